This is an optimization exercise on Yosys and OpenROAD, whose aim is small area, a short achievable clock period and few clock cycles per item, not a production implementation. The RTL was checked by simulation tests, not by an equivalence proof against the original design. Runs are listed by start time; runs that overlapped did not see each other's results, and the first one shown may already differ from the original design. Not every run is shown, and edits may drop behaviour that the tests do not exercise. Power is estimated from default activity; no workload was simulated.

===== flow/design.v =====
package vec_pkg;
  localparam int unsigned NrLanes      = 4;
  localparam int unsigned LaneIdxWidth = $clog2(NrLanes);
  localparam int unsigned ElemWidth    = 32;
  localparam int unsigned NrVRegs      = 8;
  localparam int unsigned RegIdxWidth  = $clog2(NrVRegs);
  localparam int unsigned FifoDepth    = 4;
  localparam int unsigned FifoPtrWidth = $clog2(FifoDepth);
  localparam int unsigned FifoCntWidth = $clog2(FifoDepth + 1);
  typedef logic [ElemWidth-1:0]    elem_t;
  typedef logic [RegIdxWidth-1:0]  reg_idx_t;
  typedef logic [LaneIdxWidth-1:0] lane_idx_t;
  typedef enum logic [2:0] {
    OP_VADD   = 3'd0,
    OP_VSUB   = 3'd1,
    OP_VAND   = 3'd2,
    OP_VXOR   = 3'd3,
    OP_VMV_VX = 3'd4,
    OP_VID    = 3'd5,
    OP_VEXT   = 3'd6
  } vec_op_e;
  typedef struct packed {
    vec_op_e  op;
    reg_idx_t vd;
    reg_idx_t vs1;
    reg_idx_t vs2;
    elem_t    scalar;
  } vec_insn_t;
  typedef struct packed {
    elem_t data;
    logic  illegal;
  } vec_resp_t;
  typedef struct packed {
    vec_op_e  op;
    reg_idx_t vd;
    reg_idx_t vs1;
    reg_idx_t vs2;
  } lane_req_t;
  typedef struct packed {
    logic  valid;
    logic  last;
    elem_t data;
  } bc_t;
endpackage
`timescale 1ns/1ps
module vec_top (
  input  logic        clk_i,
  input  logic        reset_i,
  input  logic        req_valid_i,
  input  logic [43:0] req_i,
  output logic        req_ready_o,
  output logic        resp_valid_o,
  output logic [32:0] resp_o,
  input  logic        resp_ready_i
);
  localparam int unsigned NL = vec_pkg::NrLanes;
  localparam int unsigned NR = vec_pkg::NrVRegs;
  logic [2:0]  req_op, req_vd, req_vs1, req_vs2;
  logic [31:0] req_sc;
  assign {req_op, req_vd, req_vs1, req_vs2, req_sc} = req_i;
  logic                  rdy_q;           
  logic                  ex_v_q;          
  logic                  ex_arith_q;      
  logic                  ex_sub_q;
  logic                  ex_and_q;
  logic                  ex_xor_q;
  logic                  ex_mv_q;
  logic                  ex_vid_q;
  logic                  ex_ext_q;
  logic                  ex_ill_q;
  logic [NR-1:0]         ex_we_q;         
  logic [NR-1:0]         ex_sa_q;         
  logic [NR-1:0]         ex_sb_q;         
  logic [NL-1:0]         ex_lsel_q;       
  logic [31:0]           ex_sc_q;
  logic [NR-1:0]         zero_q;
  logic [NR-1:0][NL-1:0][31:0] regs_q;
  logic [2:0]            rq_v_q;          
  logic [2:0][32:0]      rq_q;
  logic          acc;
  logic [NR-1:0] zero_d;
  logic          req_wr;
  assign acc    = req_valid_i & rdy_q & ~reset_i;
  assign req_wr = ~req_op[2] | (req_op[1:0] == 2'b00) | (req_op[1:0] == 2'b01);
  always_comb begin
    for (int r = 0; r < NR; r++) begin
      zero_d[r] = zero_q[r] & ~ex_we_q[r];
    end
  end
  always_ff @(posedge clk_i) begin
    ex_v_q     <= acc;
    ex_arith_q <= acc & (req_op[2:1] == 2'b00);
    ex_sub_q   <= req_op[0];
    ex_and_q   <= acc & (req_op == 3'd2);
    ex_xor_q   <= acc & (req_op == 3'd3);
    ex_mv_q    <= acc & (req_op == 3'd4);
    ex_vid_q   <= acc & (req_op == 3'd5);
    ex_ext_q   <= acc & (req_op == 3'd6);
    ex_ill_q   <= acc & (req_op == 3'd7);
    ex_sc_q    <= req_sc;
    for (int r = 0; r < NR; r++) begin
      ex_we_q[r] <= acc & req_wr & (req_vd == 3'(r));
      ex_sa_q[r] <= (req_vs1 == 3'(r)) & ~zero_d[r];
      ex_sb_q[r] <= (req_vs2 == 3'(r)) & ~zero_d[r];
    end
    for (int l = 0; l < NL; l++) begin
      ex_lsel_q[l] <= (req_sc[1:0] == 2'(l));
    end
  end
  logic [NL-1:0][31:0] opa, opb, res;
  logic [31:0]         ext_data;
  always_comb begin
    ext_data = '0;
    for (int l = 0; l < NL; l++) begin
      opa[l] = '0;
      opb[l] = '0;
      for (int r = 0; r < NR; r++) begin
        opa[l] = opa[l] | ({32{ex_sa_q[r]}} & regs_q[r][l]);
        opb[l] = opb[l] | ({32{ex_sb_q[r]}} & regs_q[r][l]);
      end
      res[l] = ({32{ex_arith_q}} & (opa[l] + (opb[l] ^ {32{ex_sub_q}}) + {31'd0, ex_sub_q}))
             | ({32{ex_and_q}}   & (opa[l] & opb[l]))
             | ({32{ex_xor_q}}   & (opa[l] ^ opb[l]))
             | ({32{ex_mv_q}}    & ex_sc_q)
             | ({32{ex_vid_q}}   & 32'(l));
      ext_data = ext_data | ({32{ex_lsel_q[l]}} & opb[l]);
    end
  end
  always_ff @(posedge clk_i) begin
    for (int r = 0; r < NR; r++) begin
      if (ex_we_q[r]) begin
        regs_q[r] <= res;
      end
    end
  end
  always_ff @(posedge clk_i) begin
    if (reset_i) begin
      zero_q <= '1;
    end else begin
      zero_q <= zero_d;
    end
  end
  logic        pop, push;
  logic [32:0] new_resp;
  logic [2:0]  rq_v_d;
  logic [1:0]  cnt_d;
  assign pop      = rq_v_q[0] & resp_ready_i;
  assign push     = ex_v_q;
  assign new_resp = {{32{ex_ext_q}} & ext_data, ex_ill_q};
  always_comb begin
    if (pop) rq_v_d = {1'b0, rq_v_q[2:1]};
    else     rq_v_d = rq_v_q;
    if (push) begin
      if (!rq_v_d[0])      rq_v_d[0] = 1'b1;
      else if (!rq_v_d[1]) rq_v_d[1] = 1'b1;
      else                 rq_v_d[2] = 1'b1;
    end
    cnt_d = 2'(rq_v_d[0]) + 2'(rq_v_d[1]) + 2'(rq_v_d[2]);
  end
  always_ff @(posedge clk_i) begin
    if (reset_i) begin
      rq_v_q <= '0;
      rdy_q  <= 1'b1;
    end else begin
      rq_v_q <= rq_v_d;
      rdy_q  <= (3'(cnt_d) + 3'(acc)) <= 3'd2;
    end
  end
  always_ff @(posedge clk_i) begin
    if (pop) begin
      rq_q[0] <= rq_v_q[1] ? rq_q[1] : new_resp;
      rq_q[1] <= rq_v_q[2] ? rq_q[2] : new_resp;
      rq_q[2] <= new_resp;
    end else begin
      rq_q[0] <= rq_v_q[0] ? rq_q[0] : new_resp;
      rq_q[1] <= rq_v_q[1] ? rq_q[1] : new_resp;
      rq_q[2] <= rq_v_q[2] ? rq_q[2] : new_resp;
    end
  end
  assign req_ready_o  = rdy_q;
  assign resp_valid_o = rq_v_q[0];
  assign resp_o       = rq_q[0];
endmodule

===== flow/run.sh =====
#!/bin/bash
# synth_recipe.tcl (not shown) runs the flow's synth.tcl, then flattens the netlist and writes it again
# the make line also repeats each setting of config.mk as NAME=value (left out here)
make -C /OpenROAD-flow-scripts/flow DESIGN_CONFIG=/design/flow/config.mk WORK_HOME=/design/flow/orfs CLKGATE_MAP_FILE= SYNTH_SCRIPT=/design/flow/synth_recipe.tcl finish

===== flow/config.mk =====
export PLATFORM = sky130hd
export DESIGN_NAME = vec_top
export DESIGN_NICKNAME = vec_top
export VERILOG_FILES = /design/flow/design.v
export SDC_FILE = /design/flow/constraint.sdc
export NUM_CORES = 4
export LEC_CHECK = 0
export CAP_MARGIN = 20
export CORE_MARGIN = 2
export CORE_UTILIZATION = 40
export PLACE_DENSITY = 0.6
export SLEW_MARGIN = 20

===== flow/constraint.sdc =====
create_clock -name core_clock -period 10.0 [get_ports {clk_i}]
set_input_delay 2.0000 -clock core_clock [delete_from_list [all_inputs] [get_ports {clk_i}]]
set_output_delay 2.0000 -clock core_clock [all_outputs]
set_load 0.01 [all_outputs]

==> impl_metrics.py, run 1 <==
metrics = {
    "hold_path": {
        "hold_path_class": "reg -> reg",
    },
    "synthesis": {
        "yosys_warnings": 1,
        "synth_most_common_cell": "edfxtp_1",
        "synth_seq_cells": 1204,
        "yosysSeqAreaShare_pct": 59.0,
        "async_reset_ff_share_pct": 0,
        "yosys-top-cells-count": "edfxtp_1, a22oi_1, clkbuf_1",
        "synthCells": 4655,
        "synth.distinct_cells": 82,
        "syn_area_um2": 58800,
        "synthesis.nets": 4959,
        "synth.area.top_cells": "edfxtp_1, a22oi_1, ha_1",
        "synth.top_cell.area_share_pct": 54.0,
        "ys.flop_type": "edfxtp_1",
        "yosysTopAreaCell": "edfxtp_1",
        "synth_edf_count": 1057,
        "syn_avg_cell_area_um2": 12.6,
    },
    "global_routing": {
        "grt_pass1_vias": 43995,
        "grt_max_degree": 105,
        "grt.overflow.total": 0,
        "antenna_found_initial": 6,
        "grt_pass1_wl_um": 302000,
        "grt_use_total_pct": 27.1,
    },
    "placement": {
        "portBuffers": 82,
        "post-dp-hpwl_um": 120000,
        "pre_cts_ws_ps": 3460,
        "routabilityCongestion": 0.917,
    },
    "power_and_ir_drop": {
        "comb_power_share_pct": 5.1,
        "power.share.switching_pct": 22.7,
        "p_sw_w": 0.00252,
        "vdd_ir_drop_max_mv": 0.189,
        "cellInternalPower_w": 0.00856,
        "seqPwrFrac_pct": 50.2,
        "p_clk_share_pct": 44.6,
        "p_per_area_nw_per_um2": 169,
        "p_total_w": 0.0111,
        "p_leak_nw": 22.8,
    },
    "floorplan": {
        "rows": 140,
        "core_um2": 146000,
        "ios": 83,
        "initial_core_util_pct": 40.3,
        "die_w_um": 387,
        "die-area_um2": 150000,
        "dieHeight_um": 387,
    },
    "run": {
        "drv_cap": 0,
    },
    "clocking": {
        "clock_sinks": 1204,
        "cts_buffers": 132,
        "cts_tree": "done",
        "cts_setup_buffers": 0,
        "postCtsResizedCells": 0,
        "cts_root_buffer": "clkbuf_16",
        "cts.clk_slew.worst_paths_ps": 60,
        "clock_path_buffers": 3,
        "cts.htree.levels": 4,
        "hold_buffers": 0,
        "worst_skew_pair.late_latency_ps": 800,
    },
    "sta": {
        "period_share_pct": 68.8,
        "tightest_slew_ps": 1240,
        "min_period_ps": 6880,
        "fin_ws_ps": 3120,
        "holdWs_ps": 452,
        "drv_slew": 0,
        "grt_setup_unrepaired": "no",
        "fmaxAchievable_ghz": 0.145,
        "relSlewSlack_pct": 16.9,
        "hold_violations": 0,
        "setup_viol": 0,
        "finalSetupTns_ps": 0,
        "fin_skew_ps": 33.9,
    },
    "critical_path": {
        "path_class": "reg -> reg",
        "setup.worst_path.start_class": "flip-flop",
        "arrival_ps": 7340,
        "end_kind": "flip-flop",
        "crit_required_ps": 10460,
        "path_max_fanout": 41,
    },
    "final_layout": {
        "syn2layout_area_growth_pct": 11.9,
        "fill_cells": 12999,
        "ff_latch_area_um2": 34800,
        "post-route-util_pct": 45.1,
        "multi_input_area_um2": 22400,
        "fin_nets": 4870,
        "drive_above_1_share_pct": 7.96,
    },
    "drt": {
        "ant_nets": 0,
        "drc": 0,
        "wl_per_cell_um": 32.0,
        "initialDrtViolationCount": 7727,
        "vias_per_cell": 6.91,
        "wirelength_um": 211000,
        "via_count": 45578,
        "firstDrtPassIters": 9,
    },
    "run_status": {
        "status": "complete, no violations",
    },
}
layout make-up:
class	instances	share of cell area [%]
timing repair buffer	163	2.44
antenna	3	0.0114
clock buffer	163	5.50
multi-input combinational	3034	34.1
inverter	31	0.181
tap	1917	3.65
sequential	1204	52.9
clock inverter	79	1.20
per-layer routing:
| metal | up-vias | global-route usage, % | share of wire [%] | wire, um |
|---|---|---|---|---|
| met5 | - | 0 | 0 | 0 |
| met4 | 0 | 11.3 | 3.9 | 8140 |
| met3 | 589 | 7.48 | 14 | 28600 |
| met2 | 3590 | 41.3 | 44 | 92900 |
| met1 | 22390 | 36.4 | 39 | 81400 |
| li1 | 19009 | - | - | - |
power by group through the flow:
stage | Clock (W) | Sequential, W | Combinational (W)
final | 0.00494 | 0.00557 | 0.000570
after global routing | 0.00522 | 0.00557 | 0.000608
after CTS | 0.00501 | 0.00556 | 0.000555
after detailed placement | 0 | 0.00567 | 0.000552
after global placement | 0 | 0.00567 | 0.000546
after floorplan | 0 | 0.00565 | 0.000348
logic make-up (layout without fill, tap and decap cells):
kind of cell / Yosys count / after routing / share of synthesized area (%)
buf+inv: 417 / 436 / 2.90
flops: 1204 / 1204 / 59.0
simple gates: 680 / 680 / 6.12
mux: 5 / 5 / 0.102
fa+ha+maj: 256 / 256 / 5.51
compound gates: 1850 / 1850 / 22.7
xor+xnor: 243 / 243 / 3.62
other cells: 0 / 3 / 0
worst max-delay path, stage by stage, from the launching register on:
cell	delay (ps)
dfxtp_4	810
buf_4	740
a22oi_1	190
nand4_1	200
xor2_1	100
ha_1	270
a21oi_1	620
o21ai_0	550
a21bo_2	350
and2_1	200
o31ai_1	520
o21ai_1	350
nand3_1	310
a311oi_1	220
a31oi_1	260
xor2_1	100
o21ai_0	710
state kept, by name, indices dropped and copies added, names as in the netlist, 4 cells and up:
signal and count:
ex_sc_q 32, ex_we_q 8, ex_sb_q 8, ex_lsel_q 4
regs_q 1024, ex_sa_q 8, rq_q 99, zero_q 8
path summary, 6_finish.rpt:
path | from | endpoint | slack, ps | depth (start not counted)
setup / recovery | ex_sb_q[1]$_DFF_P_ | regs_q[990]$_DFFE_PP_ | 3120 | 16
hold / removal | rq_q[75]$_DFF_P_ | rq_q[75]$_DFF_P_ | 450 | 2
setup reg to reg | ex_sb_q[1]$_DFF_P_ | regs_q[990]$_DFFE_PP_ | 3120 | 16
hold reg to reg | rq_q[75]$_DFF_P_ | rq_q[75]$_DFF_P_ | 450 | 2
placed cells by master, fill, tap and decap left out, types with 16 or more instances in the layout:
cell type	n
nand2b_1	28
dfxtp_1	113
a21o_1	75
nand3_1	26
nand4_1	265
a22o_1	65
o21ai_0	220
a21oi_1	170
xor2_1	180
a211oi_1	43
a22oi_1	1025
dfxtp_4	28
o21ai_1	26
clkbuf_1	19
nor2_1	122
ha_1	251
clkbuf_16	139
o21bai_1	16
inv_1	30
a222oi_1	123
xnor2_1	63
clkinv_2	24
nor2b_1	16
clkdlybuf4s50_1	82
edfxtp_1	1057
a31oi_1	16
buf_4	67
nand2_1	150
through the flow:
stage	area, um2	cells
floorplan	58800	4655
CTS	65700	6591
global route	65700	6592
finish	65800	6594
detailed placement	61300	6349
global placement	61300	6349
Testbench counts, summed over its fixed seeds: cycles 4,816, items 4,800.
==> run 2: changes to the inputs <==
--- a/flow/config.mk
+++ b/flow/config.mk
@@ -10,3 +10,4 @@
 export CORE_UTILIZATION = 40
 export PLACE_DENSITY = 0.6
+export SETUP_SLACK_MARGIN = 5
 export SLEW_MARGIN = 20
==> impl_metrics.py, run 2 <==
metrics = {
    "run_status": {
        "status": "complete, no violations",
    },
    "placement": {
        "dpl-instance-area_um2": 61300,
        "routabilityCongestion": 0.917,
        "place_inst": 6349,
        "portBuffers": 82,
        "post-dp-hpwl_um": 120000,
    },
    "synthesis": {
        "async_reset_ff_share_pct": 0,
        "synth_xor_area_share_pct": 3.62,
        "ys.flop_type": "edfxtp_1",
        "syn_avg_cell_area_um2": 12.6,
        "synthesis.nets": 4959,
        "syn_area_um2": 58800,
        "muxShareOfSynthArea_pct": 0.102,
        "synth.area.top_cells": "edfxtp_1, a22oi_1, ha_1",
        "synth.distinct_cells": 82,
        "yosys-top-cells-count": "edfxtp_1, a22oi_1, clkbuf_1",
        "synth_most_common_cell": "edfxtp_1",
        "synthSimpleGateAreaFrac_pct": 6.12,
        "synth_edf_count": 1057,
        "yosysSeqAreaShare_pct": 59.0,
        "synthAdderAreaFrac_pct": 5.51,
        "synth.top_cell.area_share_pct": 54.0,
        "synth_seq_cells": 1204,
        "synthCells": 4655,
        "synth_compound_area_share_pct": 22.7,
        "yosys_warnings": 1,
        "yosysTopAreaCell": "edfxtp_1",
        "synth_comb_area_leader": "compound AO/OA/AOI/OAI gates",
    },
    "final_layout": {
        "ff_latch_area_um2": 34800,
        "finalInstanceArea_um2": 67100,
        "fill_cells": 12876,
        "drive_above_1_share_pct": 10.2,
        "instances_no_fill": 6654,
        "top_register": "regs_q",
        "multi_input_area_um2": 22700,
        "largestRegisters": "regs_q: 1024 flops, rq_q: 99 flops, ex_sc_q: 32 flops",
        "syn2layout_area_growth_pct": 14.2,
        "largest_register_ffs": 1024,
        "final_common_cell": "edfxtp_1",
        "final_cell_mix": "edfxtp_1, a22oi_1, nand4_1, ha_1, o21ai_0",
        "diodes": 0,
        "fin_nets": 4933,
    },
    "drt": {
        "vias_per_cell": 6.97,
        "via_count": 46410,
        "ant_nets": 0,
        "wirelength_um": 220000,
        "drc": 0,
        "firstDrtPassIters": 9,
        "initialDrtViolationCount": 8232,
        "wl_per_cell_um": 33.1,
    },
    "clocking": {
        "cts.htree.levels": 4,
        "cts_tree": "done",
        "cts.clk_slew.worst_paths_ps": 60,
        "clock_path_buffers": 3,
        "clock_sinks": 1204,
        "cts_buffers": 132,
        "worst_skew_pair.late_latency_ps": 800,
        "cts_root_buffer": "clkbuf_16",
    },
    "global_routing": {
        "grt_pass1_vias": 44234,
        "grt_use_total_pct": 28.3,
        "grt.overflow.total": 0,
        "grt_pass1_wl_um": 312000,
        "antenna_found_initial": 8,
        "grt_max_degree": 105,
    },
    "sta": {
        "min_period_ps": 5120,
        "fin_skew_ps": 34.9,
        "grt_setup_unrepaired": "yes",
        "tightest_slew_ps": 1170,
        "setup_viol": 0,
        "relSlewSlack_pct": 21.1,
        "fmaxAchievable_ghz": 0.195,
        "period_share_pct": 51.2,
        "finalSetupTns_ps": 0,
        "drv_slew": 0,
        "hold_violations": 0,
    },
    "floorplan": {
        "ios": 83,
        "rows": 140,
        "initial_core_util_pct": 40.3,
        "die-area_um2": 150000,
        "dieHeight_um": 387,
        "die_w_um": 387,
        "core_um2": 146000,
    },
    "power_and_ir_drop": {
        "vdd_ir_drop_max_mv": 0.188,
        "p_per_area_nw_per_um2": 166,
        "p_total_w": 0.0111,
        "p_leak_nw": 23.4,
    },
    "critical_path": {
        "slowest_delay_ps": 470,
        "r2r_setup_slack_ps": 4880,
        "path_max_fanout": 36,
        "crit_required_ps": 10500,
        "path_cells": "buf_12, buf_6, a22oi_1, nand4_1, xor2_1, ha_1, a21o_1, a2111oi_2, a21bo_2, and2_1, a211oi_2, o21ai_0, a21o_1, a21oi_1, xor2_1, o21ai_1",
        "end_kind": "flip-flop",
        "slowest_stage": "dfxtp_4",
        "arrival_ps": 5630,
        "setup.worst_path.start_class": "flip-flop",
        "path_class": "reg -> reg",
    },
    "run": {
        "drv_cap": 0,
    },
    "hold_path": {
        "hold_path_class": "reg -> reg",
    },
}
==> run 2: cell counts after synthesis <==
No cell type changed its count.
==> run 2: path summary, 6_finish.rpt <==
| kind | start | end | depth (start not counted) |
|---|---|---|---|
| max | ex_sb_q[4]$_DFF_P_ | regs_q[980]$_DFFE_PP_ | 16 |
| max reg2reg | ex_sb_q[4]$_DFF_P_ | regs_q[980]$_DFFE_PP_ | 16 |
| min reg2reg | rq_q[75]$_DFF_P_ | rq_q[75]$_DFF_P_ | 2 |
| min | rq_q[75]$_DFF_P_ | rq_q[75]$_DFF_P_ | 2 |
==> run 2: per-stage QoR <==
step | setup slack (ps) | util [%] | hold WS, ps
2_1_floorplan | 5430 | - | 425
3_3_place_gp | 3570 | 42.1 | 434
3_5_place_dp | 3460 | 42.1 | 442
4_1_cts | 4950 | 45.8 | 456
5_1_grt | 4840 | 46.1 | 476
6_report | 4880 | 46.1 | 452
==> run 2: cell type report <==
type,count,share of cell area [%]
tap,1917,3.57
inverter,31,0.177
clock buffer,163,5.39
timing repair buffer,226,4.05
multi-input combinational,3034,33.8
sequential,1204,51.8
clock inverter,79,1.17
==> run 2: critical path, delay by kind of cell, from the launching register on <==
family / cells / cell delay, ps
XOR/XNOR: 2 / 170
flip-flops: 1 / 470
adder cells (fa/ha/maj): 1 / 420
buffers and inverters: 2 / 570
AND/OR/NAND/NOR: 2 / 410
AO/OA/AOI/OAI: 9 / 2750
==> run 2: cells by family (layout without fill, tap and decap cells) <==
kind of cell / after synthesis / after routing
AOI/OAI and AO/OA: 1850 / 1850
xor gates and xnor gates: 243 / 243
adders and majority gates: 256 / 256
buffers and inverters: 417 / 499
DFF: 1204 / 1204
muxes: 5 / 5
and+or+nand+nor: 680 / 680
==> run 2: per-layer routing <==
layer	GRT usage [%]	vias up	wire (um)
met5	0	-	69
met4	13.4	8	11000
met3	7.93	717	31200
met2	42.4	3756	94900
met1	37.8	22784	83300
li1	-	19145	-
==> run 2: what timing repair did <==
item                                    4_1_cts  5_1_grt
hold buffers                                  0        0
gates resized for setup                      81       54
endpoints found under the setup margin      664      432
pin swaps                                     1       10
gates cloned                                  6        1
setup buffers                                34       22
==> run 2: where the power goes <==
| group | switching [W] | internal (W) |
|---|---|---|
| combinational | 0.000401 | 0.000195 |
| sequential | 0.0000657 | 0.00550 |
| clock | 0.00207 | 0.00288 |
==> run 3: changes to the inputs <==
==> flow/design.v (replaced) <==
package vec_pkg;
  localparam int unsigned NrLanes      = 4;
  localparam int unsigned LaneIdxWidth = $clog2(NrLanes);
  localparam int unsigned ElemWidth    = 32;
  localparam int unsigned NrVRegs      = 8;
  localparam int unsigned RegIdxWidth  = $clog2(NrVRegs);
  localparam int unsigned FifoDepth    = 4;
  localparam int unsigned FifoPtrWidth = $clog2(FifoDepth);
  localparam int unsigned FifoCntWidth = $clog2(FifoDepth + 1);
  typedef logic [ElemWidth-1:0]    elem_t;
  typedef logic [RegIdxWidth-1:0]  reg_idx_t;
  typedef logic [LaneIdxWidth-1:0] lane_idx_t;
  typedef enum logic [2:0] {
    OP_VADD   = 3'd0,
    OP_VSUB   = 3'd1,
    OP_VAND   = 3'd2,
    OP_VXOR   = 3'd3,
    OP_VMV_VX = 3'd4,
    OP_VID    = 3'd5,
    OP_VEXT   = 3'd6
  } vec_op_e;
  typedef struct packed {
    vec_op_e  op;
    reg_idx_t vd;
    reg_idx_t vs1;
    reg_idx_t vs2;
    elem_t    scalar;
  } vec_insn_t;
  typedef struct packed {
    elem_t data;
    logic  illegal;
  } vec_resp_t;
  typedef struct packed {
    vec_op_e  op;
    reg_idx_t vd;
    reg_idx_t vs1;
    reg_idx_t vs2;
  } lane_req_t;
  typedef struct packed {
    logic  valid;
    logic  last;
    elem_t data;
  } bc_t;
endpackage
`timescale 1ns/1ps
module vec_top (
  input  logic        clk_i,
  input  logic        reset_i,
  input  logic        req_valid_i,
  input  logic [43:0] req_i,
  output logic        req_ready_o,
  output logic        resp_valid_o,
  output logic [32:0] resp_o,
  input  logic        resp_ready_i
);
  localparam int unsigned NL = vec_pkg::NrLanes;
  localparam int unsigned NR = vec_pkg::NrVRegs;
  localparam int unsigned NQ = 4;    
  logic [2:0]  req_op, req_vd, req_vs1, req_vs2;
  logic [31:0] req_sc;
  assign {req_op, req_vd, req_vs1, req_vs2, req_sc} = req_i;
  logic                  rdy_q;           
  logic                  rd_v_q;
  logic                  rd_arith_q;      
  logic                  rd_sub_q;
  logic                  rd_and_q;
  logic                  rd_xor_q;
  logic                  rd_mv_q;         
  logic                  rd_vid_q;        
  logic                  rd_ext_q;
  logic                  rd_ill_q;
  logic [NR-1:0]         rd_we_q;         
  logic [NR-1:0]         rd_sa_q;         
  logic [NR-1:0]         rd_sb_q;         
  logic                  rd_fa_q;         
  logic                  rd_fb_q;         
  logic [NL-1:0]         rd_lsel_q;       
  logic [31:0]           rd_sc_q;
  logic                  alu_v_q;
  logic                  alu_arith_q;
  logic                  alu_sub_q;
  logic                  alu_and_q;
  logic                  alu_xor_q;
  logic                  alu_pass_q;      
  logic                  alu_ext_q;
  logic                  alu_ill_q;
  logic [NR-1:0]         alu_we_q;
  logic [NL-1:0]         alu_lsel_q;
  logic [NL-1:0][31:0]   opa_q, opb_q;
  logic [NR-1:0]         zero_q;
  logic [NR-1:0][NL-1:0][31:0] regs_q;
  logic [NQ-1:0]         rq_v_q;          
  logic [NQ-1:0][32:0]   rq_q;
  logic          acc;
  logic [NR-1:0] zero_d;
  logic          req_wr, req_rd_a, req_rd_b;
  assign acc      = req_valid_i & rdy_q & ~reset_i;
  assign req_wr   = ~req_op[2] | ~req_op[1];
  assign req_rd_a = ~req_op[2];
  assign req_rd_b = ~req_op[2] | (req_op == 3'd6);
  always_comb begin
    for (int r = 0; r < NR; r++) begin
      zero_d[r] = zero_q[r] & ~alu_we_q[r];
    end
  end
  always_ff @(posedge clk_i) begin
    rd_v_q     <= acc;
    rd_arith_q <= acc & (req_op[2:1] == 2'b00);
    rd_sub_q   <= req_op[0];
    rd_and_q   <= acc & (req_op == 3'd2);
    rd_xor_q   <= acc & (req_op == 3'd3);
    rd_mv_q    <= acc & (req_op == 3'd4);
    rd_vid_q   <= acc & (req_op == 3'd5);
    rd_ext_q   <= acc & (req_op == 3'd6);
    rd_ill_q   <= acc & (req_op == 3'd7);
    rd_sc_q    <= req_sc;
    rd_fa_q    <= req_rd_a & rd_we_q[req_vs1];
    rd_fb_q    <= req_rd_b & rd_we_q[req_vs2];
    for (int r = 0; r < NR; r++) begin
      rd_we_q[r] <= acc & req_wr & (req_vd == 3'(r));
      rd_sa_q[r] <= req_rd_a & (req_vs1 == 3'(r)) & ~zero_d[r] & ~rd_we_q[r];
      rd_sb_q[r] <= req_rd_b & (req_vs2 == 3'(r)) & ~zero_d[r] & ~rd_we_q[r];
    end
    for (int l = 0; l < NL; l++) begin
      rd_lsel_q[l] <= (req_sc[1:0] == 2'(l));
    end
  end
  logic [NL-1:0][31:0] res;
  logic [NL-1:0][31:0] opa_d, opb_d;
  always_comb begin
    for (int l = 0; l < NL; l++) begin
      opa_d[l] = {32{rd_fa_q}} & res[l];
      opb_d[l] = ({32{rd_fb_q}} & res[l])
               | ({32{rd_mv_q}} & rd_sc_q)
               | ({32{rd_vid_q}} & 32'(l));
      for (int r = 0; r < NR; r++) begin
        opa_d[l] = opa_d[l] | ({32{rd_sa_q[r]}} & regs_q[r][l]);
        opb_d[l] = opb_d[l] | ({32{rd_sb_q[r]}} & regs_q[r][l]);
      end
    end
  end
  always_ff @(posedge clk_i) begin
    opa_q       <= opa_d;
    opb_q       <= opb_d;
    alu_v_q     <= rd_v_q & ~reset_i;
    alu_arith_q <= rd_arith_q;
    alu_sub_q   <= rd_sub_q;
    alu_and_q   <= rd_and_q;
    alu_xor_q   <= rd_xor_q;
    alu_pass_q  <= rd_mv_q | rd_vid_q;
    alu_ext_q   <= rd_ext_q;
    alu_ill_q   <= rd_ill_q;
    alu_we_q    <= rd_we_q & {NR{~reset_i}};
    alu_lsel_q  <= rd_lsel_q;
  end
  logic [31:0] ext_data;
  always_comb begin
    ext_data = '0;
    for (int l = 0; l < NL; l++) begin
      res[l] = ({32{alu_arith_q}} & (opa_q[l] + (opb_q[l] ^ {32{alu_sub_q}}) + {31'd0, alu_sub_q}))
             | ({32{alu_and_q}}   & (opa_q[l] & opb_q[l]))
             | ({32{alu_xor_q}}   & (opa_q[l] ^ opb_q[l]))
             | ({32{alu_pass_q}}  & opb_q[l]);
      ext_data = ext_data | ({32{alu_lsel_q[l]}} & opb_q[l]);
    end
  end
  always_ff @(posedge clk_i) begin
    for (int r = 0; r < NR; r++) begin
      if (alu_we_q[r]) begin
        regs_q[r] <= res;
      end
    end
  end
  always_ff @(posedge clk_i) begin
    if (reset_i) begin
      zero_q <= '1;
    end else begin
      zero_q <= zero_d;
    end
  end
  logic          pop, push;
  logic [32:0]   new_resp;
  logic [NQ-1:0] rq_v_d;
  assign pop      = rq_v_q[0] & resp_ready_i;
  assign push     = alu_v_q;
  assign new_resp = {{32{alu_ext_q}} & ext_data, alu_ill_q};
  always_comb begin
    if (pop) rq_v_d = {1'b0, rq_v_q[NQ-1:1]};
    else     rq_v_d = rq_v_q;
    if (push) begin
      rq_v_d = {rq_v_d[NQ-2:0], 1'b1};
    end
  end
  always_ff @(posedge clk_i) begin
    if (reset_i) begin
      rq_v_q <= '0;
      rdy_q  <= 1'b1;
    end else begin
      rq_v_q <= rq_v_d;
      rdy_q  <= ~rq_v_d[3] & ~(rq_v_d[2] & (acc | rd_v_q)) & ~(rq_v_d[1] & acc & rd_v_q);
    end
  end
  always_ff @(posedge clk_i) begin
    for (int e = 0; e < NQ; e++) begin
      if (pop) begin
        if (e < NQ - 1 && rq_v_q[e+1]) rq_q[e] <= rq_q[(e+1) % NQ];
        else                           rq_q[e] <= new_resp;
      end else begin
        if (!rq_v_q[e])                rq_q[e] <= new_resp;
      end
    end
  end
  assign req_ready_o  = rdy_q;
  assign resp_valid_o = rq_v_q[0];
  assign resp_o       = rq_q[0];
endmodule
==> impl_metrics.py, run 3 <==
metrics = {
    "run_status": {
        "status": "complete, no violations",
    },
    "final_layout": {
        "final_common_cell": "edfxtp_1",
        "final_cell_mix": "edfxtp_1, nand2_1, dfxtp_1, a22oi_1, a21oi_1",
        "syn2layout_area_growth_pct": 12.4,
        "fin_nets": 5930,
        "largest_register_ffs": 1024,
        "post-route-util_pct": 45.4,
        "top_register": "regs_q",
        "largestRegisters": "regs_q: 1024 flops, rq_q: 132 flops",
        "drive_above_1_share_pct": 7.94,
    },
    "synthesis": {
        "yosysSeqAreaShare_pct": 59.0,
        "synth.top_cell.area_share_pct": 45.7,
        "synth_edf_count": 1057,
        "syn_avg_cell_area_um2": 12.2,
        "yosysTopAreaCell": "edfxtp_1",
        "async_reset_ff_share_pct": 0,
        "synth_most_common_cell": "edfxtp_1",
        "synth_seq_cells": 1516,
        "synthCells": 5701,
        "synth.area.top_cells": "edfxtp_1, dfxtp_1, ha_1",
        "yosys_warnings": 2,
        "yosys-top-cells-count": "edfxtp_1, dfxtp_1, nand2_1",
        "synth.distinct_cells": 93,
        "synthesis.nets": 6029,
        "ys.flop_type": "edfxtp_1",
        "syn_area_um2": 69400,
    },
    "sta": {
        "fin_skew_ps": 53.8,
        "relSlewSlack_pct": 21.6,
        "hold_violations": 0,
        "drv_slew": 0,
        "grt_setup_unrepaired": "no",
        "setup_viol": 0,
        "finalSetupTns_ps": 0,
        "tightest_slew_ps": 1160,
        "min_period_ps": 4900,
        "period_share_pct": 49.0,
        "fmaxAchievable_ghz": 0.204,
    },
    "drt": {
        "wl_per_cell_um": 31.8,
        "firstDrtPassIters": 10,
        "initialDrtViolationCount": 9983,
        "vias_per_cell": 6.76,
        "drc": 0,
        "via_count": 54509,
        "wirelength_um": 256000,
        "ant_nets": 0,
    },
    "critical_path": {
        "arrival_ps": 5410,
        "worst_r2r_startpoint": "alu_sub_q$_DFF_P_",
        "reg2reg_depth": 12,
        "crit_buf_inv": 2,
        "path_class": "reg -> reg",
        "slowest_delay_ps": 700,
        "setup.worst_path.start_class": "flip-flop",
        "crit_family": "compound AO/OA/AOI/OAI gates",
        "path_cells": "buf_16, xor2_1, inv_1, fa_1, o21ai_1, a21oi_1, a211oi_1, a22oi_1, o21ai_1, a41oi_1, xor2_1, o21bai_1",
        "worstReg2RegEnd": "regs_q[954]$_DFFE_PP_",
        "crit_required_ps": 10510,
        "slowest_stage": "dfxtp_4",
        "r2r_setup_slack_ps": 5100,
        "path_max_fanout": 47,
        "end_kind": "flip-flop",
    },
    "placement": {
        "routabilityCongestion": 0.988,
        "portBuffers": 82,
        "post-dp-hpwl_um": 144000,
    },
    "global_routing": {
        "grt.overflow.total": 0,
        "grt_max_degree": 129,
        "grt_pass1_vias": 51759,
        "grt_use_total_pct": 28.1,
        "antenna_found_initial": 4,
        "grt_pass1_wl_um": 363000,
    },
    "power_and_ir_drop": {
        "p_leak_nw": 28.6,
        "p_per_area_nw_per_um2": 175,
        "vdd_ir_drop_max_mv": 0.149,
        "p_total_w": 0.0136,
    },
    "floorplan": {
        "die-area_um2": 177000,
        "rows": 152,
        "dieHeight_um": 420,
        "ios": 83,
        "die_w_um": 420,
        "initial_core_util_pct": 40.4,
        "core_um2": 172000,
    },
    "clocking": {
        "cts.htree.levels": 4,
        "worst_skew_pair.late_latency_ps": 860,
        "cts_buffers": 164,
        "cts_tree": "done",
        "clock_path_buffers": 3,
        "cts_root_buffer": "clkbuf_16",
        "hold_buffers": 0,
        "cts.clk_slew.worst_paths_ps": 60,
        "clock_sinks": 1516,
    },
    "hold_path": {
        "hold_end": "alu_and_q$_DFF_P_",
        "holdPathStages": 0,
        "min_from": "rd_and_q$_DFF_P_",
        "hold_path_class": "reg -> reg",
    },
    "run": {
        "drv_cap": 0,
    },
}
-- run 3: changes by cell type after synthesis, sizes merged, moves of 41 or more --
cell,before,now
a22o,65,292
a21o,77,131
a21oi,175,334
a22oi,1028,336
nand4,268,196
nand2,151,444
o21ai,249,337
nand3,26,93
a221oi,3,239
and2,6,47
dfxtp,147,459
a222oi,123,230
clkbuf,299,359
-- run 3: what timing repair did --
action                     CTS  global route
setup buffers                1             0
cloned                       0             1
setup endpoints to repair  294           282
gates resized for setup      9             4
-- run 3: report_power, final --
| group | internal, W | switching, W |
|---|---|---|
| clock | 0.00368 | 0.00266 |
| sequential | 0.00671 | 0.0000719 |
| combinational | 0.000157 | 0.000335 |
| total | 0.0106 | 0.00307 |
-- run 3: worst max path at each step --
| stage | endpoint | cells after the start | slack (ps) | startpoint |
|---|---|---|---|---|
| after floorplan | rd_sa_q[4]$_DFF_P_ | 3 | 6120 | alu_we_q[4]$_DFF_P_ |
| after global placement | regs_q[250]$_DFFE_PP_ | 11 | 4640 | alu_sub_q$_DFF_P_ |
| after detailed placement | regs_q[250]$_DFFE_PP_ | 11 | 4490 | alu_sub_q$_DFF_P_ |
| after CTS | regs_q[380]$_DFFE_PP_ | 11 | 5000 | alu_sub_q$_DFF_P_ |
| after global routing | regs_q[380]$_DFFE_PP_ | 12 | 4990 | alu_sub_q$_DFF_P_ |
| final | regs_q[954]$_DFFE_PP_ | 12 | 5100 | alu_sub_q$_DFF_P_ |
-- run 3: worst register-to-register path, stage by stage (launching register included) --
cell	delay (ps)
dfxtp_4	700
buf_16	360
xor2_1	360
inv_1	90
fa_1	410
o21ai_1	330
a21oi_1	270
a211oi_1	690
a22oi_1	240
o21ai_1	300
a41oi_1	180
xor2_1	410
o21bai_1	250
-- run 3: metal layers --
| metal | global-route usage [%] | vias up | part of all wire [%] |
|---|---|---|---|
| met2 | 41.5 | 4310 | 43 |
| met4 | 11.5 | 6 | 4.0 |
| met3 | 7.78 | 701 | 14 |
| met1 | 38.7 | 26741 | 39 |
| li1 | - | 22751 | - |
| met5 | 0 | - | 0.014 |
-- run 3: cell families (layout without fill, tap and decap cells) --
family                   after synthesis  in the layout  synth area share [%]
multiplexers                          15             15                 0.290
XOR/XNOR                             237            237                  2.99
AND/OR/NAND/NOR                     1041           1041                  7.22
AO/OA/AOI/OAI                       2105           2105                  22.4
other                                  0              3                     0
adder cells (fa/ha/maj)              280            280                  5.09
buffers and inverters                507            551                  3.01
flip-flops                          1516           1516                  59.0
-- run 3: per-stage QoR --
stage	instance area, um2	hold slack [ps]	setup slack [ps]	instances
final	78000	329	5100	8058
after global routing	78000	332	4990	8055
after CTS	77900	331	5000	8050
after detailed placement	72200	314	4490	7740
after global placement	72200	312	4640	7739
after floorplan	69400	310	6120	5701
-- run 3: layout make-up --
cell class / count / area [um2]
Fill cell: 15338 / 93900
Sequential cell: 1516 / 41100
Multi-Input combinational cell: 3678 / 26400
Clock buffer: 225 / 4590
Tap cell: 2310 / 2890
Timing Repair Buffer: 184 / 1730
Clock inverter: 84 / 1120
Inverter: 58 / 220
Antenna cell: 3 / 7.51
Testbench counts for the RTL of run 3, summed over its fixed seeds: cycles 4,824, items 4,800.
==> run 4: changes to the inputs <==
==> flow/flow/run.sh (new file) <==
#!/bin/bash
set -euo pipefail
export SETUP_SLACK_MARGIN=6.7
export TNS_END_PERCENT=20
bash standard.sh finish > standard.log 2>&1
==> flow/standard.sh (new file) <==
#!/bin/bash
# synth_recipe.tcl (not shown) runs the flow's synth.tcl, then flattens the netlist and writes it again
# the make line also repeats each setting of config.mk as NAME=value (left out here)
make -C /OpenROAD-flow-scripts/flow DESIGN_CONFIG=/design/flow/config.mk WORK_HOME=/design/flow/orfs CLKGATE_MAP_FILE= SYNTH_SCRIPT=/design/flow/synth_recipe.tcl "${@:-finish}"
--- a/flow/config.mk
+++ b/flow/config.mk
@@ -10,4 +10,3 @@
 export CORE_UTILIZATION = 40
 export PLACE_DENSITY = 0.6
-export SETUP_SLACK_MARGIN = 5
 export SLEW_MARGIN = 20
removed: flow/run.sh
==> impl_metrics.py, run 4 <==
metrics = {
    "drt": {
        "ant_nets": 0,
        "wl_per_cell_um": 32.5,
        "vias_per_cell": 6.81,
        "via_count": 55846,
        "drc": 0,
        "initialDrtViolationCount": 10694,
        "wirelength_um": 266000,
        "firstDrtPassIters": 11,
    },
    "final_layout": {
        "ff_latch_area_um2": 41100,
        "drive_above_1_share_pct": 15.3,
        "final_common_cell": "edfxtp_1",
        "largestRegisters": "regs_q: 1024 flops, rq_q: 132 flops",
        "top_register": "regs_q",
        "fin_nets": 6064,
        "syn2layout_area_growth_pct": 17.8,
        "largest_register_ffs": 1024,
        "fill_cells": 15158,
        "multi_input_area_um2": 28900,
        "final_cell_mix": "edfxtp_1, nand2_1, dfxtp_1, a22oi_1",
    },
    "sta": {
        "hold_violations": 0,
        "relSlewSlack_pct": 15.2,
        "period_share_pct": 36.8,
        "drv_slew": 0,
        "finalSetupTns_ps": 0,
        "min_period_ps": 3680,
        "setup_viol": 0,
        "fin_skew_ps": 44.2,
        "tightest_slew_ps": 1270,
        "fin_ws_ps": 6320,
        "grt_setup_unrepaired": "yes",
        "fmaxAchievable_ghz": 0.272,
    },
    "critical_path": {
        "end_kind": "flip-flop",
        "reg2reg_depth": 13,
        "path_class": "reg -> reg",
        "crit_buf_inv": 3,
        "worstReg2RegEnd": "regs_q[605]$_DFFE_PP_",
        "slowest_delay_ps": 530,
        "setup.worst_path.start_class": "flip-flop",
        "worst_r2r_startpoint": "alu_sub_q$_DFF_P_",
        "path_max_fanout": 8,
        "crit_family": "compound AO/OA/AOI/OAI gates",
        "arrival_ps": 4230,
        "crit_required_ps": 10560,
        "path_cells": "buf_12, buf_16, xor2_1, ha_1, nand2_1, o21ai_2, nand2_2, o21ai_4, a21oi_4, a2111o_1, a21o_1, a211oi_4, inv_2",
        "slowest_stage": "a2111o_1",
        "r2r_setup_slack_ps": 6320,
    },
    "hold_path": {
        "hold_end": "alu_xor_q$_DFF_P_",
        "hold_path_class": "reg -> reg",
        "min_from": "rd_xor_q$_DFF_P_",
        "holdPathStages": 0,
    },
    "synthesis": {
        "synth_most_common_cell": "edfxtp_1",
        "async_reset_ff_share_pct": 0,
        "yosysSeqAreaShare_pct": 59.0,
        "yosys_warnings": 2,
        "syn_area_um2": 69400,
        "synthesis.nets": 6029,
        "yosysTopAreaCell": "edfxtp_1",
        "ys.flop_type": "edfxtp_1",
        "syn_avg_cell_area_um2": 12.2,
        "synth_edf_count": 1057,
        "synth.top_cell.area_share_pct": 45.7,
        "yosys-top-cells-count": "edfxtp_1, dfxtp_1, nand2_1",
        "synth.area.top_cells": "edfxtp_1, dfxtp_1, ha_1",
        "synth.distinct_cells": 93,
        "synth_seq_cells": 1516,
        "synthCells": 5701,
    },
    "floorplan": {
        "die_w_um": 420,
        "core_um2": 172000,
        "die-area_um2": 177000,
        "dieHeight_um": 420,
        "initial_core_util_pct": 40.4,
        "rows": 152,
        "ios": 83,
    },
    "power_and_ir_drop": {
        "seqPwrFrac_pct": 49.7,
        "comb_power_share_pct": 4.6,
        "p_leak_nw": 29.9,
        "cellInternalPower_w": 0.0105,
        "power.share.switching_pct": 23.0,
        "p_per_area_nw_per_um2": 167,
        "p_clk_share_pct": 45.6,
        "p_sw_w": 0.00314,
        "vdd_ir_drop_max_mv": 0.151,
    },
    "placement": {
        "post-dp-hpwl_um": 144000,
        "portBuffers": 82,
        "routabilityCongestion": 0.987,
        "pre_cts_ws_ps": 5080,
    },
    "global_routing": {
        "antenna_found_initial": 1,
        "grt_pass1_wl_um": 375000,
        "grt_max_degree": 122,
        "grt_use_total_pct": 29.0,
        "grt_pass1_vias": 52770,
        "grt.overflow.total": 0,
    },
    "clocking": {
        "cts_root_buffer": "clkbuf_16",
        "cts.clk_slew.worst_paths_ps": 60,
        "cts.htree.levels": 4,
        "cts_buffers": 166,
        "cts_tree": "done",
        "worst_skew_pair.late_latency_ps": 850,
        "clock_sinks": 1516,
        "clock_path_buffers": 3,
    },
    "run": {
        "drv_cap": 0,
    },
    "run_status": {
        "status": "complete, no violations",
    },
}
## run 4: cell count changes in the layout (fill, tap and decap cells not counted), sizes merged
cell / delta
clkbuf: +16
diode: +3
clkinv: -1
buf: +124
dlygate4sd2: +35
clkdlybuf4s50: -35
bufinv: -8
o21ai: +7
inv: -4
## run 4: routing by layer
metal  routed length [um]  vias to the layer above  global-route usage [%]
met5                    0                        -                       0
met4                10100                        0                    11.2
met3                38300                      686                    8.31
met2               115000                     4525                    43.2
met1               103000                    27630                    39.8
li1                     -                    23005                       -
## run 4: area by class of cell
class,count,share of cell area [%]
Timing Repair Buffer,309,3.75
Clock buffer,240,5.85
Clock inverter,71,1.01
Inverter,58,0.289
Multi-Input combinational cell,3685,35.3
Antenna cell,6,0.0184
Sequential cell,1516,50.2
Tap cell,2310,3.54
## run 4: repair_timing
action / in CTS / in global routing
setup buffers: 73 / 51
setup endpoints to repair: 1256 / 1245
cloned: 12 / 6
gates resized for setup: 334 / 238
hold buffers: 0 / 0
pin swaps: 98 / 87
## run 4: worst max path at each step
stage | cells past startpoint | to | slack, ps | start
2_1_floorplan | 15 | regs_q[159]$_DFFE_PP_ | 6700 | alu_sub_q$_DFF_P_
3_3_place_gp | 11 | regs_q[126]$_DFFE_PP_ | 5150 | alu_sub_q$_DFF_P_
3_5_place_dp | 11 | regs_q[1022]$_DFFE_PP_ | 5080 | alu_sub_q$_DFF_P_
4_1_cts | 14 | regs_q[607]$_DFFE_PP_ | 6400 | alu_sub_q$_DFF_P_
5_1_grt | 13 | opb_q[93]$_DFF_P_ | 6280 | alu_sub_q$_DFF_P_
6_report | 13 | regs_q[605]$_DFFE_PP_ | 6320 | alu_sub_q$_DFF_P_
## run 4: cell families (layout without fill, tap and decap cells)
kind of cell / after synthesis / in the layout / share of synthesized area [%]
flops: 1516 / 1516 / 59.0
other cells: 0 / 6 / 0
simple gates: 1041 / 1041 / 7.22
fa+ha+maj: 280 / 280 / 5.09
mux: 15 / 15 / 0.290
buf+inv: 507 / 678 / 3.01
compound gates: 2105 / 2112 / 22.4
xor+xnor: 237 / 237 / 2.99
## run 4: metrics by stage
step                      total power [W]  std cells  instance area, um2  hold WS, ps  util, %
final                              0.0137       8195               81800          325     47.6
after global placement            0.00738       7731               72200          310     42.0
after detailed placement          0.00739       7734               72200          313     42.0
after global routing               0.0140       8189               81700          333     47.5
after CTS                          0.0136       8130               79900          323     46.5
after floorplan                   0.00719       5701               69500          310        -
## run 4: power by group through the flow
stage                     sequential (W)  clock, W  combinational (W)
after global placement           0.00692         0           0.000468
after floorplan                  0.00689         0           0.000304
after CTS                        0.00678   0.00630           0.000548
final                            0.00679   0.00623           0.000634
after detailed placement         0.00692         0           0.000473
after global routing             0.00679   0.00655           0.000664
==> run 5: changes to the inputs <==
--- a/flow/design.v
+++ b/flow/design.v
@@ -63,5 +63,7 @@
   logic                  rd_v_q;
   logic                  rd_arith_q;      
-  logic                  rd_sub_q;
+  logic                  rd_sub_q;        
+  logic                  rd_inv_q;        
+  logic                  rd_invr_q;       
   logic                  rd_and_q;
   logic                  rd_xor_q;
@@ -107,5 +109,7 @@
     rd_v_q     <= acc;
     rd_arith_q <= acc & (req_op[2:1] == 2'b00);
-    rd_sub_q   <= req_op[0];
+    rd_sub_q   <= acc & (req_op == 3'd1);
+    rd_inv_q   <= req_op == 3'd1;
+    rd_invr_q  <= (req_op == 3'd1) & ~rd_we_q[req_vs2];
     rd_and_q   <= acc & (req_op == 3'd2);
     rd_xor_q   <= acc & (req_op == 3'd3);
@@ -127,15 +131,17 @@
   end
   logic [NL-1:0][31:0] res;
-  logic [NL-1:0][31:0] opa_d, opb_d;
+  logic [NL-1:0][31:0] opa_d, opb_d, opb_rd;
   always_comb begin
     for (int l = 0; l < NL; l++) begin
-      opa_d[l] = {32{rd_fa_q}} & res[l];
-      opb_d[l] = ({32{rd_fb_q}} & res[l])
+      opa_d[l]  = {32{rd_fa_q}} & res[l];
+      opb_rd[l] = '0;
+      for (int r = 0; r < NR; r++) begin
+        opa_d[l]  = opa_d[l]  | ({32{rd_sa_q[r]}} & regs_q[r][l]);
+        opb_rd[l] = opb_rd[l] | ({32{rd_sb_q[r]}} & regs_q[r][l]);
+      end
+      opb_d[l] = ({32{rd_fb_q}} & (res[l] ^ {32{rd_inv_q}}))
+               | (opb_rd[l] ^ {32{rd_invr_q}})
                | ({32{rd_mv_q}} & rd_sc_q)
                | ({32{rd_vid_q}} & 32'(l));
-      for (int r = 0; r < NR; r++) begin
-        opa_d[l] = opa_d[l] | ({32{rd_sa_q[r]}} & regs_q[r][l]);
-        opb_d[l] = opb_d[l] | ({32{rd_sb_q[r]}} & regs_q[r][l]);
-      end
     end
   end
@@ -155,8 +161,10 @@
   end
   logic [31:0] ext_data;
+  logic [NL-1:0][32:0] sum;
   always_comb begin
     ext_data = '0;
     for (int l = 0; l < NL; l++) begin
-      res[l] = ({32{alu_arith_q}} & (opa_q[l] + (opb_q[l] ^ {32{alu_sub_q}}) + {31'd0, alu_sub_q}))
+      sum[l] = {opa_q[l], 1'b1} + {opb_q[l], alu_sub_q};
+      res[l] = ({32{alu_arith_q}} & sum[l][32:1])
              | ({32{alu_and_q}}   & (opa_q[l] & opb_q[l]))
              | ({32{alu_xor_q}}   & (opa_q[l] ^ opb_q[l]))
==> flow/flow/run.sh (replaced) <==
#!/bin/bash
set -euo pipefail
export SETUP_SLACK_MARGIN=6.8
export TNS_END_PERCENT=20
bash standard.sh finish > standard.log 2>&1
--- a/flow/config.mk
+++ b/flow/config.mk
@@ -9,4 +9,7 @@
 export CORE_MARGIN = 2
 export CORE_UTILIZATION = 40
+export CTS_BUF_LIST = sky130_fd_sc_hd__clkbuf_16
+export CTS_CLUSTER_DIAMETER = 70
+export CTS_CLUSTER_SIZE = 25
 export PLACE_DENSITY = 0.6
 export SLEW_MARGIN = 20
==> impl_metrics.py, run 5 <==
metrics = {
    "critical_path": {
        "arrival_ps": 1430,
        "r2r_setup_slack_ps": 6620,
        "crit_required_ps": 8000,
        "end_kind": "output port",
        "path_cells": "dlygate4sd2_1",
        "worstReg2RegEnd": "regs_q[542]$_DFFE_PP_",
        "setup.worst_path.start_class": "flip-flop",
        "worst_r2r_startpoint": "opb_q[5]$_DFF_P_",
        "path_class": "reg -> out",
        "slowest_delay_ps": 370,
        "reg2reg_depth": 10,
        "crit_family": "flip-flops",
        "slowest_stage": "edfxtp_1",
        "crit_buf_inv": 1,
        "path_max_fanout": 1,
    },
    "global_routing": {
        "grt_max_degree": 109,
        "grt_pass1_vias": 52885,
        "grt.overflow.total": 0,
        "grt_use_total_pct": 27.8,
        "antenna_found_initial": 7,
        "grt_pass1_wl_um": 370000,
    },
    "power_and_ir_drop": {
        "p_per_area_nw_per_um2": 154,
        "p_leak_nw": 27.1,
        "vdd_ir_drop_max_mv": 0.131,
    },
    "clocking": {
        "clock_path_buffers": 3,
        "worst_skew_pair.late_latency_ps": 810,
        "clock_sinks": 1518,
        "cts_buffers": 99,
        "cts.clk_slew.worst_paths_ps": 100,
        "cts.htree.levels": 3,
        "cts_root_buffer": "clkbuf_16",
        "cts_tree": "done",
    },
    "placement": {
        "post-dp-hpwl_um": 152000,
        "portBuffers": 82,
        "place_inst": 7980,
        "routabilityCongestion": 1.02,
    },
    "drt": {
        "wl_per_cell_um": 31.7,
        "wirelength_um": 260000,
        "firstDrtPassIters": 10,
        "ant_nets": 0,
        "drc": 0,
        "vias_per_cell": 6.85,
        "via_count": 56341,
        "initialDrtViolationCount": 9214,
    },
    "synthesis": {
        "async_reset_ff_share_pct": 0,
        "ys.flop_type": "edfxtp_1",
        "yosysTopAreaCell": "edfxtp_1",
        "synth_edf_count": 1057,
        "synth.area.top_cells": "edfxtp_1, dfxtp_1, a22oi_1",
        "synthCells": 5957,
        "synth_most_common_cell": "edfxtp_1",
        "yosys_warnings": 2,
        "yosys-top-cells-count": "edfxtp_1, a22oi_1, dfxtp_1, nand2_1, clkbuf_1",
        "syn_avg_cell_area_um2": 11.8,
        "synth.top_cell.area_share_pct": 45.3,
        "synth_seq_cells": 1518,
        "synthesis.nets": 6137,
        "syn_area_um2": 70100,
        "yosysSeqAreaShare_pct": 58.5,
        "synth.distinct_cells": 95,
    },
    "sta": {
        "drv_slew": 0,
        "setup_viol": 0,
        "tightest_slew_ps": 1210,
        "fmaxAchievable_ghz": 0.292,
        "grt_setup_unrepaired": "yes",
        "fin_skew_ps": 43.3,
        "min_period_ps": 3430,
        "period_share_pct": 34.3,
        "relSlewSlack_pct": 18.8,
        "hold_violations": 0,
        "finalSetupTns_ps": 0,
    },
    "final_layout": {
        "top_register": "regs_q",
        "final_cell_mix": "edfxtp_1, a22oi_1, nand2_1, dfxtp_1, nand4_1",
        "largestRegisters": "regs_q: 1024 flops, rq_q: 132 flops",
        "syn2layout_area_growth_pct": 11.0,
        "fill_cells": 15651,
        "instances_no_fill": 8220,
        "drive_above_1_share_pct": 10.2,
        "largest_register_ffs": 1024,
        "fin_nets": 5984,
        "final_common_cell": "edfxtp_1",
    },
    "floorplan": {
        "initial_core_util_pct": 40.3,
        "rows": 153,
        "die-area_um2": 179000,
        "dieHeight_um": 423,
        "ios": 83,
        "core_um2": 174000,
        "die_w_um": 423,
    },
    "hold_path": {
        "hold_end": "alu_lsel_q[1]$_DFF_P_",
        "holdPathStages": 0,
        "hold_path_class": "reg -> reg",
        "min_from": "rd_lsel_q[1]$_DFF_P_",
    },
    "run_status": {
        "status": "complete, no violations",
    },
    "run": {
        "drv_cap": 0,
    },
}
[run 5: changes by cell type in the layout (fill, tap and decap cells not counted), moves of 71 or more]
cell	change
a22oi_1	+521
a221oi_1	-138
a222oi_1	-134
a22o_1	-129
ha_1	-121
nand4_1	+78
clkbuf_16	-73
a21oi_1	-71
[run 5: metal layers]
| metal | vias to the layer above | wire (um) | GRT usage [%] |
|---|---|---|---|
| met5 | - | 42 | 0 |
| met4 | 6 | 12800 | 13.4 |
| met3 | 756 | 30800 | 5.87 |
| met2 | 4078 | 117000 | 43.4 |
| met1 | 27983 | 100000 | 36.6 |
| li1 | 23518 | - | - |
[run 5: worst max-delay path by stage]
stage,slack [ps],depth (start not counted),start,to
3_5_place_dp,5880,3,resp_ready_i,rq_q[4]$_DFFE_PP_
2_1_floorplan,6790,4,req_i[32],rd_fb_q$_DFF_P_
3_3_place_gp,5930,3,resp_ready_i,rq_q[4]$_DFFE_PP_
6_report,6570,1,rq_q[32]$_DFFE_PP_,resp_o[32]
5_1_grt,6540,1,rq_q[2]$_DFFE_PP_,resp_o[2]
4_1_cts,6530,1,rq_q[21]$_DFFE_PP_,resp_o[21]
[run 5: power by group]
part | leakage, nW | total [W] | internal [W] | switching (W)
Sequential | 13.5 | 0.00683 | 0.00674 | 0.0000993
Combinational | 11.8 | 0.000508 | 0.000173 | 0.000335
Clock | 1.77 | 0.00462 | 0.00206 | 0.00256
Total | 27.1 | 0.0120 | 0.00897 | 0.00300
[run 5: per-stage QoR]
step	worst slack (ps)	hold WS (ps)	util [%]	total power (W)	instance area (um2)
final	6570	316	44.7	0.0120	77800
after global routing	6540	326	44.7	0.0123	77800
after CTS	6530	316	44.3	0.0120	77100
after detailed placement	5880	314	41.9	0.00744	72900
after global placement	5930	310	41.9	0.00743	72800
after floorplan	6790	310	-	0.00724	70100
[run 5: repair_timing]
item                                     CTS  global route
gates cloned                               2             1
endpoints found under the setup margin  1061           635
pin swaps                                 28            33
setup buffers                             25            17
hold buffers                               0             0
resized for setup                        199           119
[run 5: logic make-up after synthesis]
family,count (synthesis),synth area share [%]
xor+xnor,273,3.42
buf+inv,563,3.21
mux,26,0.457
fa+ha+maj,132,2.40
compound gates,2260,23.9
simple gates,1185,8.18
flops,1518,58.5
[run 5: layout make-up]
class                      count  area, um2  area share [%]
antenna                        4       10.0          0.0129
inverter                      57        224           0.288
multi-input combinational   3879      27900            35.8
sequential                  1518      41100            52.9
clock buffer                 101       2530            3.25
tap                         2325       2910            3.74
clock inverter                87       1060            1.37
timing repair buffer         249       2090            2.68
Testbench counts for the RTL of run 5, summed over its fixed seeds: cycles 4,824, items 4,800.
==> run 6: changes to the inputs <==
--- a/flow/config.mk
+++ b/flow/config.mk
@@ -8,8 +8,8 @@
 export CAP_MARGIN = 20
 export CORE_MARGIN = 2
-export CORE_UTILIZATION = 40
+export CORE_UTILIZATION = 52
 export CTS_BUF_LIST = sky130_fd_sc_hd__clkbuf_16
 export CTS_CLUSTER_DIAMETER = 70
 export CTS_CLUSTER_SIZE = 25
-export PLACE_DENSITY = 0.6
+export PLACE_DENSITY = 0.68
 export SLEW_MARGIN = 20
==> impl_metrics.py, run 6 <==
metrics = {
    "run_status": {
        "status": "complete, no violations",
    },
    "synthesis": {
        "yosysTopAreaCell": "edfxtp_1",
        "muxShareOfSynthArea_pct": 0.457,
        "yosys-top-cells-count": "edfxtp_1, a22oi_1, dfxtp_1, nand2_1, clkbuf_1",
        "synth_xor_area_share_pct": 3.42,
        "ys.flop_type": "edfxtp_1",
        "yosysSeqAreaShare_pct": 58.5,
        "async_reset_ff_share_pct": 0,
        "synth_seq_cells": 1518,
        "yosys_warnings": 2,
        "synthesis.nets": 6137,
        "synthCells": 5957,
        "synthAdderAreaFrac_pct": 2.40,
        "syn_avg_cell_area_um2": 11.8,
        "syn_area_um2": 70100,
        "synth_edf_count": 1057,
        "synth.distinct_cells": 95,
        "synth_comb_area_leader": "compound AO/OA/AOI/OAI gates",
        "synth.top_cell.area_share_pct": 45.3,
        "synth_most_common_cell": "edfxtp_1",
        "synth.area.top_cells": "edfxtp_1, dfxtp_1, a22oi_1",
        "synthSimpleGateAreaFrac_pct": 8.18,
        "synth_compound_area_share_pct": 23.9,
    },
    "critical_path": {
        "worstReg2RegEnd": "opb_q[90]$_DFF_P_",
        "path_depth": 1,
        "crit_family": "flip-flops",
        "reg2reg_depth": 7,
        "end_kind": "output port",
        "critPathLaunch": "rq_q[1]$_DFFE_PP_",
        "arrival_ps": 1430,
        "slowest_delay_ps": 370,
        "path_class": "reg -> out",
        "path_cells": "dlygate4sd2_1",
        "path_max_fanout": 1,
        "crit_required_ps": 8000,
        "r2r_setup_slack_ps": 6580,
        "crit_buf_inv": 1,
        "endpoint": "resp_o[1]",
        "slowest_stage": "edfxtp_1",
        "worst_r2r_startpoint": "rd_inv_q$_DFF_P_",
        "setup.worst_path.start_class": "flip-flop",
    },
    "placement": {
        "post-dp-hpwl_um": 145000,
        "portBuffers": 82,
        "routabilityCongestion": 1.02,
        "dpl-instance-area_um2": 72100,
    },
    "global_routing": {
        "grt_max_degree": 116,
        "grt_pass1_wl_um": 359000,
        "grt.overflow.total": 0,
        "grt_pass1_vias": 53605,
        "antenna_found_initial": 8,
        "grt_use_total_pct": 35.2,
    },
    "final_layout": {
        "syn2layout_area_growth_pct": 9.74,
        "fill_cells": 10670,
        "finalInstanceArea_um2": 76900,
        "final_common_cell": "edfxtp_1",
        "largest_register_ffs": 1024,
        "final_cell_mix": "edfxtp_1, a22oi_1, nand2_1, dfxtp_1, nand4_1",
        "fin_nets": 5963,
        "largestRegisters": "regs_q: 1024 flops, rq_q: 132 flops",
        "drive_above_1_share_pct": 9.92,
        "top_register": "regs_q",
    },
    "sta": {
        "fin_skew_ps": 53.1,
        "hold_violations": 0,
        "fmaxAchievable_ghz": 0.292,
        "relSlewSlack_pct": 20.7,
        "period_share_pct": 34.3,
        "drv_slew": 0,
        "tightest_slew_ps": 1180,
        "setup_viol": 0,
        "grt_setup_unrepaired": "yes",
        "finalSetupTns_ps": 0,
        "min_period_ps": 3430,
    },
    "clocking": {
        "cts_tree": "done",
        "cts.htree.levels": 3,
        "clock_path_buffers": 3,
        "clock_sinks": 1518,
        "worst_skew_pair.late_latency_ps": 770,
        "cts_root_buffer": "clkbuf_16",
        "cts.clk_slew.worst_paths_ps": 90,
        "cts_buffers": 94,
    },
    "floorplan": {
        "ios": 83,
        "initial_core_util_pct": 52.4,
        "core_um2": 134000,
        "die_w_um": 371,
        "dieHeight_um": 371,
        "die-area_um2": 138000,
        "rows": 134,
    },
    "drt": {
        "wl_per_cell_um": 32.9,
        "drc": 0,
        "via_count": 56858,
        "wirelength_um": 251000,
        "ant_nets": 0,
        "initialDrtViolationCount": 10555,
        "vias_per_cell": 7.45,
        "firstDrtPassIters": 10,
    },
    "power_and_ir_drop": {
        "p_leak_nw": 27.0,
        "p_per_area_nw_per_um2": 152,
        "vdd_ir_drop_max_mv": 0.140,
        "p_total_w": 0.0117,
    },
    "hold_path": {
        "hold_path_class": "reg -> reg",
    },
    "run": {
        "drv_cap": 0,
    },
}
-- run 6: area by class of cell --
type	instances	area [um2]	share of cell area (%)
multi-input combinational	3877	27900	36.3
tap	1768	2210	2.88
inverter	57	221	0.288
clock inverter	83	967	1.26
antenna	3	7.51	0.00976
clock buffer	94	2350	3.06
sequential	1518	41100	53.5
timing repair buffer	235	2110	2.74
-- run 6: how the worst min path moves through the flow --
stage | from | to | slack, ps | cells after the start
global route | rd_and_q$_DFF_P_ | alu_and_q$_DFF_P_ | 330 | 0
global placement | rd_arith_q$_DFF_P_ | alu_arith_q$_DFF_P_ | 310 | 0
detailed placement | rd_arith_q$_DFF_P_ | alu_arith_q$_DFF_P_ | 310 | 0
finish | rd_arith_q$_DFF_P_ | alu_arith_q$_DFF_P_ | 330 | 0
CTS | rd_arith_q$_DFF_P_ | alu_arith_q$_DFF_P_ | 330 | 0
floorplan | rd_and_q$_DFF_P_ | alu_and_q$_DFF_P_ | 310 | 0
-- run 6: logic make-up after synthesis --
| kind of cell | Yosys count |
|---|---|
| AO/OA/AOI/OAI | 2260 |
| XOR/XNOR | 273 |
| adder cells (fa/ha/maj) | 132 |
| buffers and inverters | 563 |
| flip-flops | 1518 |
| multiplexers | 26 |
| AND/OR/NAND/NOR | 1185 |
-- run 6: report_power, final --
part           internal [W]  switching (W)  total, W  leakage, nW
Combinational      0.000173       0.000328  0.000501         11.8
Sequential          0.00674      0.0000961   0.00683         13.5
Clock               0.00195        0.00242   0.00438         1.64
-- run 6: timing repair --
| item | 4_1_cts | 5_1_grt |
|---|---|---|
| pin swaps | 30 | 36 |
| resized for setup | 198 | 135 |
| setup endpoints to repair | 1048 | 809 |
| cloned | 1 | 0 |
| hold buffers | 0 | 0 |
| setup buffers | 24 | 17 |
| endpoints found under the hold margin | 0 | 0 |
-- run 6: per-stage QoR --
stage	hold WS [ps]	setup WS, ps	utilization (%)	cells
after floorplan	310	6790	-	5957
after global routing	333	6500	57.6	7634
after global placement	311	5860	54.0	7408
after detailed placement	312	5820	54.0	7409
after CTS	329	6540	56.9	7611
final	330	6570	57.6	7635
-- run 6: per-layer routing --
metal	wire [um]	part of all wire (%)	vias up	track usage, %
li1	-	-	23464	-
met1	92000	37	27823	47.2
met2	111000	44	4639	53.4
met3	34600	14	924	8.34
met4	13600	5.4	8	18.0
met5	54	0.021	-	0
-- run 6: worst reg2reg max path: cells and delay by family, from the launching register on --
family,cells,cell delay (ps)
AND/OR/NAND/NOR,3,1240
flip-flops,1,760
AO/OA/AOI/OAI,2,250
buffers and inverters,2,1150
==> run 7: changes to the inputs <==
==> flow/flow/run.sh (replaced) <==
#!/bin/bash
set -euo pipefail
export SETUP_SLACK_MARGIN=6.8
export TNS_END_PERCENT=30
export BUFFER_PORTS_ARGS="-buffer_cell sky130_fd_sc_hd__buf_4"
bash standard.sh finish > standard.log 2>&1
--- a/flow/config.mk
+++ b/flow/config.mk
@@ -8,8 +8,8 @@
 export CAP_MARGIN = 20
 export CORE_MARGIN = 2
-export CORE_UTILIZATION = 52
+export CORE_UTILIZATION = 40
 export CTS_BUF_LIST = sky130_fd_sc_hd__clkbuf_16
 export CTS_CLUSTER_DIAMETER = 70
 export CTS_CLUSTER_SIZE = 25
-export PLACE_DENSITY = 0.68
+export PLACE_DENSITY = 0.6
 export SLEW_MARGIN = 20
==> impl_metrics.py, run 7 <==
metrics = {
    "placement": {
        "routabilityCongestion": 0.971,
        "portBuffers": 82,
        "post-dp-hpwl_um": 151000,
    },
    "floorplan": {
        "initial_core_util_pct": 40.3,
        "core_um2": 174000,
        "rows": 153,
        "die-area_um2": 179000,
        "dieHeight_um": 423,
        "die_w_um": 423,
        "ios": 83,
    },
    "critical_path": {
        "slowest_stage": "o31ai_2",
        "path_depth": 8,
        "path_class": "reg -> reg",
        "worstReg2RegEnd": "opb_q[20]$_DFF_P_",
        "slowest_delay_ps": 900,
        "crit_required_ps": 10600,
        "end_kind": "flip-flop",
        "critPathLaunch": "opb_q[13]$_DFF_P_",
        "endpoint": "opb_q[20]$_DFF_P_",
        "path_max_fanout": 11,
        "path_cells": "ha_1, a21oi_1, o21bai_1, a221o_1, a211oi_1, a311oi_2, o31ai_2, o211ai_1",
        "crit_family": "compound AO/OA/AOI/OAI gates",
        "reg2reg_depth": 8,
        "arrival_ps": 3980,
        "setup.worst_path.start_class": "flip-flop",
        "worst_r2r_startpoint": "opb_q[13]$_DFF_P_",
        "crit_buf_inv": 0,
        "r2r_setup_slack_ps": 6630,
    },
    "sta": {
        "fmaxAchievable_ghz": 0.296,
        "holdWs_ps": 320,
        "finalSetupTns_ps": 0,
        "period_share_pct": 33.7,
        "setup_viol": 0,
        "hold_violations": 0,
        "fin_skew_ps": 43.1,
        "drv_slew": 0,
        "grt_setup_unrepaired": "yes",
        "tightest_slew_ps": 1280,
        "relSlewSlack_pct": 13.6,
        "min_period_ps": 3370,
    },
    "synthesis": {
        "synth_compound_area_share_pct": 23.9,
        "synth_seq_cells": 1518,
        "synth.area.top_cells": "edfxtp_1, dfxtp_1, a22oi_1",
        "synth_edf_count": 1057,
        "synth_xor_area_share_pct": 3.42,
        "async_reset_ff_share_pct": 0,
        "synth_comb_area_leader": "compound AO/OA/AOI/OAI gates",
        "yosysSeqAreaShare_pct": 58.5,
        "ys.flop_type": "edfxtp_1",
        "syn_avg_cell_area_um2": 11.8,
        "yosysTopAreaCell": "edfxtp_1",
        "yosys-top-cells-count": "edfxtp_1, a22oi_1, dfxtp_1, nand2_1, clkbuf_1",
        "synth.distinct_cells": 95,
        "syn_area_um2": 70100,
        "yosys_warnings": 2,
        "synthAdderAreaFrac_pct": 2.40,
        "synthesis.nets": 6137,
        "synthCells": 5957,
        "muxShareOfSynthArea_pct": 0.457,
        "synth.top_cell.area_share_pct": 45.3,
        "synth_most_common_cell": "edfxtp_1",
        "synthSimpleGateAreaFrac_pct": 8.18,
    },
    "drt": {
        "initialDrtViolationCount": 8851,
        "wirelength_um": 258000,
        "vias_per_cell": 6.84,
        "drc": 0,
        "wl_per_cell_um": 31.5,
        "ant_nets": 0,
        "via_count": 56044,
        "firstDrtPassIters": 9,
    },
    "final_layout": {
        "top_register": "regs_q",
        "largest_register_ffs": 1024,
        "syn2layout_area_growth_pct": 10.6,
        "final_cell_mix": "edfxtp_1, a22oi_1, nand2_1, dfxtp_1, nand4_1",
        "final_common_cell": "edfxtp_1",
        "drive_above_1_share_pct": 11.1,
        "fin_nets": 5967,
        "largestRegisters": "regs_q: 1024 flops, rq_q: 132 flops",
    },
    "power_and_ir_drop": {
        "vdd_ir_drop_max_mv": 0.119,
        "power.share.switching_pct": 24.5,
        "cellInternalPower_w": 0.00898,
        "comb_power_share_pct": 4.2,
        "p_clk_share_pct": 38.3,
        "p_leak_nw": 27.1,
        "p_per_area_nw_per_um2": 153,
        "seqPwrFrac_pct": 57.5,
        "p_sw_w": 0.00291,
    },
    "global_routing": {
        "grt_max_degree": 109,
        "grt_use_total_pct": 27.7,
        "grt.overflow.total": 0,
        "antenna_found_initial": 4,
        "grt_pass1_vias": 53827,
        "grt_pass1_wl_um": 369000,
    },
    "clocking": {
        "cts.clk_slew.worst_paths_ps": 100,
        "clock_path_buffers": 3,
        "clock_sinks": 1518,
        "cts_tree": "done",
        "hold_buffers": 0,
        "worst_skew_pair.late_latency_ps": 780,
        "cts.htree.levels": 3,
        "cts_buffers": 96,
        "cts_root_buffer": "clkbuf_16",
    },
    "hold_path": {
        "hold_path_class": "reg -> reg",
    },
    "run_status": {
        "status": "complete, no violations",
    },
    "run": {
        "drv_cap": 0,
    },
}
## run 7: cell counts after synthesis
No cell type changed its count.
## run 7: cells by family (layout without fill, tap and decap cells)
family | after synthesis | after routing
AO/OA/AOI/OAI | 2260 | 2263
XOR/XNOR | 273 | 273
adder cells (fa/ha/maj) | 132 | 132
buffers and inverters | 563 | 473
flip-flops | 1518 | 1518
multiplexers | 26 | 26
other | 0 | 2
AND/OR/NAND/NOR | 1185 | 1186
## run 7: cell type report
type	count	area (um2)
Antenna cell	2	5.00
Tap cell	2325	2910
Multi-Input combinational cell	3880	27900
Inverter	57	218
Timing Repair Buffer	234	1900
Clock buffer	99	2480
Sequential cell	1518	41100
Clock inverter	83	1010
Fill cell	15594	96500
## run 7: timing repair
action,CTS,global route
setup buffers,22,14
cloned,3,1
resized for setup,123,92
pin swaps,31,24
setup endpoints to repair,807,510
## run 7: worst min path at each step
stage	to	cells past startpoint	slack, ps	from
CTS	alu_xor_q$_DFF_P_	0	310	rd_xor_q$_DFF_P_
global placement	alu_lsel_q[1]$_DFF_P_	0	310	rd_lsel_q[1]$_DFF_P_
global route	alu_xor_q$_DFF_P_	0	300	rd_xor_q$_DFF_P_
floorplan	alu_and_q$_DFF_P_	0	310	rd_and_q$_DFF_P_
detailed placement	alu_lsel_q[1]$_DFF_P_	0	310	rd_lsel_q[1]$_DFF_P_
finish	alu_lsel_q[0]$_DFF_P_	0	320	rd_lsel_q[0]$_DFF_P_
## run 7: power groups by stage
stage / Combinational (W) / Sequential (W) / Clock (W)
floorplan: 0.000306 / 0.00693 / 0
global placement: 0.000450 / 0.00697 / 0
detailed placement: 0.000456 / 0.00697 / 0
CTS: 0.000471 / 0.00683 / 0.00460
global route: 0.000527 / 0.00684 / 0.00482
finish: 0.000496 / 0.00684 / 0.00455
## run 7: metal layers
| metal | routed length [um] | vias to the layer above | part of all wire, % | global-route usage (%) |
|---|---|---|---|---|
| li1 | - | 23475 | - | - |
| met5 | 37 | - | 0.014 | 0 |
| met1 | 98700 | 27604 | 38 | 36.2 |
| met3 | 29500 | 862 | 11 | 5.46 |
| met4 | 15300 | 6 | 5.9 | 15.3 |
| met2 | 114000 | 4097 | 44 | 43.0 |
## run 7: worst reg2reg max path: cells and delay by family (launching register included)
kind                     cells  cell delay (ps)
flip-flops                   1              340
adder cells (fa/ha/maj)      1              350
AO/OA/AOI/OAI                7             2520
## run 7: through the flow
| stage | area [um2] | setup WS [ps] | std cells | power (W) | util [%] |
|---|---|---|---|---|---|
| after detailed placement | 72600 | 5730 | 7973 | 0.00743 | 41.7 |
| after global placement | 72600 | 5850 | 7972 | 0.00742 | 41.7 |
| final | 77500 | 6630 | 8198 | 0.0119 | 44.5 |
| after global routing | 77500 | 6540 | 8196 | 0.0122 | 44.5 |
| after floorplan | 70100 | 6790 | 5957 | 0.00724 | - |
| after CTS | 76900 | 6520 | 8180 | 0.0119 | 44.2 |
==> run 8: changes to the inputs <==
--- a/flow/design.v
+++ b/flow/design.v
@@ -62,5 +62,4 @@
   logic                  rdy_q;           
   logic                  rd_v_q;
-  logic                  rd_arith_q;      
   logic                  rd_sub_q;        
   logic                  rd_inv_q;        
@@ -80,9 +79,5 @@
   logic [31:0]           rd_sc_q;
   logic                  alu_v_q;
-  logic                  alu_arith_q;
   logic                  alu_sub_q;
-  logic                  alu_and_q;
-  logic                  alu_xor_q;
-  logic                  alu_pass_q;      
   logic                  alu_ext_q;
   logic                  alu_ill_q;
@@ -108,6 +103,5 @@
   always_ff @(posedge clk_i) begin
     rd_v_q     <= acc;
-    rd_arith_q <= acc & (req_op[2:1] == 2'b00);
-    rd_sub_q   <= acc & (req_op == 3'd1);
+    rd_sub_q   <= acc & ((req_op == 3'd1) | (req_op == 3'd3));
     rd_inv_q   <= req_op == 3'd1;
     rd_invr_q  <= (req_op == 3'd1) & ~rd_we_q[req_vs2];
@@ -131,17 +125,24 @@
   end
   logic [NL-1:0][31:0] res;
-  logic [NL-1:0][31:0] opa_d, opb_d, opb_rd;
+  logic [NL-1:0][31:0] opa_d, opb_d, opa_v, opb_v, opb_rd;
+  logic                rd_logic;
+  assign rd_logic = rd_and_q | rd_xor_q;
   always_comb begin
     for (int l = 0; l < NL; l++) begin
-      opa_d[l]  = {32{rd_fa_q}} & res[l];
+      opa_v[l]  = {32{rd_fa_q}} & res[l];
       opb_rd[l] = '0;
       for (int r = 0; r < NR; r++) begin
-        opa_d[l]  = opa_d[l]  | ({32{rd_sa_q[r]}} & regs_q[r][l]);
+        opa_v[l]  = opa_v[l]  | ({32{rd_sa_q[r]}} & regs_q[r][l]);
         opb_rd[l] = opb_rd[l] | ({32{rd_sb_q[r]}} & regs_q[r][l]);
       end
-      opb_d[l] = ({32{rd_fb_q}} & (res[l] ^ {32{rd_inv_q}}))
+      opb_v[l] = ({32{rd_fb_q}} & (res[l] ^ {32{rd_inv_q}}))
                | (opb_rd[l] ^ {32{rd_invr_q}})
                | ({32{rd_mv_q}} & rd_sc_q)
                | ({32{rd_vid_q}} & 32'(l));
+      opa_d[l] = ({32{~rd_logic}} & opa_v[l])
+               | ({32{rd_and_q}}  & (opa_v[l] & opb_v[l]))
+               | ({32{rd_xor_q}}  & (opa_v[l] | opb_v[l]));
+      opb_d[l] = ({32{~rd_logic}} & opb_v[l])
+               | ({32{rd_xor_q}}  & ~(opa_v[l] & opb_v[l]));
     end
   end
@@ -150,9 +151,5 @@
     opb_q       <= opb_d;
     alu_v_q     <= rd_v_q & ~reset_i;
-    alu_arith_q <= rd_arith_q;
     alu_sub_q   <= rd_sub_q;
-    alu_and_q   <= rd_and_q;
-    alu_xor_q   <= rd_xor_q;
-    alu_pass_q  <= rd_mv_q | rd_vid_q;
     alu_ext_q   <= rd_ext_q;
     alu_ill_q   <= rd_ill_q;
@@ -166,8 +163,5 @@
     for (int l = 0; l < NL; l++) begin
       sum[l] = {opa_q[l], 1'b1} + {opb_q[l], alu_sub_q};
-      res[l] = ({32{alu_arith_q}} & sum[l][32:1])
-             | ({32{alu_and_q}}   & (opa_q[l] & opb_q[l]))
-             | ({32{alu_xor_q}}   & (opa_q[l] ^ opb_q[l]))
-             | ({32{alu_pass_q}}  & opb_q[l]);
+      res[l] = sum[l][32:1];
       ext_data = ext_data | ({32{alu_lsel_q[l]}} & opb_q[l]);
     end
==> impl_metrics.py, run 8 <==
metrics = {
    "run_status": {
        "status": "complete, no violations",
    },
    "critical_path": {
        "crit_required_ps": 8000,
        "arrival_ps": 1400,
        "slowest_stage": "edfxtp_1",
        "slowest_delay_ps": 430,
        "path_class": "reg -> out",
        "path_max_fanout": 1,
        "path_cells": "buf_6",
        "crit_buf_inv": 1,
        "end_kind": "output port",
        "crit_family": "flip-flops",
        "critPathLaunch": "rq_q[29]$_DFFE_PP_",
        "worst_r2r_startpoint": "opb_q[46]$_DFF_P_",
        "r2r_setup_slack_ps": 6630,
        "setup.worst_path.start_class": "flip-flop",
    },
    "clocking": {
        "cts_buffers": 105,
        "cts_root_buffer": "clkbuf_16",
        "clock_sinks": 1513,
        "cts.htree.levels": 3,
        "cts.clk_slew.worst_paths_ps": 100,
        "worst_skew_pair.late_latency_ps": 820,
        "cts_tree": "done",
        "clock_path_buffers": 3,
    },
    "final_layout": {
        "largest_register_ffs": 1024,
        "finalInstanceArea_um2": 81900,
        "final_common_cell": "edfxtp_1",
        "top_register": "regs_q",
        "fill_cells": 15411,
        "drive_above_1_share_pct": 17.5,
        "instances_no_fill": 8420,
        "syn2layout_area_growth_pct": 16.7,
        "diodes": 0,
        "fin_nets": 6178,
        "final_cell_mix": "edfxtp_1, a22oi_1, a21oi_1, o21ai_0, dfxtp_1",
        "largestRegisters": "regs_q: 1024 flops, rq_q: 132 flops",
    },
    "synthesis": {
        "async_reset_ff_share_pct": 0,
        "yosys-top-cells-count": "edfxtp_1, a22oi_1, a21oi_1",
        "synth_most_common_cell": "edfxtp_1",
        "yosysTopAreaCell": "edfxtp_1",
        "synth.top_cell.area_share_pct": 45.2,
        "syn_area_um2": 70200,
        "yosysSeqAreaShare_pct": 58.2,
        "synth_seq_cells": 1513,
        "yosys_warnings": 2,
        "synthCells": 6022,
        "ys.flop_type": "edfxtp_1",
        "syn_avg_cell_area_um2": 11.7,
        "synthesis.nets": 6198,
        "synth_edf_count": 1057,
        "synth.area.top_cells": "edfxtp_1, dfxtp_1, a22oi_1",
        "synth.distinct_cells": 91,
    },
    "power_and_ir_drop": {
        "p_per_area_nw_per_um2": 155,
        "p_leak_nw": 28.1,
        "p_total_w": 0.0127,
        "vdd_ir_drop_max_mv": 0.135,
    },
    "sta": {
        "drv_slew": 0,
        "relSlewSlack_pct": 15.9,
        "setup_viol": 0,
        "hold_violations": 0,
        "grt_setup_unrepaired": "yes",
        "holdWs_ps": 333,
        "fmaxAchievable_ghz": 0.294,
        "fin_skew_ps": 81.4,
        "tightest_slew_ps": 1250,
        "min_period_ps": 3400,
        "finalSetupTns_ps": 0,
        "period_share_pct": 34.0,
    },
    "global_routing": {
        "grt_use_total_pct": 27.7,
        "grt.overflow.total": 0,
        "grt_pass1_wl_um": 367000,
        "grt_pass1_vias": 53254,
        "grt_max_degree": 140,
        "antenna_found_initial": 3,
    },
    "placement": {
        "post-dp-hpwl_um": 141000,
        "portBuffers": 82,
        "dpl-instance-area_um2": 72700,
        "routabilityCongestion": 0.934,
        "place_inst": 8021,
    },
    "drt": {
        "ant_nets": 0,
        "initialDrtViolationCount": 9084,
        "wirelength_um": 261000,
        "via_count": 56450,
        "vias_per_cell": 6.70,
        "firstDrtPassIters": 8,
        "drc": 0,
        "wl_per_cell_um": 31.0,
    },
    "floorplan": {
        "die-area_um2": 179000,
        "core_um2": 174000,
        "die_w_um": 423,
        "ios": 83,
        "initial_core_util_pct": 40.3,
        "dieHeight_um": 423,
        "rows": 153,
    },
    "hold_path": {
        "hold_path_class": "reg -> reg",
        "min_from": "rd_lsel_q[0]$_DFF_P_",
    },
    "run": {
        "drv_cap": 0,
    },
}
-- run 8: cell families after synthesis --
| group | share of synthesized area (%) |
|---|---|
| AO/OA/AOI/OAI | 24.5 |
| flip-flops | 58.2 |
| AND/OR/NAND/NOR | 6.59 |
| buffers and inverters | 3.08 |
| XOR/XNOR | 4.81 |
| adder cells (fa/ha/maj) | 2.32 |
| multiplexers | 0.483 |
-- run 8: worst paths after layout --
path                                end  cells after the start
hold / removal    alu_lsel_q[0]$_DFF_P_                      0
setup / recovery             resp_o[29]                      1
setup reg to reg      opa_q[55]$_DFF_P_                     15
hold reg to reg   alu_lsel_q[0]$_DFF_P_                      0
-- run 8: what timing repair did --
action                                  CTS  global route
setup buffers                           109            89
resized for setup                       364           270
cloned                                    0             1
hold buffers                              0             0
endpoints found under the setup margin  849           341
hold endpoints to repair                  0             0
pin swaps                               137           128
-- run 8: per-layer routing --
layer  wire length [um]  part of all wire, %  track usage [%]  up-vias
met2             114000                   44             42.4     4238
li1                   -                    -                -    23744
met5                 24               0.0092                0        -
met4              14900                  5.7             14.4        4
met3              32600                   12             5.92      817
met1              99500                   38             36.8    27647
-- run 8: report_power, final --
part           internal, W  switching, W
sequential         0.00682      0.000106
combinational     0.000325      0.000535
clock              0.00229       0.00262
-- run 8: cell type report --
cell class                      count  area [um2]  share of cell area, %
Sequential cell                  1513       41000                   50.1
Multi-Input combinational cell   3972       30600                   37.3
Timing Repair Buffer              354        3220                   3.93
Tap cell                         2325        2910                   3.55
Clock buffer                      108        2700                   3.30
Clock inverter                     92        1230                   1.51
Inverter                           56         218                  0.266
-- run 8: per-stage QoR --
step                utilization [%]  setup WS (ps)
finish                         47.0           6600
detailed placement             41.8           5330
global route                   47.0           6520
global placement               41.8           5410
floorplan                         -           6570
CTS                            45.7           6550
Testbench counts for the RTL of run 8, summed over its fixed seeds: cycles 4,824, items 4,800.
==> run 9: changes to the inputs <==
==> flow/flow/run.sh (replaced) <==
#!/bin/bash
set -euo pipefail
export SETUP_SLACK_MARGIN=7.2
export TNS_END_PERCENT=30
export BUFFER_PORTS_ARGS="-buffer_cell sky130_fd_sc_hd__buf_4"
bash standard.sh finish > standard.log 2>&1
==> impl_metrics.py, run 9 <==
metrics = {
    "critical_path": {
        "crit_family": "flip-flops",
        "arrival_ps": 1400,
        "setup.worst_path.start_class": "flip-flop",
        "path_cells": "buf_6",
        "path_class": "reg -> out",
        "slowest_delay_ps": 430,
        "end_kind": "output port",
        "path_max_fanout": 1,
        "crit_buf_inv": 1,
        "slowest_stage": "edfxtp_1",
        "crit_required_ps": 8000,
    },
    "sta": {
        "finalSetupTns_ps": 0,
        "grt_setup_unrepaired": "yes",
        "hold_violations": 0,
        "fmaxAchievable_ghz": 0.294,
        "holdWs_ps": 333,
        "tightest_slew_ps": 1150,
        "fin_skew_ps": 83.1,
        "period_share_pct": 34.0,
        "min_period_ps": 3400,
        "relSlewSlack_pct": 22.6,
        "fin_ws_ps": 6600,
        "setup_viol": 0,
        "drv_slew": 0,
    },
    "synthesis": {
        "synth_most_common_cell": "edfxtp_1",
        "syn_area_um2": 70200,
        "yosysTopAreaCell": "edfxtp_1",
        "yosysSeqAreaShare_pct": 58.2,
        "synth.top_cell.area_share_pct": 45.2,
        "synth_edf_count": 1057,
        "synthCells": 6022,
        "yosys_warnings": 2,
        "ys.flop_type": "edfxtp_1",
        "synth.area.top_cells": "edfxtp_1, dfxtp_1, a22oi_1",
        "async_reset_ff_share_pct": 0,
        "synthesis.nets": 6198,
        "synth.distinct_cells": 91,
        "syn_avg_cell_area_um2": 11.7,
        "yosys-top-cells-count": "edfxtp_1, a22oi_1, a21oi_1",
        "synth_seq_cells": 1513,
    },
    "placement": {
        "pre_cts_ws_ps": 5330,
        "dpl-instance-area_um2": 72700,
        "post-dp-hpwl_um": 141000,
        "portBuffers": 82,
        "routabilityCongestion": 0.934,
    },
    "final_layout": {
        "fin_nets": 6313,
        "largestRegisters": "regs_q: 1024 flops, rq_q: 132 flops",
        "finalInstanceArea_um2": 85100,
        "diodes": 0,
        "top_register": "regs_q",
        "syn2layout_area_growth_pct": 21.3,
        "final_common_cell": "edfxtp_1",
        "largest_register_ffs": 1024,
        "drive_above_1_share_pct": 22.4,
        "fill_cells": 15019,
        "final_cell_mix": "edfxtp_1, a22oi_1, a21oi_1, dfxtp_1, buf_4",
    },
    "floorplan": {
        "ios": 83,
        "dieHeight_um": 423,
        "rows": 153,
        "die-area_um2": 179000,
        "core_um2": 174000,
        "initial_core_util_pct": 40.3,
        "die_w_um": 423,
    },
    "global_routing": {
        "grt_use_total_pct": 28.0,
        "grt_pass1_wl_um": 372000,
        "grt_max_degree": 140,
        "grt_pass1_vias": 54382,
        "grt.overflow.total": 0,
        "antenna_found_initial": 2,
    },
    "power_and_ir_drop": {
        "p_sw_w": 0.00332,
        "vdd_ir_drop_max_mv": 0.139,
        "cellInternalPower_w": 0.00950,
        "p_clk_share_pct": 38.4,
        "p_leak_nw": 29.4,
        "p_per_area_nw_per_um2": 151,
        "power.share.switching_pct": 25.9,
        "seqPwrFrac_pct": 54.0,
        "comb_power_share_pct": 7.6,
    },
    "clocking": {
        "cts.htree.levels": 3,
        "clock_sinks": 1513,
        "worst_skew_pair.late_latency_ps": 820,
        "cts.clk_slew.worst_paths_ps": 90,
        "clock_path_buffers": 3,
        "cts_root_buffer": "clkbuf_16",
        "cts_buffers": 105,
        "cts_tree": "done",
        "hold_buffers": 0,
    },
    "drt": {
        "initialDrtViolationCount": 9393,
        "firstDrtPassIters": 7,
        "vias_per_cell": 6.77,
        "via_count": 57896,
        "wirelength_um": 272000,
        "drc": 0,
        "ant_nets": 0,
        "wl_per_cell_um": 31.8,
    },
    "run_status": {
        "status": "complete, no violations",
    },
    "run": {
        "drv_cap": 0,
    },
    "hold_path": {
        "hold_path_class": "reg -> reg",
    },
}
==> run 9: path summary, 6_finish.rpt <==
check                            start  slack [ps]  cells after the start                     to
setup / recovery    rq_q[29]$_DFFE_PP_        6600                      1             resp_o[29]
hold / removal    rd_lsel_q[1]$_DFF_P_         330                      0  alu_lsel_q[1]$_DFF_P_
setup reg to reg     opb_q[35]$_DFF_P_        6620                     12      opa_q[49]$_DFF_P_
hold reg to reg   rd_lsel_q[1]$_DFF_P_         330                      0  alu_lsel_q[1]$_DFF_P_
==> run 9: cells by family after synthesis <==
group / Yosys count / share of synthesized area [%]
xor gates and xnor gates: 361 / 4.81
muxes: 28 / 0.483
adders and majority gates: 128 / 2.32
DFF: 1513 / 58.2
buffers and inverters: 537 / 3.08
AOI/OAI and AO/OA: 2528 / 24.5
and+or+nand+nor: 927 / 6.59
==> run 9: per-layer routing <==
metal  vias to the layer above  part of all wire, %  GRT usage (%)
met5                         -               0.0026              0
met4                         2                  6.2           15.2
met3                       940                   13           6.20
met2                      4545                   43           43.0
met1                     28395                   38           37.0
li1                      24014                    -              -
==> run 9: area by class of cell <==
type	instances	area [um2]	area share (%)
Timing Repair Buffer	489	4850	5.70
Multi-Input combinational cell	3972	32100	37.7
Inverter	56	226	0.266
Tap cell	2325	2910	3.42
Clock inverter	92	1230	1.45
Clock buffer	108	2700	3.17
Sequential cell	1513	41100	48.2
==> run 9: power groups by stage <==
stage	combinational, W	sequential (W)	clock, W
after CTS	0.000831	0.00692	0.00496
after floorplan	0.000450	0.00701	0
final	0.000972	0.00693	0.00493
after global placement	0.000655	0.00705	0
after detailed placement	0.000666	0.00706	0
after global routing	0.00102	0.00693	0.00518
==> run 9: per-stage QoR <==
step / total power [W] / std cells / utilization, %
after CTS: 0.0127 / 8414 / 47.1
final: 0.0128 / 8555 / 48.9
after detailed placement: 0.00772 / 8021 / 41.8
after global routing: 0.0131 / 8555 / 48.9
after floorplan: 0.00746 / 6022 / -
after global placement: 0.00771 / 8021 / 41.8
==> run 9: worst reg2reg max path: stages, from the launching register on <==
cell and delay, ps:
dfxtp_1 340, ha_2 350, o211ai_1 170, a21oi_4 70, o211ai_1 280, nand3_2 250, a21o_1 250, a21o_4 230
a211oi_4 430, xnor3_1 330, a221oi_4 290, buf_4 170, a21oi_2 40
==> run 9: repair_timing <==
item,CTS,global route
setup buffers,193,134
cloned,0,7
gates resized for setup,721,378
pin swaps,275,232
setup endpoints to repair,1167,842
==> run 10: changes to the inputs <==
==> flow/design.v: back to that of run 5 <==
==> flow/flow/run.sh (replaced) <==
#!/bin/bash
set -euo pipefail
export SETUP_SLACK_MARGIN=6.6
export TNS_END_PERCENT=30
export BUFFER_PORTS_ARGS="-buffer_cell sky130_fd_sc_hd__buf_4"
bash standard.sh finish > standard.log 2>&1
==> impl_metrics.py, run 10 <==
metrics = {
    "clocking": {
        "worst_skew_pair.late_latency_ps": 780,
        "cts_root_buffer": "clkbuf_16",
        "clock_sinks": 1518,
        "cts_tree": "done",
        "hold_buffers": 0,
        "cts.htree.levels": 3,
        "cts.clk_slew.worst_paths_ps": 100,
        "clock_path_buffers": 3,
        "cts_buffers": 96,
    },
    "sta": {
        "min_period_ps": 3540,
        "hold_violations": 0,
        "fmaxAchievable_ghz": 0.282,
        "setup_viol": 0,
        "fin_skew_ps": 45.2,
        "finalSetupTns_ps": 0,
        "drv_slew": 0,
        "period_share_pct": 35.4,
        "fin_ws_ps": 6460,
        "relSlewSlack_pct": 18.6,
        "grt_setup_unrepaired": "yes",
        "tightest_slew_ps": 1210,
    },
    "global_routing": {
        "grt_max_degree": 109,
        "grt_pass1_vias": 53622,
        "antenna_found_initial": 2,
        "grt.overflow.total": 0,
        "grt_use_met2_pct": 42.9,
        "use_met1_pct": 36.2,
        "grt_pass1_wl_um": 368000,
        "grt_use_total_pct": 27.6,
        "grt_use_met3_pct": 5.32,
        "gr-max-usage-layer": "met2",
    },
    "final_layout": {
        "instances_no_fill": 8181,
        "final_common_cell": "edfxtp_1",
        "syn2layout_area_growth_pct": 9.72,
        "drive_above_1_share_pct": 9.76,
        "finalInstanceArea_um2": 76900,
        "top_register": "regs_q",
        "fill_cells": 15654,
        "largestRegisters": "regs_q: 1024 flops, rq_q: 132 flops",
        "largest_register_ffs": 1024,
        "final_cell_mix": "edfxtp_1, a22oi_1, nand2_1, dfxtp_1, nand4_1",
        "fin_nets": 5949,
    },
    "run_status": {
        "status": "complete, no violations",
    },
    "critical_path": {
        "arrival_ps": 4200,
        "end_kind": "flip-flop",
        "worst_r2r_startpoint": "opb_q[100]$_DFF_P_",
        "reg2reg_depth": 9,
        "r2r_setup_slack_ps": 6460,
        "path_class": "reg -> reg",
        "endpoint": "opb_q[105]$_DFF_P_",
        "setup.worst_path.start_class": "flip-flop",
        "crit_required_ps": 10660,
        "critPathLaunch": "opb_q[100]$_DFF_P_",
        "worstReg2RegEnd": "opb_q[105]$_DFF_P_",
        "path_max_fanout": 10,
    },
    "power_and_ir_drop": {
        "p_leak_nw": 26.9,
        "vdd_ir_drop_max_mv": 0.117,
        "p_total_w": 0.0119,
        "p_per_area_nw_per_um2": 154,
    },
    "floorplan": {
        "die-area_um2": 179000,
        "dieHeight_um": 423,
        "ios": 83,
        "initial_core_util_pct": 40.3,
        "rows": 153,
        "die_w_um": 423,
        "core_um2": 174000,
    },
    "synthesis": {
        "yosys_warnings": 2,
        "synthesis.nets": 6137,
        "yosysSeqAreaShare_pct": 58.5,
        "synth.distinct_cells": 95,
        "syn_area_um2": 70100,
        "synth_edf_count": 1057,
        "synth.top_cell.area_share_pct": 45.3,
        "yosys-top-cells-count": "edfxtp_1, a22oi_1, dfxtp_1, nand2_1, clkbuf_1",
        "synthCells": 5957,
        "ys.flop_type": "edfxtp_1",
        "yosysTopAreaCell": "edfxtp_1",
        "synth.area.top_cells": "edfxtp_1, dfxtp_1, a22oi_1",
        "synth_seq_cells": 1518,
        "synth_most_common_cell": "edfxtp_1",
        "async_reset_ff_share_pct": 0,
        "syn_avg_cell_area_um2": 11.8,
    },
    "drt": {
        "initialDrtViolationCount": 8763,
        "via_count": 55988,
        "ant_nets": 0,
        "firstDrtPassIters": 9,
        "wl_per_cell_um": 31.4,
        "wirelength_um": 257000,
        "vias_per_cell": 6.84,
        "drc": 0,
    },
    "hold_path": {
        "hold_path_class": "reg -> reg",
    },
    "placement": {
        "dpl-instance-area_um2": 72600,
        "place_inst": 7973,
        "routabilityCongestion": 0.971,
        "pre_cts_ws_ps": 5730,
        "post-dp-hpwl_um": 151000,
        "portBuffers": 82,
    },
    "run": {
        "drv_cap": 0,
    },
}
[run 10: worst max-delay path: stages, from the launching register on]
cell,delay [ps]
dfxtp_1,410
ha_1,320
a21o_1,230
a211o_1,390
o21ai_0,400
nand2b_1,150
xnor2_1,150
o21ai_0,900
xor2_1,140
a221o_1,340
[run 10: how the worst min path moves through the flow]
stage | startpoint | cells past startpoint | endpoint | slack, ps
after floorplan | rd_and_q$_DFF_P_ | 0 | alu_and_q$_DFF_P_ | 310
after global placement | rd_lsel_q[1]$_DFF_P_ | 0 | alu_lsel_q[1]$_DFF_P_ | 310
after detailed placement | rd_lsel_q[1]$_DFF_P_ | 0 | alu_lsel_q[1]$_DFF_P_ | 310
after CTS | rd_xor_q$_DFF_P_ | 0 | alu_xor_q$_DFF_P_ | 310
after global routing | rd_xor_q$_DFF_P_ | 0 | alu_xor_q$_DFF_P_ | 300
final | rd_lsel_q[0]$_DFF_P_ | 0 | alu_lsel_q[0]$_DFF_P_ | 320
[run 10: kinds of logic after synthesis]
group / Yosys count / share of synthesized area, %
flops: 1518 / 58.5
fa+ha+maj: 132 / 2.40
xor+xnor: 273 / 3.42
simple gates: 1185 / 8.18
buf+inv: 563 / 3.21
compound gates: 2260 / 23.9
mux: 26 / 0.457
[run 10: cell type report]
| class | count | area, um2 | area share [%] |
|---|---|---|---|
| Inverter | 57 | 215 | 0.280 |
| Multi-Input combinational cell | 3877 | 27400 | 35.7 |
| Clock inverter | 83 | 1010 | 1.32 |
| Sequential cell | 1518 | 41100 | 53.5 |
| Tap cell | 2325 | 2910 | 3.78 |
| Timing Repair Buffer | 219 | 1730 | 2.25 |
| Antenna cell | 3 | 7.51 | 0.00976 |
| Clock buffer | 99 | 2480 | 3.22 |
[run 10: through the flow]
step                hold slack (ps)  utilization [%]
floorplan                       310                -
global placement                311             41.7
detailed placement              315             41.7
CTS                             311             44.0
global route                    299             44.2
finish                          323             44.2
[run 10: layer usage]
layer | wire [um] | share of wire (%)
met5 | 24 | 0.0093
met4 | 14700 | 5.7
met3 | 29200 | 11
met2 | 115000 | 45
met1 | 98400 | 38
[run 10: power breakdown]
| part | internal (W) | switching, W |
|---|---|---|
| Combinational | 0.000161 | 0.000321 |
| Sequential | 0.00674 | 0.000100 |
| Clock | 0.00207 | 0.00248 |
[run 10: timing repair]
item                       CTS  global route
resized for setup           69            51
gates cloned                 1             0
setup endpoints to repair  606           381
setup buffers                9            13
pin swaps                   15            14
Testbench counts for the RTL of run 10, summed over its fixed seeds: cycles 4,824, items 4,800.
==> run 11: changes to the inputs <==
==> flow/flow/run.sh (replaced) <==
#!/bin/bash
set -euo pipefail
export SETUP_SLACK_MARGIN=6.3
export TNS_END_PERCENT=30
export BUFFER_PORTS_ARGS="-buffer_cell sky130_fd_sc_hd__buf_4"
bash standard.sh finish > standard.log 2>&1
==> impl_metrics.py, run 11 <==
metrics = {
    "run_status": {
        "status": "complete, no violations",
    },
    "synthesis": {
        "syn_avg_cell_area_um2": 11.8,
        "synthSimpleGateAreaFrac_pct": 8.18,
        "yosysTopAreaCell": "edfxtp_1",
        "synthAdderAreaFrac_pct": 2.40,
        "synth_most_common_cell": "edfxtp_1",
        "async_reset_ff_share_pct": 0,
        "synth_compound_area_share_pct": 23.9,
        "ys.flop_type": "edfxtp_1",
        "yosysSeqAreaShare_pct": 58.5,
        "yosys_warnings": 2,
        "synth.area.top_cells": "edfxtp_1, dfxtp_1, a22oi_1",
        "synthCells": 5957,
        "syn_area_um2": 70100,
        "synth_xor_area_share_pct": 3.42,
        "muxShareOfSynthArea_pct": 0.457,
        "synth_edf_count": 1057,
        "synth_comb_area_leader": "compound AO/OA/AOI/OAI gates",
        "synth.top_cell.area_share_pct": 45.3,
        "synth.distinct_cells": 95,
        "synthesis.nets": 6137,
        "synth_seq_cells": 1518,
        "yosys-top-cells-count": "edfxtp_1, a22oi_1, dfxtp_1, nand2_1, clkbuf_1",
    },
    "final_layout": {
        "instances_no_fill": 8175,
        "drive_above_1_share_pct": 8.94,
        "largest_register_ffs": 1024,
        "final_common_cell": "edfxtp_1",
        "top_register": "regs_q",
        "fill_cells": 15689,
        "largestRegisters": "regs_q: 1024 flops, rq_q: 132 flops",
        "final_cell_mix": "edfxtp_1, a22oi_1, nand2_1, dfxtp_1, nand4_1",
        "multi_input_area_um2": 27100,
        "post-route-util_pct": 43.9,
        "ff_latch_area_um2": 41100,
        "fin_nets": 5944,
        "syn2layout_area_growth_pct": 8.98,
    },
    "placement": {
        "place_inst": 7980,
        "portBuffers": 82,
        "routabilityCongestion": 1.00,
        "post-dp-hpwl_um": 152000,
    },
    "clocking": {
        "cts_tree": "done",
        "cts_root_buffer": "clkbuf_16",
        "cts.clk_slew.worst_paths_ps": 100,
        "clock_path_buffers": 3,
        "cts.htree.levels": 3,
        "worst_skew_pair.late_latency_ps": 790,
        "cts_buffers": 97,
        "hold_buffers": 0,
        "clock_sinks": 1518,
    },
    "critical_path": {
        "crit_buf_inv": 0,
        "path_max_fanout": 10,
        "slowest_delay_ps": 750,
        "end_kind": "flip-flop",
        "path_class": "reg -> reg",
        "slowest_stage": "o31ai_2",
        "crit_family": "compound AO/OA/AOI/OAI gates",
        "path_cells": "ha_1, a21o_1, a211oi_1, a21oi_1, o21ai_4, a21oi_1, o31a_1, o31ai_2, xor2_1, a221o_1",
        "crit_required_ps": 10670,
        "path_common_cell": "a21oi_1",
        "setup.worst_path.start_class": "flip-flop",
        "arrival_ps": 4400,
    },
    "drt": {
        "wirelength_um": 259000,
        "via_count": 55904,
        "ant_nets": 0,
        "initialDrtViolationCount": 9434,
        "wl_per_cell_um": 31.7,
        "vias_per_cell": 6.84,
        "drc": 0,
        "firstDrtPassIters": 10,
    },
    "power_and_ir_drop": {
        "vdd_ir_drop_max_mv": 0.136,
        "cellInternalPower_w": 0.00892,
        "p_clk_share_pct": 38.3,
        "p_leak_nw": 26.7,
        "p_total_w": 0.0119,
        "p_sw_w": 0.00295,
        "seqPwrFrac_pct": 57.6,
        "p_per_area_nw_per_um2": 155,
        "comb_power_share_pct": 4.1,
        "power.share.switching_pct": 24.8,
    },
    "global_routing": {
        "grt_max_degree": 97,
        "gr-max-usage-layer": "met2",
        "grt_pass1_wl_um": 369000,
        "use_met1_pct": 36.7,
        "grt.overflow.total": 0,
        "grt_use_met2_pct": 43.2,
        "grt_pass1_vias": 52995,
        "grt_use_total_pct": 27.7,
        "antenna_found_initial": 4,
        "grt_use_met3_pct": 5.04,
    },
    "sta": {
        "drv_slew": 0,
        "fmaxAchievable_ghz": 0.268,
        "relSlewSlack_pct": 19.9,
        "grt_setup_unrepaired": "yes",
        "tightest_slew_ps": 1190,
        "fin_skew_ps": 63.2,
        "finalSetupTns_ps": 0,
        "min_period_ps": 3730,
        "hold_violations": 0,
        "setup_viol": 0,
        "period_share_pct": 37.3,
    },
    "floorplan": {
        "initial_core_util_pct": 40.3,
        "die_w_um": 423,
        "core_um2": 174000,
        "rows": 153,
        "dieHeight_um": 423,
        "ios": 83,
        "die-area_um2": 179000,
    },
    "hold_path": {
        "hold_path_class": "reg -> reg",
    },
    "run": {
        "drv_cap": 0,
    },
}
-- run 11: cell counts after synthesis --
No cell type changed its count.
-- run 11: final cells by class --
class | instances | area share, %
Sequential cell | 1518 | 53.8
Multi-Input combinational cell | 3876 | 35.5
Tap cell | 2325 | 3.81
Clock buffer | 100 | 3.28
Timing Repair Buffer | 214 | 2.10
Clock inverter | 83 | 1.26
Inverter | 57 | 0.282
Antenna cell | 2 | 0.00655
-- run 11: path summary, 6_finish.rpt --
| kind | start | to | slack, ps | cells after the start |
|---|---|---|---|---|
| hold / removal | rd_and_q$_DFF_P_ | alu_and_q$_DFF_P_ | 330 | 0 |
| setup / recovery | opb_q[34]$_DFF_P_ | opb_q[50]$_DFF_P_ | 6270 | 10 |
| hold reg to reg | rd_and_q$_DFF_P_ | alu_and_q$_DFF_P_ | 330 | 0 |
| setup reg to reg | opb_q[34]$_DFF_P_ | opb_q[50]$_DFF_P_ | 6270 | 10 |
-- run 11: timing repair --
item / 4_1_cts / 5_1_grt
endpoints found under the setup margin: 196 / 351
endpoints found under the hold margin: 0 / 0
pin swaps: 2 / 5
gates resized for setup: 12 / 29
setup buffers: 4 / 6
-- run 11: power groups by stage --
| stage | clock [W] | combinational [W] | sequential (W) |
|---|---|---|---|
| after floorplan | 0 | 0.000306 | 0.00693 |
| after global placement | 0 | 0.000460 | 0.00697 |
| after detailed placement | 0 | 0.000466 | 0.00697 |
| after CTS | 0.00458 | 0.000469 | 0.00682 |
| after global routing | 0.00481 | 0.000514 | 0.00684 |
| final | 0.00455 | 0.000487 | 0.00683 |
-- run 11: metal layers --
metal	vias up	part of all wire [%]
li1	23401	-
met1	27596	38
met2	4119	45
met3	784	12
met4	4	5.5
met5	-	0.0093
-- run 11: cells by family after synthesis --
| kind of cell | count (synthesis) |
|---|---|
| xor gates and xnor gates | 273 |
| DFF | 1518 |
| AOI/OAI and AO/OA | 2260 |
| buffers and inverters | 563 |
| and+or+nand+nor | 1185 |
| muxes | 26 |
| adders and majority gates | 132 |
-- run 11: per-stage QoR --
| step | hold slack, ps | instance area, um2 | setup slack [ps] |
|---|---|---|---|
| 2_1_floorplan | 310 | 70100 | 6140 |
| 3_3_place_gp | 311 | 72600 | 5880 |
| 3_5_place_dp | 312 | 72700 | 5880 |
| 4_1_cts | 331 | 76200 | 6110 |
| 5_1_grt | 334 | 76400 | 6170 |
| 6_report | 330 | 76400 | 6270 |

what the ideal ports hide:
Ports are ideal in the flow. The routed layouts listed here were re-timed in OpenROAD.
Step 1 sets driving cells, clkbuf_16 on the clock port and buf_2 on the other inputs (assumed; they add their load-dependent delay and slew).
Step 2 also shifts input and output timing later by t, the mid clock arrival at the registers, as if the neighbouring blocks saw the same clock.
a / b / c = ideal / step 1 / step 2; a / b = the first two.
run | t, ns | setup WS [ns] | cell pins on the clock port's net
run 1 | 0.863 | 3.119 / 3.119 / 3.119 | 1
run 2 | 0.861 | 4.880 / 4.880 / 4.880 | 1
run 3 | 0.922 | 5.103 / 5.103 / 5.103 | 1
run 4 | 0.905 | 6.323 / 6.323 / 5.941 | 1
run 5 | 0.875 | 6.570 / 6.479 / 5.955 | 1
run 6 | 0.830 | 6.575 / 6.491 / 5.966 | 1
run 7 | 0.845 | 6.626 / 6.579 / 6.394 | 1
run 8 | 0.861 | 6.604 / 6.518 / 6.180 | 1
run 9 | 0.875 | 6.601 / 6.506 / 6.183 | 1
run 10 | 0.841 | 6.458 / 6.458 / 6.392 | 1
run 11 | 0.845 | 6.269 / 6.269 / 6.269 | 1
After both steps setup and hold are still met in every run listed. For run 5, which loses most, drivers alone change the setup slack by -0.091 ns; drivers and shift together by -0.615 ns.
